This is an optimization exercise on Yosys and OpenROAD, whose aim is small area and a short achievable clock period, not a production implementation. Only simulation tests tie the RTL to the original design; equivalence was not proved. Order is by start time. A run may have started before the one above it ended, and the first run may already hold edits. The series may have gaps, and a smaller design here may also do less where the tests do not look.

**run.sh**
```bash
#!/bin/bash
# synth_recipe.tcl (not shown) runs the flow's synth.tcl, then flattens the netlist and writes it again
# the make line also repeats each setting of config.mk as NAME=value (left out here)
make -C /OpenROAD-flow-scripts/flow DESIGN_CONFIG=/design/flow/config.mk WORK_HOME=/design/flow/orfs CLKGATE_MAP_FILE= SYNTH_SCRIPT=/design/flow/synth_recipe.tcl finish
```
**config.mk**
```make
export PLATFORM = sky130hd
export DESIGN_NAME = mc_banked_memory_top
export DESIGN_NICKNAME = mc_banked_memory_top
export VERILOG_FILES = /design/flow/design.v
export SDC_FILE = /design/flow/constraint.sdc
export NUM_CORES = 4
export LEC_CHECK = 0
export CAP_MARGIN = 20
export CORE_MARGIN = 2
export CORE_UTILIZATION = 40
export SLEW_MARGIN = 20
```
**constraint.sdc**
```tcl
create_clock -name core_clock -period 5.5 [get_ports {clk}]
set_input_delay 1.1000 -clock core_clock [delete_from_list [all_inputs] [get_ports {clk}]]
set_output_delay 1.1000 -clock core_clock [all_outputs]
set_load 0.01 [all_outputs]
```
**design.v**
```verilog
`default_nettype none
module mc_banked_memory #(
    parameter int              WIDTH      = 32,
    parameter int              DEPTH      = 64,
    parameter int              ADDR_WIDTH = 6,
    parameter int              NUM_CH     = 2,
    parameter int              RD_LAT     = 1,
    parameter logic [WIDTH-1:0] INIT_VAL  = '0
) (
    input  wire                       clk,
    input  wire                       res,
    input  wire  [NUM_CH-1:0]            bus_valid,
    output logic [NUM_CH-1:0]            bus_ready,
    input  wire  [NUM_CH-1:0]            bus_wr_rd,
    input  wire  [NUM_CH*ADDR_WIDTH-1:0] bus_addr,
    input  wire  [NUM_CH*WIDTH-1:0]      bus_wdata,
    input  wire  [NUM_CH*WIDTH/8-1:0]    bus_wstrb,
    output logic [NUM_CH-1:0]            bus_rvalid,
    output logic [NUM_CH*WIDTH-1:0]      bus_rdata,
    output logic [NUM_CH-1:0]            bus_err,
    output logic                         init_done
);
    localparam int C_NB  = WIDTH / 8;
    localparam int C_CHW = (NUM_CH > 1) ? $clog2(NUM_CH) : 1;
    localparam logic [ADDR_WIDTH:0]   C_DEPTH = (ADDR_WIDTH+1)'(DEPTH);
    localparam logic [ADDR_WIDTH-1:0] C_LAST  = ADDR_WIDTH'(DEPTH - 1);
    localparam logic [C_CHW-1:0]      C_LAST_CH = C_CHW'(NUM_CH - 1);
    typedef enum logic [0:0] {
        ST_INIT = 1'b0,
        ST_RUN  = 1'b1
    } state_t;
    state_t                r_state;
    state_t                w_state_nxt;
    logic [ADDR_WIDTH-1:0] r_init_cnt;
    logic                  r_init_done;
    logic [WIDTH-1:0]      r_mem [DEPTH];
    logic [C_CHW-1:0]      r_last;
    logic [C_CHW-1:0]      w_cand;
    logic                  w_gnt_any;
    logic [C_CHW-1:0]      w_gnt_ch;
    logic [NUM_CH-1:0]     w_ready;
    logic [ADDR_WIDTH-1:0] w_sel_addr;
    logic                  w_sel_wr;
    logic [WIDTH-1:0]      w_sel_wdata;
    logic [C_NB-1:0]       w_sel_wstrb;
    logic                  w_in_range;
    logic                  w_acc_wr;
    logic                  w_acc_rd;
    logic [WIDTH-1:0]      w_rd_word;
    logic                  w_rsp_v;
    logic [C_CHW-1:0]      w_rsp_ch;
    logic                  w_rsp_oor;
    logic [WIDTH-1:0]      w_rsp_data;
    logic [NUM_CH-1:0]       r_rvalid;
    logic [NUM_CH-1:0]       r_err;
    logic [NUM_CH*WIDTH-1:0] r_rdata;
    always_ff @(posedge clk) begin
        if (res) begin
            r_state <= ST_INIT;
        end else begin
            r_state <= w_state_nxt;
        end
    end
    always_comb begin
        w_state_nxt = r_state;
        case (r_state)
            ST_INIT: if (r_init_cnt == C_LAST) w_state_nxt = ST_RUN;
            ST_RUN:  w_state_nxt = ST_RUN;
            default: w_state_nxt = ST_INIT;
        endcase
    end
    always_ff @(posedge clk) begin
        if (res) begin
            r_init_cnt  <= '0;
            r_init_done <= 1'b0;
        end else if (r_state == ST_INIT) begin
            r_init_cnt <= r_init_cnt + ADDR_WIDTH'(1);
            if (r_init_cnt == C_LAST) begin
                r_init_done <= 1'b1;
            end
        end
    end
    assign init_done = r_init_done;
    always_comb begin
        w_gnt_any = 1'b0;
        w_gnt_ch  = '0;
        w_cand    = '0;
        if ((r_state == ST_RUN) && !res) begin
            for (int k = 1; k <= NUM_CH; k++) begin
                w_cand = C_CHW'((int'(r_last) + k) % NUM_CH);
                if (!w_gnt_any && bus_valid[w_cand]) begin
                    w_gnt_any = 1'b1;
                    w_gnt_ch  = w_cand;
                end
            end
        end
    end
    always_comb begin
        w_ready = '0;
        if (w_gnt_any) begin
            w_ready[w_gnt_ch] = 1'b1;
        end
    end
    assign bus_ready = w_ready;
    always_ff @(posedge clk) begin
        if (res) begin
            r_last <= C_LAST_CH;
        end else if (w_gnt_any) begin
            r_last <= w_gnt_ch;
        end
    end
    always_comb begin
        w_sel_addr  = '0;
        w_sel_wr    = 1'b0;
        w_sel_wdata = '0;
        w_sel_wstrb = '0;
        for (int i = 0; i < NUM_CH; i++) begin
            if (w_gnt_ch == C_CHW'(i)) begin
                w_sel_addr  = bus_addr[i*ADDR_WIDTH +: ADDR_WIDTH];
                w_sel_wr    = bus_wr_rd[i];
                w_sel_wdata = bus_wdata[i*WIDTH +: WIDTH];
                w_sel_wstrb = bus_wstrb[i*C_NB +: C_NB];
            end
        end
    end
    assign w_in_range = ({1'b0, w_sel_addr} < C_DEPTH);
    assign w_acc_wr   = w_gnt_any & w_sel_wr;
    assign w_acc_rd   = w_gnt_any & ~w_sel_wr;
    assign w_rd_word  = w_in_range ? r_mem[w_sel_addr] : '0;
    always_ff @(posedge clk) begin
        if (!res) begin
            if (r_state == ST_INIT) begin
                r_mem[r_init_cnt] <= INIT_VAL;
            end else if (w_acc_wr && w_in_range) begin
                for (int b = 0; b < C_NB; b++) begin
                    if (w_sel_wstrb[b]) begin
                        r_mem[w_sel_addr][8*b +: 8] <= w_sel_wdata[8*b +: 8];
                    end
                end
            end
        end
    end
    generate
        if (RD_LAT == 1) begin : g_lat1
            assign w_rsp_v    = w_acc_rd;
            assign w_rsp_ch   = w_gnt_ch;
            assign w_rsp_oor  = ~w_in_range;
            assign w_rsp_data = w_rd_word;
        end else begin : g_latn
            logic             r_pv    [RD_LAT-1];
            logic [C_CHW-1:0] r_pch   [RD_LAT-1];
            logic             r_poor  [RD_LAT-1];
            logic [WIDTH-1:0] r_pdata [RD_LAT-1];
            always_ff @(posedge clk) begin
                if (res) begin
                    for (int j = 0; j < RD_LAT-1; j++) begin
                        r_pv[j]    <= 1'b0;
                        r_pch[j]   <= '0;
                        r_poor[j]  <= 1'b0;
                        r_pdata[j] <= '0;
                    end
                end else begin
                    r_pv[0]    <= w_acc_rd;
                    r_pch[0]   <= w_gnt_ch;
                    r_poor[0]  <= ~w_in_range;
                    r_pdata[0] <= w_rd_word;
                    for (int j = 1; j < RD_LAT-1; j++) begin
                        r_pv[j]    <= r_pv[j-1];
                        r_pch[j]   <= r_pch[j-1];
                        r_poor[j]  <= r_poor[j-1];
                        r_pdata[j] <= r_pdata[j-1];
                    end
                end
            end
            assign w_rsp_v    = r_pv[RD_LAT-2];
            assign w_rsp_ch   = r_pch[RD_LAT-2];
            assign w_rsp_oor  = r_poor[RD_LAT-2];
            assign w_rsp_data = r_pdata[RD_LAT-2];
        end
    endgenerate
    always_ff @(posedge clk) begin
        if (res) begin
            r_rvalid <= '0;
            r_err    <= '0;
            r_rdata  <= '0;
        end else begin
            for (int i = 0; i < NUM_CH; i++) begin
                r_rvalid[i] <= w_rsp_v && (w_rsp_ch == C_CHW'(i));
                r_err[i]    <= (w_rsp_v && (w_rsp_ch == C_CHW'(i)) && w_rsp_oor) ||
                               (w_acc_wr && !w_in_range && (w_gnt_ch == C_CHW'(i)));
                if (w_rsp_v && (w_rsp_ch == C_CHW'(i))) begin
                    r_rdata[i*WIDTH +: WIDTH] <= w_rsp_data;
                end
            end
        end
    end
    assign bus_rvalid = r_rvalid;
    assign bus_err    = r_err;
    assign bus_rdata  = r_rdata;
endmodule
`default_nettype wire
`default_nettype none
module mc_banked_memory_top (
    input  wire         clk,
    input  wire         res,
    input  wire  [3:0]  valid,
    output logic [3:0]  ready,
    input  wire  [3:0]  wr_rd,
    input  wire  [23:0] addr,
    input  wire  [127:0] wdata,
    input  wire  [15:0] wstrb,
    output logic [3:0]  rvalid,
    output logic [127:0] rdata,
    output logic [3:0]  err,
    output logic        init_done
);
    mc_banked_memory #(
        .WIDTH(32), .DEPTH(48), .ADDR_WIDTH(6), .NUM_CH(4), .RD_LAT(2),
        .INIT_VAL('0)
    ) u_mem (
        .clk(clk), .res(res),
        .bus_valid(valid), .bus_ready(ready), .bus_wr_rd(wr_rd),
        .bus_addr(addr), .bus_wdata(wdata), .bus_wstrb(wstrb),
        .bus_rvalid(rvalid), .bus_rdata(rdata), .bus_err(err),
        .init_done(init_done)
    );
endmodule
`default_nettype wire
```
==> summary.md, run 1 <==
The run finished with no timing, DRC or antenna violations. The final layout contains 5894 nets. The relative area change from synthesis to final layout is 20.1%, and the reported max-cap violation count is 0. The site row count is 152.

In the final layout, the multi-input gates occupy 17600 µm². After filler insertion, the fill cell instance count of the layout stands at 14900. The tools report the total clock buffers created by CTS as 168.

For this run the aggregate overflow at the end of global routing stands at 0. In this run the cell area of the synthesized design comes to 68800 µm². The top-level I/O count is 319, and the final antenna-violating net count is 0.

Global routing used 24.2% of the available tracks across all layers. The floorplan step defined a die boundary enclosing 175000 µm². The tools report the final RePlAce weighted congestion as 0.934. The biggest area contributor in the post-synthesis netlist is edfxtp_1.

The max-slew violation total from the final report was 0. The number of warnings printed during yosys synthesis is 5. Counting every net in the synthesized netlist gives 5371. The setup slack of the most critical reg-to-reg path came out at 0.96 ns. For the clock insertion delay at the later pin of the skew report, the log shows 0.82 ns.

The worst setup path is launched from an input port. Number of remaining DRC errors: 0. The horizontal die dimension came out at 419 µm. Entering global routing, the biggest net connects 91 pins. Summing all flip-flop and latch instances after layout gives 49800 µm². Along the worst path, the maximum fanout reaches 18.

The initial antenna violation count was 4. The tools report the first-pass iteration count of the detailed router as 6. The worst register-to-register path begins at u_mem.r_state. For hold timing, the worst endpoint is u_mem.r_rdata[83]. Clock-pin slew was measured on the worst setup and hold paths at 0.06 ns. Count of flip-flops with a built-in enable after synthesis: 1536. Yosys attributes the largest share of cell area to edfxtp_1 (67%), nand2_1 (6.7%), dfxtp_1 (5.3%), a21oi_1 (3.1%), mux2i_1 (3.0%). In the layout the commonest cells are edfxtp_1 (1536), nand2_1 (1226), a21oi_1 (428). After detailed routing, the average wire length per cell comes to 26.7 µm. The total vias in the final route was 46100; the post-DP HPWL was 145 mm. After detailed placement, the total cell area comes to 77100 µm². Wires add up to 216 mm. Data on the critical path arrives at its endpoint at 3.86 ns. The worst path meets setup with 0.545 ns of slack. Static timing analysis puts the maximum clock frequency at 202 MHz. Once the clock tree was built, the resizer swapped 0 gates to a different size.

Counting I/O delays and the setup requirement, the final critical path takes 4.96 ns. Measured along the y axis, the die boundary spans 419 µm. The min-delay analysis places its worst path in the category register to register. The most used flip-flop cell after synthesis was edfxtp_1. Data on the critical path is required at its endpoint by 4.40 ns. The first global-routing pass estimated 309 mm of wire. The worst setup slack before clock tree synthesis came out at -0.0535 ns.

The final-report hold violation count was 0; the average size of a mapped cell was 13.3 µm². By startpoint and endpoint, the worst setup path is classified as input port to primary output. The tools report the worst clock skew as 0.0282 ns. The synthesized design devotes to its leading area cell type 67.0% of total area.

Headroom to the max-slew limit came out at 28.3%. The number of cells on the worst reg-to-reg path is 11. The number of setup violations in the final report was 0; the number of global-route vias before repair was 44200.

Critical path endpoint category: a primary output. The share of flip-flops with an asynchronous set or reset after synthesis works out to 0%. The endpoint identified for the worst register-to-register timing path is u_mem.r_mem[41][30].

In this run the most critical hold path is launched from u_mem.r_rdata[83]. The share of synthesized area occupied by flip-flops and latches came out at 72.3%. The synthesized design contains 1718 register bits.

Post-CTS timing repair inserted 0 buffers for setup. Setup repair after global routing left no endpoint under its margin. The root buffer cell is clkbuf_16.

TritonCTS built the clock tree. The tools report the maximum clock insertion buffer count as 3. The library cell used most frequently in the layout, excluding fill and tap cells, is edfxtp_1.

In this run the standard cell core region covers 171000 µm². Along the worst hold path, the cell count comes to 2. The tools report the number of sinks handled by clock tree synthesis as 1718.

Input and output buffers added on the ports amount to 318. The average via count per standard cell works out to 5.70. Summed over all failing endpoints, the final setup total negative slack is 0 ns. The H-tree was split into 4 levels. The tools report the final instance area as 82600 µm². The initial core utilization was 40.2%; the ratio of final minimum period to clock period was 90.1%.

The transition time of the tightest slew-check pin is 1.07 ns. The post-route netlist has 12.8% of its cells at a drive strength greater than 1. The cell count after synthesis is 5192, and the number of design-rule violations left by the first detailed-router iteration is 5623. The netlist uses 79 different library cells. Hold repair after CTS inserted 0 buffers.
==> cells in the mapped netlist (all sizes together), types with 2 or more instances <==
library cell  count
edfxtp         1536
nand2          1229
a21oi           430
a22oi           276
nand3           260
buf             219
mux2i           209
o21ai           205
dfxtp           182
clkbuf          141
nor2             74
a211oi           68
and3             65
a31oi            59
a221oi           38
nand4            33
and4             30
mux4             26
nor3             18
and2             10
inv               7
or2               7
a21o              5
nand2b            5
nor3b             5
mux2              4
o211ai            4
o32ai             4
xnor2             4
a2bb2oi           3
a32oi             3
o2111ai           3
or3b              3
a2111oi           2
a311oi            2
and3b             2
nand3b            2
nor2b             2
nor4              2
o21a              2
==> state kept, by name (all words and copies together), names as in the netlist <==
| name | cells |
|---|---|
| u_mem.r_mem | 1536 |
| u_mem.r_err | 4 |
| u_mem.r_last | 2 |
| u_mem.r_state | 1 |
| u_mem.r_init_cnt | 6 |
| u_mem.g_latn.r_pv | 1 |
| u_mem.g_latn.r_pdata | 32 |
| u_mem.r_init_done | 1 |
| u_mem.r_rdata | 128 |
| u_mem.g_latn.r_pch | 2 |
| u_mem.r_rvalid | 4 |
| u_mem.g_latn.r_poor | 1 |
==> critical path, cell delays in order <==
cell and delay (ns):
clkdlybuf4s50_1 0.58, buf_4 0.19, nor2_1 0.07, a21oi_2 0.41, o31ai_4 0.25, buf_4 0.21
nor2_4 0.14, buf_4 0.29, clkdlybuf4s50_1 0.59
==> cells by family (layout without fill, tap and decap cells) <==
family                     after synthesis  after routing  share of synthesized area [%]
adders and majority gates                1              1                         0.0182
DFF                                   1718           1718                           72.3
AOI/OAI and AO/OA                     1111           1111                           9.96
buffers and inverters                  367           1029                           2.63
xor gates and xnor gates                 5              5                         0.0636
other                                    0              9                              0
and+or+nand+nor                       1751           1751                           11.0
muxes                                  239            239                           3.96
==> routing by layer <==
metal | share of wire, % | global-route usage (%) | wire length, µm | vias to the layer above
li1 | - | - | - | 20500
met4 | 4.4 | 10.5 | 9570 | 0
met5 | 0 | 0 | 0 | -
met2 | 47 | 38.7 | 101000 | 2175
met3 | 8.0 | 4.04 | 17300 | 385
met1 | 41 | 32.6 | 88700 | 23100
==> worst max-delay path by stage <==
stage	cells past startpoint	startpoint	endpoint	slack, ns
after CTS	9	valid[3]	ready[1]	0.57
after floorplan	8	valid[2]	u_mem.r_mem[0][22]	0.69
after detailed placement	14	valid[3]	u_mem.r_mem[21][24]	-0.05
final	9	valid[1]	ready[1]	0.54
after global placement	14	valid[3]	u_mem.r_mem[21][24]	-0.04
after global routing	9	valid[3]	ready[1]	0.44
==> metrics by stage <==
stage                     utilization, %  hold slack, ns  instances
after floorplan                        -           0.459       5192
after global placement              45.1           0.441       7776
after detailed placement            45.1           0.445       7776
after CTS                           48.2           0.454       8085
after global routing                48.3           0.470       8089
final                               48.3           0.453       8096
==> cell type report <==
class | count | area share (%)
Sequential cell | 1718 | 60.2
Multi-Input combinational cell | 3107 | 21.3
Timing Repair Buffer | 713 | 8.50
Clock buffer | 205 | 5.41
Tap cell | 2233 | 3.38
Clock inverter | 104 | 1.16
Inverter | 7 | 0.0348
Antenna cell | 9 | 0.0273
Power of run 1 is not shown: the default activity estimate is doubtful for this run.
==> run 2: changes to the inputs <==
==> design.v (replaced) <==
`default_nettype none
module mc_banked_memory #(
    parameter int              WIDTH      = 32,
    parameter int              DEPTH      = 48,
    parameter int              ADDR_WIDTH = 6,
    parameter int              NUM_CH     = 4,
    parameter int              RD_LAT     = 2,
    parameter logic [WIDTH-1:0] INIT_VAL  = '0
) (
    input  wire                       clk,
    input  wire                       res,
    input  wire  [NUM_CH-1:0]            bus_valid,
    output logic [NUM_CH-1:0]            bus_ready,
    input  wire  [NUM_CH-1:0]            bus_wr_rd,
    input  wire  [NUM_CH*ADDR_WIDTH-1:0] bus_addr,
    input  wire  [NUM_CH*WIDTH-1:0]      bus_wdata,
    input  wire  [NUM_CH*WIDTH/8-1:0]    bus_wstrb,
    output logic [NUM_CH-1:0]            bus_rvalid,
    output logic [NUM_CH*WIDTH-1:0]      bus_rdata,
    output logic [NUM_CH-1:0]            bus_err,
    output logic                         init_done
);
    localparam int C_NB  = WIDTH / 8;
    localparam int C_CHW = (NUM_CH > 1) ? $clog2(NUM_CH) : 1;
    localparam logic [ADDR_WIDTH-1:0] C_LAST    = ADDR_WIDTH'(DEPTH - 1);
    localparam logic [C_CHW-1:0]      C_LAST_CH = C_CHW'(NUM_CH - 1);
    logic                  r_run;       
    logic [ADDR_WIDTH-1:0] r_addr;      
    logic [C_NB-1:0]       r_wstrb;     
    logic [WIDTH-1:0]      r_wdata;     
    logic [NUM_CH-1:0]     r_rd;        
    logic [C_CHW-1:0]      r_last;
    logic [NUM_CH-1:0]     r_rvalid;
    logic [NUM_CH-1:0]     r_err;
    logic [WIDTH-1:0]      r_rdata;
    logic [WIDTH-1:0]      r_mem [DEPTH];
    logic [NUM_CH-1:0] w_ready;
    logic              w_gnt_any;
    logic [C_CHW-1:0]  w_gnt_ch;
    function automatic logic is_before(input logic [C_CHW-1:0] last, input int j, input int c);
        logic [C_CHW-1:0] dj, dc;
        dj = C_CHW'(j) - last - C_CHW'(1);
        dc = C_CHW'(c) - last - C_CHW'(1);
        is_before = (dj < dc);
    endfunction
    logic [NUM_CH-1:0] w_blocked;
    always_comb begin
        for (int c = 0; c < NUM_CH; c++) begin
            w_blocked[c] = 1'b0;
            for (int j = 0; j < NUM_CH; j++) begin
                if (j != c && is_before(r_last, j, c) && bus_valid[j]) w_blocked[c] = 1'b1;
            end
            w_ready[c] = bus_valid[c] && !w_blocked[c] && r_run && !res;
        end
    end
    always_comb begin
        w_gnt_ch = '0;
        for (int c = 0; c < NUM_CH; c++) begin
            if (w_ready[c]) w_gnt_ch = w_gnt_ch | C_CHW'(c);
        end
    end
    assign w_gnt_any = |w_ready;
    assign bus_ready = w_ready;
    always_ff @(posedge clk) begin
        if (res) begin
            r_last <= C_LAST_CH;
        end else if (w_gnt_any) begin
            r_last <= w_gnt_ch;
        end
    end
    logic [ADDR_WIDTH-1:0] w_sel_addr;
    logic [WIDTH-1:0]      w_sel_wdata;
    logic [C_NB-1:0]       w_sel_wstrb;
    logic [NUM_CH-1:0]     w_gnt_wr;
    always_comb begin
        w_sel_addr  = '0;
        w_sel_wdata = '0;
        w_sel_wstrb = '0;
        for (int i = 0; i < NUM_CH; i++) begin
            w_gnt_wr[i] = w_ready[i] & bus_wr_rd[i];
            w_sel_addr  = w_sel_addr  | ({ADDR_WIDTH{w_ready[i]}}  & bus_addr[i*ADDR_WIDTH +: ADDR_WIDTH]);
            w_sel_wdata = w_sel_wdata | ({WIDTH{w_gnt_wr[i]}}      & bus_wdata[i*WIDTH +: WIDTH]);
            w_sel_wstrb = w_sel_wstrb | ({C_NB{w_gnt_wr[i]}}       & bus_wstrb[i*C_NB +: C_NB]);
        end
    end
    always_ff @(posedge clk) begin
        if (res) begin
            r_run  <= 1'b0;
            r_addr <= '1;
        end else if (!r_run) begin
            r_addr <= r_addr + ADDR_WIDTH'(1);
            if (r_addr == C_LAST - ADDR_WIDTH'(1)) r_run <= 1'b1;
        end else begin
            r_addr <= w_sel_addr;
        end
    end
    always_ff @(posedge clk) begin
        r_wstrb <= (res || r_run) ? w_sel_wstrb : {C_NB{1'b1}};
        r_wdata <= w_sel_wdata;
        r_rd    <= w_ready & ~bus_wr_rd;
    end
    assign init_done = r_run;
    logic [DEPTH-1:0] w_dec;
    always_comb begin
        for (int i = 0; i < DEPTH; i++) w_dec[i] = (r_addr == ADDR_WIDTH'(i));
    end
    always_ff @(posedge clk) begin
        for (int i = 0; i < DEPTH; i++) begin
            for (int b = 0; b < C_NB; b++) begin
                if (w_dec[i] && r_wstrb[b]) r_mem[i][8*b +: 8] <= r_wdata[8*b +: 8];
            end
        end
    end
    logic [WIDTH-1:0] w_rd_word;
    always_comb begin
        w_rd_word = '0;
        for (int i = 0; i < DEPTH; i++) w_rd_word = w_rd_word | ({WIDTH{w_dec[i]}} & r_mem[i]);
    end
    logic w_oor;
    assign w_oor = (r_addr > C_LAST);
    always_ff @(posedge clk) begin
        r_rdata <= w_rd_word;
        if (res) begin
            r_rvalid <= '0;
            r_err    <= '0;
        end else begin
            for (int i = 0; i < NUM_CH; i++) begin
                r_rvalid[i] <= r_rd[i];
                r_err[i]    <= (r_rd[i] && w_oor) ||
                               (w_gnt_wr[i] && (bus_addr[i*ADDR_WIDTH +: ADDR_WIDTH] > C_LAST));
            end
        end
    end
    assign bus_rvalid = r_rvalid;
    assign bus_err    = r_err;
    assign bus_rdata  = {NUM_CH{r_rdata}};
endmodule
`default_nettype wire
`default_nettype none
module mc_banked_memory_top (
    input  wire         clk,
    input  wire         res,
    input  wire  [3:0]  valid,
    output logic [3:0]  ready,
    input  wire  [3:0]  wr_rd,
    input  wire  [23:0] addr,
    input  wire  [127:0] wdata,
    input  wire  [15:0] wstrb,
    output logic [3:0]  rvalid,
    output logic [127:0] rdata,
    output logic [3:0]  err,
    output logic        init_done
);
    mc_banked_memory #(
        .WIDTH(32), .DEPTH(48), .ADDR_WIDTH(6), .NUM_CH(4), .RD_LAT(2),
        .INIT_VAL('0)
    ) u_mem (
        .clk(clk), .res(res),
        .bus_valid(valid), .bus_ready(ready), .bus_wr_rd(wr_rd),
        .bus_addr(addr), .bus_wdata(wdata), .bus_wstrb(wstrb),
        .bus_rvalid(rvalid), .bus_rdata(rdata), .bus_err(err),
        .init_done(init_done)
    );
endmodule
`default_nettype wire
==> summary.md, run 2 <==
The number of design-rule violations left by the first detailed-router iteration is 7054 (was 5623), and the depth of the critical timing path with buffers and inverters included is 6 (was 9). The initial core utilization is 40.3% (was 40.2%), and the final RePlAce weighted congestion is 0.940 (was 0.934). The run gives 4061 (was 5894) as the number of nets in the final layout.

Startpoint of the worst hold path: u_mem.r_rd[1] (was u_mem.r_rdata[83]). Endpoint arrival time on the critical path: 3.64 ns (was 3.86 ns). TritonCTS built the clock tree. The time the worst path needs with I/O delays and setup is 4.74 ns (was 4.96 ns), and the number of warnings printed during yosys synthesis is 2 (was 5). The total routing usage reported by global routing is 28.3% (was 24.2%).

The tools report the post-synthesis instance area as 61300 µm² (was 68800 µm²). Net count after synthesis: 3760 (was 5371). The kind of cell adding the most delay to the critical path was buffers and inverters (unchanged). The setup TNS was 0 ns (unchanged). The clock edge transition at the registers on the reported setup and hold paths works out to 0.06 ns (about the same). The share of flip-flops with an asynchronous set or reset after synthesis was 0% (unchanged); the number of flip-flops in the largest register was 1536 (unchanged).

The final-report hold violation count is 0 (unchanged). The transition time of the tightest slew-check pin is 1.24 ns (was 1.07 ns). Critical path endpoint category: a primary output (unchanged).

The post-CTS repair timing setup buffer count was 0 (unchanged); the average size of a mapped cell was 17.1 µm² (was 13.3 µm²). The tools report the normalized max-slew margin as 17.1% (was 28.3%). Critical path data required time: 4.40 ns (about the same). Critical path launch point: res (was valid[1]). For the number of global-route vias before repair, the log shows 36100 (was 44200).

The number of buffer and inverter instances along the worst setup path came out at 3 (was 5). The vertical die dimension is 395 µm (was 419 µm). The reported max-cap violation count is 0 (unchanged). The count of flip-flops with a built-in enable after synthesis works out to 1536 (unchanged). Cell types with the highest counts after synthesis: edfxtp_1 (1536), a22oi_1 (373), and2_1 (202), a22o_1 (157), a221oi_1 (155) (was edfxtp_1 (1536), nand2_1 (1227), a21oi_1 (428), a22oi_1 (276), nand3_1 (259)). The post-DP HPWL was 146 mm (was 145 mm).

The top-level I/O count is 319 (unchanged), and the worst clock skew is 0.0475 ns (was 0.0282 ns). Fraction of final layout cells with drive strength greater than 1: 11.7% (was 12.8%). Root buffer cell: clkbuf_16 (unchanged). The horizontal die dimension came out at 395 µm (was 419 µm). The total wire length came out at 226 mm (was 216 mm). The detail-routed net length per standard cell was 37.3 µm (was 26.7 µm); the first-pass iteration count of the detailed router was 6 (unchanged). The cell repeated most along the worst path was clkdlybuf4s50_1 (was buf_4). The logs give 12800 (was 14900) for the number of fill cells and 143 (was 152) for the site row count. The startpoint class of the critical path was an input port (unchanged). The post-synthesis cell type count is 64 (was 79), and the count of input and output buffers is 318 (unchanged). The area share of the leading cell type in the synthesized netlist is 75.3% (was 67.0%). The leading cell type in the layout, fill and taps excluded is edfxtp_1 (unchanged). The cell depth of the worst flop-to-flop path is 6 (was 11), and the relative area change from synthesis to final layout is 17.4% (was 20.1%). The initial antenna violation count is 11 (was 4). Worst path cell trace: clkdlybuf4s50_1, nor2b_1, nand2_1, a2111oi_2, buf_4, clkdlybuf4s50_1 (was clkdlybuf4s50_1, buf_4, nor2_1, a21oi_2, o31ai_4, buf_4, nor2_4, buf_4, clkdlybuf4s50_1). The tools report the global-route wire length before repair as 304 mm (was 309 mm).

The tools report the level count of the clock H-tree as 4 (unchanged). Cell count after synthesis: 3574 (was 5192). Largest cells by area after synthesis: edfxtp_1 (75%), a22oi_1 (4.6%), dfxtp_1 (2.9%), a22o_1 (2.2%), a221oi_1 (2.2%) (was edfxtp_1 (67%), nand2_1 (6.7%), dfxtp_1 (5.3%), a21oi_1 (3.1%), mux2i_1 (3.0%)). The largest stage delay on the critical path works out to 0.67 ns (was 0.59 ns). Cell at the slowest stage of the critical path: clkdlybuf4s50_1 (unchanged). The number of sinks handled by clock tree synthesis came out at 1625 (was 1718).

The logs give 3 (unchanged) for the maximum clock insertion buffer count and 156000 µm² (was 175000 µm²) for the die area. The leading cell type by number of instances after synthesis was edfxtp_1 (unchanged). The logs give 152000 µm² (was 171000 µm²) for the placeable core region and 78.2% (was 72.3%) for the share of synthesized area occupied by flip-flops and latches. The post-cts hold buffer count came out at 0 (unchanged). The flow ran to the end and the layout has no timing, DRC or antenna violations. The global route total overflow was 0 (unchanged).

The tools report the maximum number of pins on one net before global-route repair as 49 (was 91). The tools report the number of remaining DRC errors as 0 (unchanged). Most used flip-flop cell after synthesis: edfxtp_1 (unchanged). The biggest fanout along the worst timing path was 14 (was 18).

The total vias in the final route is 38700 (was 46100). The worst setup path category is input port to primary output (unchanged). Largest registers: u_mem.r_mem x1536, u_mem.r_rdata x32, u_mem.r_wdata x32 (was u_mem.r_mem x1536, u_mem.r_rdata x128, u_mem.g_latn.r_pdata x32). Setup repair after global routing left no endpoint under its margin.

Top library cells by usage in the layout, fill and taps aside: edfxtp_1 (1536), a22oi_1 (373), clkdlybuf4s50_1 (318) (was edfxtp_1 (1536), nand2_1 (1226), a21oi_1 (428)). Number of setup violations in the final report: 0 (unchanged). The final antenna-violating net count is 0 (unchanged). Leading area contributor after synthesis: edfxtp_1 (unchanged). Clock insertion delay at the later pin of the skew report: 0.82 ns (about the same).

The register bank with the most flops is u_mem.r_mem (unchanged). The reg-to-reg critical path startpoint is u_mem.r_addr[0] (was u_mem.r_state). Count of cells along the worst hold path: 1 (was 2).

The ratio of final minimum period to clock period came out at 86.3% (was 90.1%). The max-slew violation total from the final report was 0 (unchanged). The total clock buffers created by CTS is 164 (was 168). Path type of the worst min-delay path: register to register (unchanged). Achievable clock frequency: 211 MHz (was 202 MHz). The tools report the post-cts resize count as 0 (unchanged). Average via count per standard cell: 6.40 (was 5.70). Number of flip-flops and latches in the synthesized netlist: 1625 (was 1718).
==> run 2: cell count changes in the layout (fill, tap and decap cells not counted), sizes merged, moves of 117 or more <==
cell,previous run,this run
and2,10,202
a21oi,430,54
nand3,260,34
mux2i,209,89
a22o,1,157
buf,396,135
o21ai,205,7
a221oi,38,155
nand2,1229,88
==> run 2: worst paths after layout <==
check,slack [ns],to
setup / recovery,0.76,ready[1]
setup reg to reg,1.43,u_mem.r_mem[12][13]
hold / removal,0.47,u_mem.r_rvalid[1]
hold reg to reg,0.47,u_mem.r_rvalid[1]
==> run 2: cells by family after synthesis <==
group	Yosys count	share of synthesized area, %
XOR/XNOR	4	0.0572
buffers and inverters	325	2.92
flip-flops	1625	78.2
AND/OR/NAND/NOR	661	6.12
multiplexers	99	1.64
AO/OA/AOI/OAI	852	10.9
adder cells (fa/ha/maj)	8	0.163
==> run 2: area by class of cell <==
type | instances | area (µm²) | area share (%)
Sequential cell | 1625 | 48000 | 66.6
Multi-Input combinational cell | 1624 | 11900 | 16.5
Clock buffer | 241 | 4630 | 6.43
Timing Repair Buffer | 453 | 4360 | 6.06
Tap cell | 2030 | 2540 | 3.53
Clock inverter | 58 | 558 | 0.776
Inverter | 7 | 26.3 | 0.0365
Antenna cell | 6 | 15.0 | 0.0209
==> run 2: metrics by stage <==
stage	cell area, µm²	worst slack, ns	util [%]	hold WS (ns)	std cells
after floorplan	61300	2.30	-	0.439	3574
after global placement	66700	0.922	43.9	0.462	5738
after detailed placement	66700	0.804	43.9	0.463	5738
after CTS	71900	0.800	47.3	0.471	6037
after global routing	71900	0.580	47.3	0.492	6038
final	72000	0.756	47.3	0.473	6044
==> run 2: metal layers <==
metal	GRT usage, %	routed length, µm	up-vias
met3	7.94	29800	514
met4	12.0	10200	8
met2	42.6	101000	3185
li1	-	-	15200
met5	0	47	-
met1	38.5	84800	19800
Power of run 2 is not shown: the default activity estimate is doubtful for this run.
==> run 3: changes to the inputs <==
--- a/config.mk
+++ b/config.mk
@@ -10,2 +10,3 @@
 export CORE_UTILIZATION = 40
+export SETUP_SLACK_MARGIN = 2.5
 export SLEW_MARGIN = 20
==> summary.md, run 3 <==
The final worst setup slack is 2.20 ns (was 0.756 ns). The most used flip-flop cell after synthesis is edfxtp_1 (unchanged). The run gives 4.40 ns (about the same) as the critical path data required time. The relative area change from synthesis to final layout is 20.0% (was 17.4%). The path type of the worst min-delay path is register to register (unchanged). The flow ran to the end and the layout has no timing, DRC or antenna violations. The time the worst path needs with I/O delays and setup was 3.30 ns (was 4.74 ns). The worst setup path category was input port to primary output (unchanged). For the reported max-cap violation count, the log shows 0 (unchanged). The normalized max-slew margin was 19.0% (was 17.1%); the count of flip-flops with a built-in enable after synthesis was 1536 (unchanged). Setup repair after global routing could not meet its margin everywhere. The number of remaining DRC errors came out at 0 (unchanged). The largest family of logic cells by synthesized area was compound AO/OA/AOI/OAI gates (unchanged). The run gives 4166 (was 4061) as the number of nets in the final layout. The tools report the maximum number of pins on one net before global-route repair as 49 (unchanged).

The tools report the reg-to-reg critical path startpoint as u_mem.r_addr[0] (unchanged). The tools report the root buffer cell as clkbuf_16 (unchanged). The leading cell type by number of instances after synthesis was edfxtp_1 (unchanged).

Total clock buffers created by CTS: 163 (was 164). Level count of the clock H-tree: 4 (unchanged). The kind of cell adding the most delay to the critical path is buffers and inverters (unchanged).

Site row count: 143 (unchanged). Top library cells by usage in the layout, fill and taps aside: edfxtp_1 (1536), a22oi_1 (372), clkdlybuf4s50_1 (309) (was edfxtp_1 (1536), a22oi_1 (373), clkdlybuf4s50_1 (318)). The average via count per standard cell is 6.45 (was 6.40). Leading cell type in the layout, fill and taps excluded: edfxtp_1 (unchanged). The share of flip-flops with an asynchronous set or reset after synthesis works out to 0% (unchanged). The global-route wire length before repair is 311 mm (was 304 mm). The share of synthesized cell area in and, or, nand and nor gates is 6.12% (unchanged), and the fraction of the mapped netlist area in compound gates is 10.9% (unchanged). Worst path cell trace: clkdlybuf4s15_1, nor2b_4, a2111oi_4, buf_2 (was clkdlybuf4s50_1, nor2b_1, nand2_1, a2111oi_2, buf_4, clkdlybuf4s50_1).

The run gives 319 (unchanged) as the top-level I/O count. The cell at the slowest stage of the critical path was a2111oi_4 (was clkdlybuf4s50_1). The die area is 156000 µm² (unchanged).

The fraction of synthesized area in multiplexers was 1.64% (unchanged). The clock edge transition at the registers on the reported setup and hold paths was 0.06 ns (about the same). The logs give 231 mm (was 226 mm) for the total wire length and 7689 (was 7054) for the number of design-rule violations left by the first detailed-router iteration.

The register bank with the most flops is u_mem.r_mem (unchanged). The total vias in the final route is 39700 (was 38700). The horizontal die dimension was 395 µm (unchanged). The run gives 3760 (unchanged) as the net count after synthesis.

The fraction of final layout cells with drive strength greater than 1 came out at 16.8% (was 11.7%). The final antenna-violating net count is 0 (unchanged), and the number of flip-flops and latches in the synthesized netlist is 1625 (unchanged). For the worst setup slack before clock tree synthesis, the log shows 1.20 ns (was 0.804 ns). The tools report the total routing usage reported by global routing as 28.8% (was 28.3%).

Leading area contributor after synthesis: edfxtp_1 (unchanged). The run gives 0 (unchanged) as the final-report hold violation count. The placeable core region came out at 152000 µm² (unchanged).

The tools report the post-DP HPWL as 146 mm (about the same). Largest cells by area after synthesis: edfxtp_1 (75%), a22oi_1 (4.6%), dfxtp_1 (2.9%), a22o_1 (2.2%), a221oi_1 (2.2%) (unchanged). The average size of a mapped cell works out to 17.1 µm² (unchanged). The number of buffer and inverter instances along the worst setup path came out at 2 (was 3). For the maximum clock insertion buffer count, the log shows 3 (unchanged). The number of setup violations in the final report is 0 (unchanged), and the count of input and output buffers is 318 (unchanged).

Ratio of final minimum period to clock period: 60.0% (was 86.3%). The largest stage delay on the critical path works out to 0.44 ns (was 0.67 ns). The initial antenna violation count is 11 (unchanged). The number of global-route vias before repair came out at 37000 (was 36100). For the setup TNS, the log shows 0 ns (unchanged). For the final RePlAce weighted congestion, the log shows 0.937 (was 0.940). The vertical die dimension works out to 395 µm (unchanged). Biggest fanout along the worst timing path: 4 (was 14). The number of fill cells is 12700 (was 12800), and the detail-routed net length per standard cell is 37.6 µm (was 37.3 µm). The depth of the critical timing path with buffers and inverters included is 4 (was 6), and the share of synthesized area occupied by flip-flops and latches is 78.2% (unchanged). The adder-cell share of the synthesized area is 0.163% (unchanged), and the transition time of the tightest slew-check pin is 1.22 ns (was 1.24 ns). The startpoint class of the critical path was an input port (unchanged). The global route total overflow was 0 (unchanged); the post-synthesis instance area was 61300 µm² (unchanged). The logs give 2.20 ns (was 3.64 ns) for the endpoint arrival time on the critical path and 40.3% (unchanged) for the initial core utilization. The tools report the cell count after synthesis as 3574 (unchanged).

Area share of the leading cell type in the synthesized netlist: 75.3% (unchanged). The achievable clock frequency came out at 303 MHz (was 211 MHz). TritonCTS built the clock tree.

Fraction of synthesized cell area in xor and xnor cells: 0.0572% (unchanged). The number of warnings printed during yosys synthesis was 2 (unchanged); the clock insertion delay at the later pin of the skew report was 0.82 ns (about the same). For the worst clock skew, the log shows 0.0284 ns (was 0.0475 ns).

Critical path launch point: valid[0] (was res). Cell types with the highest counts after synthesis: edfxtp_1 (1536), a22oi_1 (373), and2_1 (202), a22o_1 (157), a221oi_1 (155) (unchanged). Largest registers: u_mem.r_mem x1536, u_mem.r_rdata x32, u_mem.r_wdata x32 (unchanged).

The post-synthesis cell type count came out at 64 (unchanged). The number of flip-flops in the largest register came out at 1536 (unchanged). The tools report the startpoint of the worst hold path as u_mem.r_rd[1] (unchanged).

The max-slew violation total from the final report is 0 (unchanged), and the cell depth of the worst flop-to-flop path is 10 (was 6). Number of sinks handled by clock tree synthesis: 1625 (unchanged). The tools report the critical path endpoint category as a primary output (unchanged). The count of cells along the worst hold path came out at 1 (unchanged). The first-pass iteration count of the detailed router came out at 7 (was 6).
run 3: changes by cell type in the layout (fill, tap and decap cells not counted), moves of 9 or more:
cell / before / now
a221oi_1: 155 / 132
a221oi_2: 0 / 21
and2_1: 198 / 163
and2_2: 4 / 36
buf_4: 122 / 203
buf_6: 0 / 13
clkbuf_1: 59 / 48
clkdlybuf4s50_1: 318 / 309
clkinv_1: 18 / 38
dfxtp_1: 59 / 50
run 3: per-layer routing:
| metal | routed length [µm] | vias to the layer above | track usage (%) | share of wire, % |
|---|---|---|---|---|
| li1 | - | 15400 | - | - |
| met1 | 85500 | 20300 | 39.7 | 37 |
| met2 | 103000 | 3427 | 43.0 | 45 |
| met3 | 31600 | 580 | 7.72 | 14 |
| met4 | 10600 | 14 | 12.6 | 4.6 |
| met5 | 82 | - | 0 | 0.035 |
run 3: kinds of logic (layout without fill, tap and decap cells):
logic type | after synthesis | count (layout)
adder cells (fa/ha/maj) | 8 | 8
other | 0 | 5
AO/OA/AOI/OAI | 852 | 852
buffers and inverters | 325 | 864
AND/OR/NAND/NOR | 661 | 662
multiplexers | 99 | 99
XOR/XNOR | 4 | 4
flip-flops | 1625 | 1625
run 3: path summary, 6_finish.rpt:
check                      end  slack [ns]
min reg2reg  u_mem.r_rvalid[1]        0.47
max reg2reg  u_mem.r_rdata[17]        2.42
min          u_mem.r_rvalid[1]        0.47
max                   ready[1]        2.20
run 3: per-stage QoR:
step	std cells	area, µm²	hold WS, ns	utilization, %
floorplan	3574	61300	0.439	-
global placement	5740	66700	0.457	43.8
detailed placement	5742	66700	0.464	43.9
CTS	6122	73200	0.474	48.1
global route	6144	73500	0.488	48.4
finish	6149	73600	0.472	48.4
run 3: repair_timing:
item                        CTS  global route
setup endpoints to repair  1493           114
gates cloned                  1             0
gates resized for setup     163            42
setup buffers                80            20
pin swaps                    26             7
hold buffers                  0             0
run 3: cell type report:
type | instances | area (µm²) | share of cell area [%]
Antenna cell | 5 | 12.5 | 0.0170
Clock buffer | 222 | 4480 | 6.09
Clock inverter | 77 | 718 | 0.976
Inverter | 7 | 28.8 | 0.0391
Multi-Input combinational cell | 1625 | 12500 | 17.0
Sequential cell | 1625 | 48000 | 65.2
Tap cell | 2030 | 2540 | 3.45
Timing Repair Buffer | 558 | 5330 | 7.25
Power of run 3 is not shown: the default activity estimate is doubtful for this run.
==> run 4: changes to the inputs <==
--- a/design.v
+++ b/design.v
@@ -31,3 +31,2 @@
     logic [NUM_CH-1:0]     r_rd;        
-    logic [C_CHW-1:0]      r_last;
     logic [NUM_CH-1:0]     r_rvalid;
@@ -37,24 +36,13 @@
     logic [NUM_CH-1:0] w_ready;
+    logic [NUM_CH-1:0] w_blocked;
     logic              w_gnt_any;
-    logic [C_CHW-1:0]  w_gnt_ch;
-    function automatic logic is_before(input logic [C_CHW-1:0] last, input int j, input int c);
-        logic [C_CHW-1:0] dj, dc;
-        dj = C_CHW'(j) - last - C_CHW'(1);
-        dc = C_CHW'(c) - last - C_CHW'(1);
-        is_before = (dj < dc);
+    logic [NUM_CH-1:0] r_pri     [NUM_CH];
+    logic [NUM_CH-1:0] w_pri_nxt [NUM_CH];
+    function automatic logic is_before(input int last, input int j, input int c);
+        is_before = (((j - last - 1 + 2*NUM_CH) % NUM_CH) < ((c - last - 1 + 2*NUM_CH) % NUM_CH));
     endfunction
-    logic [NUM_CH-1:0] w_blocked;
     always_comb begin
         for (int c = 0; c < NUM_CH; c++) begin
-            w_blocked[c] = 1'b0;
-            for (int j = 0; j < NUM_CH; j++) begin
-                if (j != c && is_before(r_last, j, c) && bus_valid[j]) w_blocked[c] = 1'b1;
-            end
-            w_ready[c] = bus_valid[c] && !w_blocked[c] && r_run && !res;
-        end
-    end
-    always_comb begin
-        w_gnt_ch = '0;
-        for (int c = 0; c < NUM_CH; c++) begin
-            if (w_ready[c]) w_gnt_ch = w_gnt_ch | C_CHW'(c);
+            w_blocked[c] = |(r_pri[c] & bus_valid);
+            w_ready[c]   = bus_valid[c] && !w_blocked[c] && r_run && !res;
         end
@@ -63,7 +51,21 @@
     assign bus_ready = w_ready;
+    always_comb begin
+        for (int c = 0; c < NUM_CH; c++) begin
+            for (int j = 0; j < NUM_CH; j++) begin
+                w_pri_nxt[c][j] = 1'b0;
+                for (int g = 0; g < NUM_CH; g++) begin
+                    if (is_before(g, j, c)) w_pri_nxt[c][j] = w_pri_nxt[c][j] | w_ready[g];
+                end
+            end
+        end
+    end
     always_ff @(posedge clk) begin
-        if (res) begin
-            r_last <= C_LAST_CH;
-        end else if (w_gnt_any) begin
-            r_last <= w_gnt_ch;
+        for (int c = 0; c < NUM_CH; c++) begin
+            for (int j = 0; j < NUM_CH; j++) begin
+                if (res) begin
+                    r_pri[c][j] <= is_before(NUM_CH - 1, j, c);
+                end else if (w_gnt_any) begin
+                    r_pri[c][j] <= w_pri_nxt[c][j];
+                end
+            end
         end
==> flow/run.sh (new file) <==
#!/bin/bash
set -uo pipefail
export BUFFER_PORTS_ARGS="-buffer_cell sky130_fd_sc_hd__buf_1"
bash standard.sh finish > orfs_make.log 2>&1
==> standard.sh (new file) <==
#!/bin/bash
# synth_recipe.tcl (not shown) runs the flow's synth.tcl, then flattens the netlist and writes it again
# the make line also repeats each setting of config.mk as NAME=value (left out here)
make -C /OpenROAD-flow-scripts/flow DESIGN_CONFIG=/design/flow/config.mk WORK_HOME=/design/flow/orfs CLKGATE_MAP_FILE= SYNTH_SCRIPT=/design/flow/synth_recipe.tcl "${@:-finish}"
removed: run.sh
==> summary.md, run 4 <==
Post-DP HPWL: 147 mm (was 146 mm). Number of flip-flops and latches in the synthesized netlist: 1635 (was 1625). Global-route wire length before repair: 312 mm (was 311 mm).

Largest cells by area after synthesis: edfxtp_1 (75%), a22oi_1 (4.0%), dfxtp_1 (3.2%), a22o_1 (2.6%), a221oi_1 (2.4%) (was edfxtp_1 (75%), a22oi_1 (4.6%), dfxtp_1 (2.9%), a22o_1 (2.2%), a221oi_1 (2.2%)). The number of sinks handled by clock tree synthesis came out at 1635 (was 1625). The leading cell type in the layout, fill and taps excluded is edfxtp_1 (unchanged).

The detail-routed net length per standard cell works out to 37.9 µm (was 37.6 µm). Largest registers: u_mem.r_mem x1536, u_mem.r_rdata x32, u_mem.r_wdata x32 (unchanged). The placed cell area came out at 64700 µm² (was 66700 µm²). The critical path data required time is 4.40 ns (about the same), and the clock insertion delay at the later pin of the skew report is 0.81 ns (was 0.82 ns). The logs give 61300 µm² (about the same) for the post-synthesis instance area and 0 (unchanged) for the final antenna-violating net count. The run gives 152000 µm² (unchanged) as the placeable core region.

The reg-to-reg critical path startpoint was u_mem.r_addr[0] (unchanged). The run gives 39600 (was 39700) as the total vias in the final route. Total clock buffers created by CTS: 163 (unchanged). End point of the critical path: ready[0] (was ready[1]). Share of flip-flops with an asynchronous set or reset after synthesis: 0% (unchanged). The number of nets in the final layout is 4123 (was 4166).

The number of remaining DRC errors came out at 0 (unchanged). The flow ran to the end and the layout has no timing, DRC or antenna violations. The horizontal die dimension works out to 395 µm (about the same). The leading area contributor after synthesis was edfxtp_1 (unchanged). The run gives 7 (unchanged) as the first-pass iteration count of the detailed router. The number of global-route vias before repair is 37000 (about the same).

The maximum clock insertion buffer count was 3 (unchanged); the area share of the leading cell type in the synthesized netlist was 75.3% (about the same). For the achievable clock frequency, the log shows 323 MHz (was 303 MHz). The tools report the maximum number of pins on one net before global-route repair as 49 (unchanged). The normalized max-slew margin came out at 14.6% (was 19.0%).

The logs give 60 (was 64) for the post-synthesis cell type count and 0 (unchanged) for the reported max-cap violation count. The count of input and output buffers is 318 (unchanged). Setup repair after global routing could not meet its margin everywhere. The level count of the clock H-tree came out at 4 (unchanged). Count of flip-flops with a built-in enable after synthesis: 1536 (unchanged).

The endpoint of the most critical register-to-register path was u_mem.r_mem[38][15] (was u_mem.r_rdata[17]). For the top-level I/O count, the log shows 319 (unchanged). The total wire length was 232 mm (was 231 mm); the initial antenna violation count was 13 (was 11).

Worst setup path category: input port to primary output (unchanged). The tools report the share of synthesized area occupied by flip-flops and latches as 78.5% (was 78.2%). Cell types with the highest counts after synthesis: edfxtp_1 (1536), a22oi_1 (323), and2_1 (185), a22o_1 (183), a221oi_1 (165) (was edfxtp_1 (1536), a22oi_1 (373), and2_1 (202), a22o_1 (157), a221oi_1 (155)). The biggest fanout along the worst timing path is 3 (was 4). The tools report the startpoint class of the critical path as an input port (unchanged). The time the worst path needs with I/O delays and setup came out at 3.09 ns (was 3.30 ns).

The root buffer cell was clkbuf_16 (unchanged). Top library cells by usage in the layout, fill and taps aside: edfxtp_1 (1536), a22oi_1 (319), buf_1 (310) (was edfxtp_1 (1536), a22oi_1 (372), clkdlybuf4s50_1 (309)). The worst clock skew was 0.0583 ns (was 0.0284 ns); the ratio of final minimum period to clock period was 56.2% (was 60.0%). The leading cell type by number of instances after synthesis is edfxtp_1 (unchanged). The critical path launch point is valid[1] (was valid[0]). The logs give 0 ns (unchanged) for the setup TNS and 0 (unchanged) for the max-slew violation total from the final report. The total routing usage reported by global routing was 29.0% (was 28.8%); the net count after synthesis was 3716 (was 3760). The tools report the number of fill cells as 12800 (was 12700).

TritonCTS built the clock tree. The number of flip-flops in the largest register came out at 1536 (unchanged). Cell depth of the worst flop-to-flop path: 7 (was 10).

The global route total overflow is 0 (unchanged), and the number of setup violations in the final report is 0 (unchanged). The logs give 7274 (was 7689) for the number of design-rule violations left by the first detailed-router iteration and 3534 (was 3574) for the cell count after synthesis. The path type of the worst min-delay path was register to register (unchanged). Register bank with the most flops: u_mem.r_mem (unchanged). The final-report hold violation count is 0 (unchanged), and the fraction of final layout cells with drive strength greater than 1 is 16.6% (was 16.8%). The average size of a mapped cell is 17.3 µm² (was 17.1 µm²), and the die area is 156000 µm² (about the same). The clock edge transition at the registers on the reported setup and hold paths is 0.06 ns (about the same).

The tools report the final instance area as 71900 µm² (was 73600 µm²). The post-cts hold buffer count was 0 (unchanged). The relative area change from synthesis to final layout is 17.4% (was 20.0%). The logs give 0.946 (was 0.937) for the final RePlAce weighted congestion and 40.3% (about the same) for the initial core utilization. The number of warnings printed during yosys synthesis is 4 (was 2).

The worst setup slack before clock tree synthesis is 1.41 ns (was 1.20 ns). Most used flip-flop cell after synthesis: edfxtp_1 (unchanged). The vertical die dimension was 395 µm (about the same); the cell total after placement was 5674 (was 5742). Final worst setup slack: 2.41 ns (was 2.20 ns). The transition time of the tightest slew-check pin came out at 1.28 ns (was 1.22 ns).

The average via count per standard cell is 6.47 (was 6.45). Setup slack of the most critical reg-to-reg path: 2.46 ns (was 2.42 ns). The final non-filler cell total came out at 6117 (was 6149). The endpoint arrival time on the critical path is 1.99 ns (was 2.20 ns), and the site row count is 143 (unchanged).

The critical path endpoint category was a primary output (unchanged).
-- run 4: changes by cell type after synthesis, sizes merged, moves of 11 or more --
cell,previous run,this run
a211oi,15,2
a221o,1,32
a22o,157,183
a22oi,373,323
and2,202,186
buf,221,187
clkbuf,97,137
nand2,88,52
nor3,24,13
o2bb2ai,2,16
-- run 4: worst min path at each step --
stage | endpoint | slack [ns] | start | depth (start not counted)
6_report | u_mem.r_pri[3][0] | 0.46 | u_mem.r_pri[3][0] | 2
2_1_floorplan | u_mem.r_pri[0][3] | 0.43 | u_mem.r_pri[0][3] | 1
3_5_place_dp | u_mem.r_pri[2][0] | 0.44 | u_mem.r_pri[2][0] | 1
3_3_place_gp | u_mem.r_pri[0][2] | 0.44 | u_mem.r_pri[0][2] | 2
5_1_grt | u_mem.r_rvalid[1] | 0.48 | u_mem.r_rd[1] | 1
4_1_cts | u_mem.r_pri[3][0] | 0.46 | u_mem.r_pri[3][0] | 2
-- run 4: stage by stage --
step / hold WS, ns / utilization [%]
final: 0.458 / 47.3
after global routing: 0.481 / 47.3
after CTS: 0.459 / 47.0
after detailed placement: 0.445 / 42.5
after global placement: 0.442 / 42.5
after floorplan: 0.427 / -
-- run 4: metal layers --
metal,routed length (µm),global-route usage (%)
met3,33500,9.00
met5,72,0
met1,84400,38.9
met2,102000,43.1
met4,11600,13.3
-- run 4: logic make-up after synthesis --
kind of cell / after synthesis / share of synthesized area (%)
fa+ha+maj: 4 / 0.0817
flops: 1635 / 78.5
simple gates: 595 / 5.52
buf+inv: 331 / 2.84
xor+xnor: 1 / 0.0143
mux: 98 / 1.66
compound gates: 870 / 11.4
-- run 4: repair_timing --
item                       4_1_cts  5_1_grt
setup buffers                  118       12
cloned                           2        0
resized for setup              124       47
pin swaps                       41       14
setup endpoints to repair     1393      141
-- run 4: cell type report --
type / instances / area, µm² / area share (%)
Sequential cell: 1635 / 48200 / 67.0
Multi-Input combinational cell: 1570 / 12400 / 17.2
Clock buffer: 225 / 4410 / 6.13
Timing Repair Buffer: 564 / 3590 / 4.99
Tap cell: 2030 / 2540 / 3.53
Clock inverter: 78 / 741 / 1.03
Inverter: 7 / 33.8 / 0.0470
Antenna cell: 8 / 20.0 / 0.0278
-- run 4: critical path, cell delays in order --
cell	delay [ns]
buf_8	0.10
a222oi_1	0.34
nand3_2	0.16
clkinvlp_4	0.17
buf_6	0.12
Power of run 4 is not shown: the default activity estimate is doubtful for this run.
==> run 5: changes to the inputs <==
--- a/config.mk
+++ b/config.mk
@@ -10,3 +10,5 @@
 export CORE_UTILIZATION = 40
-export SETUP_SLACK_MARGIN = 2.5
+export CTS_CLUSTER_DIAMETER = 80
+export CTS_CLUSTER_SIZE = 30
+export SETUP_SLACK_MARGIN = 2.6
 export SLEW_MARGIN = 20
==> summary.md, run 5 <==
The flow ran to the end and the layout has no timing, DRC or antenna violations. The run gives 0.0483 ns (was 0.0583 ns) as the worst clock skew. The clock insertion delay at the later pin of the skew report was 0.73 ns (was 0.81 ns); the total clock buffers created by CTS was 73 (was 163). Critical path endpoint category: a register (was a primary output). Placeable core region: 152000 µm² (unchanged). The ratio of final minimum period to clock period works out to 56.3% (was 56.2%).

The tools report the root buffer cell as clkbuf_16 (unchanged). The number of sinks handled by clock tree synthesis is 1635 (unchanged). Setup repair after global routing could not meet its margin everywhere. The logs give 0 (unchanged) for the reported max-cap violation count and 0 (unchanged) for the post-cts hold buffer count.

Critical path data required time: 6.09 ns (was 4.40 ns). The global route total overflow came out at 0 (unchanged). The relative area change from synthesis to final layout works out to 14.6% (was 17.4%).

Setup TNS: 0 ns (unchanged). For the achievable clock frequency, the log shows 323 MHz (about the same). The count of input and output buffers was 318 (unchanged); the net count after synthesis was 3716 (unchanged).

The tools report the initial antenna violation count as 7 (was 13). The leading area contributor after synthesis is edfxtp_1 (unchanged). For the total area of multi-input combinational cells, the log shows 12800 µm² (was 12400 µm²).

The logs give 29.2% (was 29.0%) for the total routing usage reported by global routing and 143 (unchanged) for the site row count. The transition time of the tightest slew-check pin is 1.38 ns (was 1.28 ns), and the final-report hold violation count is 0 (unchanged). Number of fill cells: 13000 (was 12800).

The number of global-route vias before repair was 36300 (was 37000). The share of synthesized area occupied by flip-flops and latches is 78.5% (unchanged). The maximum clock insertion buffer count was 3 (unchanged).

The count of flip-flops with a built-in enable after synthesis is 1536 (unchanged), and the number of design-rule violations left by the first detailed-router iteration is 7229 (was 7274). The vertical die dimension was 395 µm (unchanged). The path type of the worst min-delay path is register to register (unchanged). The logs give 319 (unchanged) for the top-level I/O count and 40.3% (unchanged) for the initial core utilization. The tools report the met3 layer usage reported by global route as 9.45% (was 9.00%). The startpoint class of the critical path was a register (was an input port). The logs give 48200 µm² (about the same) for the total area of sequential cells and 4089 (was 4123) for the number of nets in the final layout. The final RePlAce weighted congestion came out at 0.932 (was 0.946).

Cell types with the highest counts after synthesis: edfxtp_1 (1536), a22oi_1 (323), and2_1 (185), a22o_1 (183), a221oi_1 (165) (unchanged). The detail-routed net length per standard cell was 39.3 µm (was 37.9 µm). The average size of a mapped cell works out to 17.3 µm² (unchanged).

Largest registers: u_mem.r_mem x1536, u_mem.r_rdata x32, u_mem.r_wdata x32 (unchanged). The level count of the clock H-tree was 3 (was 4). The tools report the met1 track demand over resource in global routing as 39.0% (was 38.9%).

The number of warnings printed during yosys synthesis was 4 (unchanged). The run gives 9 (was 7) as the first-pass iteration count of the detailed router. The post-synthesis cell type count is 60 (unchanged), and the share of flip-flops with an asynchronous set or reset after synthesis is 0% (unchanged).

The average via count per standard cell was 6.55 (was 6.47); the number of remaining DRC errors was 0 (unchanged). Horizontal die dimension: 395 µm (unchanged). Register bank with the most flops: u_mem.r_mem (unchanged). The endpoint arrival time on the critical path was 3.69 ns (was 1.99 ns); the time the worst path needs with I/O delays and setup was 3.10 ns (was 3.09 ns). The number of flip-flops in the largest register was 1536 (unchanged).

The post-DP HPWL is 148 mm (was 147 mm), and the fraction of final layout cells with drive strength greater than 1 is 17.6% (was 16.6%). The clock edge transition at the registers on the reported setup and hold paths is 0.12 ns (was 0.06 ns), and the number of setup violations in the final report is 0 (unchanged). The worst setup path category is register to register (was input port to primary output).

Largest cells by area after synthesis: edfxtp_1 (75%), a22oi_1 (4.0%), dfxtp_1 (3.2%), a22o_1 (2.6%), a221oi_1 (2.4%) (unchanged). The run gives 0 (unchanged) as the final antenna-violating net count. Post-synthesis instance area: 61300 µm² (unchanged). Global routing met2 resource utilization: 43.4% (was 43.1%).

Biggest fanout along the worst timing path: 31 (was 3). The cell count after synthesis was 3534 (unchanged); the setup slack of the most critical reg-to-reg path was 2.40 ns (was 2.46 ns). The run gives 236 mm (was 232 mm) as the total wire length. The number of flip-flops and latches in the synthesized netlist is 1635 (unchanged).

Top library cells by usage in the layout, fill and taps aside: edfxtp_1 (1536), a22oi_1 (315), buf_1 (309) (was edfxtp_1 (1536), a22oi_1 (319), buf_1 (310)). Area share of the leading cell type in the synthesized netlist: 75.3% (unchanged). The run gives 49 (unchanged) as the maximum number of pins on one net before global-route repair. The run gives 0 (unchanged) as the max-slew violation total from the final report. The most used flip-flop cell after synthesis is edfxtp_1 (unchanged). Layer carrying the most global-route usage: met2 (unchanged). Leading cell type in the layout, fill and taps excluded: edfxtp_1 (unchanged). The tools report the die area as 156000 µm² (unchanged).

For the normalized max-slew margin, the log shows 7.58% (was 14.6%). TritonCTS built the clock tree. The leading cell type by number of instances after synthesis is edfxtp_1 (unchanged).

The tools report the total vias in the final route as 39300 (was 39600). The global-route wire length before repair is 313 mm (was 312 mm).
==> run 5: timing repair <==
| item | 4_1_cts | 5_1_grt |
|---|---|---|
| setup buffers | 138 | 37 |
| pin swaps | 56 | 40 |
| endpoints found under the setup margin | 1463 | 215 |
| cloned | 6 | 2 |
| gates resized for setup | 199 | 88 |
==> run 5: final cells by class <==
class | instances | share of cell area (%)
Multi-Input combinational cell | 1575 | 18.2
Tap cell | 2030 | 3.62
Inverter | 7 | 0.0517
Antenna cell | 7 | 0.0249
Timing Repair Buffer | 615 | 5.97
Clock buffer | 100 | 2.81
Clock inverter | 33 | 0.700
Sequential cell | 1635 | 68.6
==> run 5: per-stage QoR <==
stage	setup slack, ns	cell area, µm²	cells	utilization (%)	hold WS [ns]
after global routing	2.33	70200	5998	46.2	0.457
after floorplan	2.42	61300	3534	-	0.427
after CTS	2.43	69400	5956	45.6	0.442
final	2.40	70200	6002	46.2	0.436
after global placement	0.808	64600	5675	42.5	0.445
after detailed placement	1.40	64700	5679	42.6	0.455
==> run 5: cells by family (layout without fill, tap and decap cells) <==
logic type | after synthesis | count (layout) | share of synthesized area [%]
AOI/OAI and AO/OA | 870 | 870 | 11.4
xor gates and xnor gates | 1 | 1 | 0.0143
adders and majority gates | 4 | 4 | 0.0817
buffers and inverters | 331 | 755 | 2.84
DFF | 1635 | 1635 | 78.5
muxes | 98 | 98 | 1.66
other | 0 | 7 | 0
and+or+nand+nor | 595 | 602 | 5.52
==> run 5: layer usage <==
metal / part of all wire, % / up-vias / wire length [µm]
li1: - / 15200 / -
met2: 43 / 3562 / 102000
met1: 36 / 20000 / 85900
met5: 0.19 / - / 443
met4: 5.6 / 10 / 13300
met3: 14 / 643 / 33900
==> run 5: path summary, 6_finish.rpt <==
kind,from,end,cells after the start
setup / recovery,u_mem.r_addr[2],u_mem.r_rdata[20],8
setup reg to reg,u_mem.r_addr[2],u_mem.r_rdata[20],8
hold reg to reg,u_mem.r_rd[1],u_mem.r_rvalid[1],1
hold / removal,u_mem.r_rd[1],u_mem.r_rvalid[1],1
==> run 5: worst max-delay path: stages, from the launching register on <==
cell       delay, ns
dfxtp_4         0.42
clkbuf_4        0.22
buf_4           0.22
and2_4          0.33
nand2_1         0.21
o32ai_1         0.16
a2111oi_4       0.58
nand4_1         0.19
or4_1           0.57
Power of run 5 is not shown: the default activity estimate is doubtful for this run.
==> run 6: changes to the inputs <==
--- a/design.v
+++ b/design.v
@@ -27,3 +27,2 @@
     logic                  r_run;       
-    logic [ADDR_WIDTH-1:0] r_addr;      
     logic [C_NB-1:0]       r_wstrb;     
@@ -87,11 +86,19 @@
     end
+    logic [DEPTH-1:0] r_dec;
+    logic             r_first;
+    logic             r_oor;
+    logic [DEPTH-1:0] w_sel_dec;
+    always_comb begin
+        for (int i = 0; i < DEPTH; i++) w_sel_dec[i] = w_gnt_any && (w_sel_addr == ADDR_WIDTH'(i));
+    end
     always_ff @(posedge clk) begin
+        r_first <= res;
         if (res) begin
-            r_run  <= 1'b0;
-            r_addr <= '1;
+            r_run <= 1'b0;
+            r_dec <= '0;
         end else if (!r_run) begin
-            r_addr <= r_addr + ADDR_WIDTH'(1);
-            if (r_addr == C_LAST - ADDR_WIDTH'(1)) r_run <= 1'b1;
+            r_dec <= {r_dec[DEPTH-2:0], r_first};
+            if (r_dec[DEPTH-2]) r_run <= 1'b1;
         end else begin
-            r_addr <= w_sel_addr;
+            r_dec <= w_sel_dec;
         end
@@ -102,8 +109,5 @@
         r_rd    <= w_ready & ~bus_wr_rd;
+        r_oor   <= (w_sel_addr > C_LAST);
     end
     assign init_done = r_run;
-    logic [DEPTH-1:0] w_dec;
-    always_comb begin
-        for (int i = 0; i < DEPTH; i++) w_dec[i] = (r_addr == ADDR_WIDTH'(i));
-    end
     always_ff @(posedge clk) begin
@@ -111,3 +115,3 @@
             for (int b = 0; b < C_NB; b++) begin
-                if (w_dec[i] && r_wstrb[b]) r_mem[i][8*b +: 8] <= r_wdata[8*b +: 8];
+                if (r_dec[i] && r_wstrb[b]) r_mem[i][8*b +: 8] <= r_wdata[8*b +: 8];
             end
@@ -118,6 +122,4 @@
         w_rd_word = '0;
-        for (int i = 0; i < DEPTH; i++) w_rd_word = w_rd_word | ({WIDTH{w_dec[i]}} & r_mem[i]);
+        for (int i = 0; i < DEPTH; i++) w_rd_word = w_rd_word | ({WIDTH{r_dec[i]}} & r_mem[i]);
     end
-    logic w_oor;
-    assign w_oor = (r_addr > C_LAST);
     always_ff @(posedge clk) begin
@@ -130,3 +132,3 @@
                 r_rvalid[i] <= r_rd[i];
-                r_err[i]    <= (r_rd[i] && w_oor) ||
+                r_err[i]    <= (r_rd[i] && r_oor) ||
                                (w_gnt_wr[i] && (bus_addr[i*ADDR_WIDTH +: ADDR_WIDTH] > C_LAST));
--- a/config.mk
+++ b/config.mk
@@ -12,3 +12,3 @@
 export CTS_CLUSTER_SIZE = 30
-export SETUP_SLACK_MARGIN = 2.6
+export SETUP_SLACK_MARGIN = 2.7
 export SLEW_MARGIN = 20
==> summary.md, run 6 <==
The tools report the startpoint class of the critical path as an input port (was a register). For the maximum number of pins on one net before global-route repair, the log shows 49 (unchanged). The run gives 13200 (was 13000) as the number of fill cells. TritonCTS built the clock tree.

The number of sinks handled by clock tree synthesis was 1679 (was 1635); the average size of a mapped cell was 17.9 µm² (was 17.3 µm²). The fraction of synthesized cell area in xor and xnor cells is 0% (was 0.0143%), and the setup slack of the most critical reg-to-reg path is 2.71 ns (was 2.40 ns). The cell depth of the worst flop-to-flop path works out to 5 (was 8). Cell types with the highest counts after synthesis: edfxtp_1 (1536), a221oi_1 (320), a22o_1 (320), and2_1 (200), a22oi_1 (196) (was edfxtp_1 (1536), a22oi_1 (323), and2_1 (185), a22o_1 (183), a221oi_1 (165)). Clock edge transition at the registers on the reported setup and hold paths: 0.11 ns (was 0.12 ns).

The run gives 79.8% (was 78.5%) as the share of synthesized area occupied by flip-flops and latches. Largest cells by area after synthesis: edfxtp_1 (75%), dfxtp_1 (4.7%), a221oi_1 (4.6%), a22o_1 (4.6%), a22oi_1 (2.4%) (was edfxtp_1 (75%), a22oi_1 (4.0%), dfxtp_1 (3.2%), a22o_1 (2.6%), a221oi_1 (2.4%)). The leading cell type in the layout, fill and taps excluded is edfxtp_1 (unchanged). The relative area change from synthesis to final layout was 9.63% (was 14.6%); the worst setup slack before clock tree synthesis was 1.40 ns (about the same).

The fraction of the mapped netlist area in compound gates works out to 12.6% (was 11.4%). The run gives 3422 (was 3534) as the cell count after synthesis. The average via count per standard cell came out at 6.37 (was 6.55). The achievable clock frequency was 313 MHz (was 323 MHz); the site row count was 143 (unchanged). Leading cell type by number of instances after synthesis: edfxtp_1 (unchanged).

Setup TNS: 0 ns (unchanged). The maximum clock insertion buffer count came out at 3 (unchanged). The logs give 0 (unchanged) for the max-slew violation total from the final report and 3749 (was 4089) for the number of nets in the final layout. The die area is 157000 µm² (was 156000 µm²). The run gives 11 (was 7) as the initial antenna violation count. The level count of the clock H-tree came out at 3 (unchanged). The count of input and output buffers is 318 (unchanged), and the area share of the leading cell type in the synthesized netlist is 75.2% (was 75.3%).

Reg-to-reg critical path startpoint: u_mem.r_dec[42] (was u_mem.r_addr[2]). The global route total overflow was 0 (unchanged); the first-pass iteration count of the detailed router was 5 (was 9). The critical path endpoint category is a primary output (was a register). The vertical die dimension was 396 µm (was 395 µm); the net count after synthesis was 3600 (was 3716). The number of design-rule violations left by the first detailed-router iteration is 5795 (was 7229), and the horizontal die dimension is 396 µm (was 395 µm). The run gives 201 mm (was 236 mm) as the total wire length.

The end point of the critical path was ready[3] (was u_mem.r_rdata[20]). The biggest fanout along the worst timing path came out at 5 (was 31). The run finished with no timing, DRC or antenna violations. The final RePlAce weighted congestion is 0.881 (was 0.932), and the fraction of synthesized area in multiplexers is 0% (was 1.66%).

The tools report the endpoint of the most critical register-to-register path as u_mem.r_rdata[7] (was u_mem.r_rdata[20]). The top-level I/O count was 319 (unchanged). Fraction of final layout cells with drive strength greater than 1: 10.2% (was 17.6%). For the fraction of the core area covered by cells at the end of the flow, the log shows 44.2% (was 46.2%). The tools report the final antenna-violating net count as 0 (unchanged). The number of warnings printed during yosys synthesis was 4 (unchanged); the endpoint arrival time on the critical path was 2.10 ns (was 3.69 ns).

The number of remaining DRC errors was 0 (unchanged). The worst hold margin was 0.458 ns (was 0.436 ns); the placeable core region was 152000 µm² (unchanged). The total vias in the final route came out at 36100 (was 39300).

The total routing usage reported by global routing is 25.1% (was 29.2%). For the number of setup violations in the final report, the log shows 0 (unchanged). The largest family of logic cells by synthesized area was compound AO/OA/AOI/OAI gates (unchanged). The final worst setup slack is 2.30 ns (was 2.40 ns), and the number of flip-flops in the largest register is 1536 (unchanged). The tools report the normalized max-slew margin as 20.2% (was 7.58%).

Critical path launch point: valid[2] (was u_mem.r_addr[2]). Setup repair after global routing could not meet its margin everywhere. The worst clock skew was 0.0563 ns (was 0.0483 ns). The critical path data required time came out at 4.40 ns (was 6.09 ns). Largest registers: u_mem.r_mem x1536, u_mem.r_dec x48 (was u_mem.r_mem x1536, u_mem.r_rdata x32, u_mem.r_wdata x32).

The logs give 0 (unchanged) for the final-report hold violation count and 125 mm (was 148 mm) for the post-DP HPWL. The ratio of final minimum period to clock period was 58.1% (was 56.3%); the transition time of the tightest slew-check pin was 1.20 ns (was 1.38 ns). The post-synthesis cell type count came out at 37 (was 60). The initial core utilization is 40.3% (about the same), and the clock insertion delay at the later pin of the skew report is 0.74 ns (was 0.73 ns). Top library cells by usage in the layout, fill and taps aside: edfxtp_1 (1536), a22o_1 (320), a221oi_1 (317) (was edfxtp_1 (1536), a22oi_1 (315), buf_1 (309)). Share of synthesized cell area in and, or, nand and nor gates: 4.63% (was 5.52%). The post-synthesis instance area was 61300 µm² (about the same). The count of flip-flops with a built-in enable after synthesis is 1536 (unchanged), and the number of flip-flops and latches in the synthesized netlist is 1679 (was 1635). The register bank with the most flops is u_mem.r_mem (unchanged). For the global-route wire length before repair, the log shows 276 mm (was 313 mm). The reported max-cap violation count was 0 (unchanged). Root buffer cell: clkbuf_16 (unchanged).

The path type of the worst min-delay path was register to register (unchanged). The most used flip-flop cell after synthesis was edfxtp_1 (unchanged). The worst setup path category is input port to primary output (was register to register). The leading area contributor after synthesis is edfxtp_1 (unchanged). The post-cts hold buffer count was 0 (unchanged); the adder-cell share of the synthesized area was 0% (was 0.0817%). Detail-routed net length per standard cell: 35.5 µm (was 39.3 µm). The time the worst path needs with I/O delays and setup came out at 3.20 ns (was 3.10 ns). The share of flip-flops with an asynchronous set or reset after synthesis is 0% (unchanged). The run gives 34100 (was 36300) as the number of global-route vias before repair. The total clock buffers created by CTS is 76 (was 73).
run 6: cell types whose count changed after synthesis, sizes merged, moves of 18 or more:
| cell | previous run | this run |
|---|---|---|
| a21oi | 49 | 5 |
| and3 | 19 | 1 |
| nand3 | 42 | 73 |
| a221oi | 165 | 320 |
| a22o | 183 | 320 |
| a32o | 2 | 48 |
| a221o | 32 | 0 |
| o22ai | 36 | 0 |
| dfxtp | 99 | 143 |
| nor2 | 101 | 17 |
| mux2i | 89 | 0 |
| clkbuf | 137 | 176 |
| a22oi | 323 | 196 |
run 6: area by class of cell:
cell class	count	area [µm²]	area share [%]
Timing Repair Buffer	425	2200	3.27
Clock inverter	35	519	0.772
Sequential cell	1679	49100	73.0
Multi-Input combinational cell	1381	10800	16.1
Clock buffer	102	2030	3.02
Inverter	8	42.5	0.0633
Antenna cell	1	2.50	0.00372
Tap cell	2030	2540	3.78
run 6: worst max-delay path: stages:
cell and delay, ns:
buf_12 0.11, a222oi_1 0.34, buf_4 0.19, nand3_1 0.13
inv_2 0.10, buf_6 0.12
run 6: worst min-delay path by stage:
stage | startpoint | to | slack, ns | cells past startpoint
after detailed placement | u_mem.r_first | u_mem.r_dec[0] | 0.43 | 1
after floorplan | u_mem.r_first | u_mem.r_dec[0] | 0.42 | 1
after global placement | u_mem.r_first | u_mem.r_dec[0] | 0.43 | 1
after CTS | u_mem.r_first | u_mem.r_dec[0] | 0.46 | 1
final | u_mem.r_first | u_mem.r_dec[0] | 0.46 | 1
after global routing | u_mem.r_pri[0][3] | u_mem.r_pri[0][3] | 0.47 | 2
run 6: through the flow:
step                      area, µm²  std cells
after global routing          67300       5660
after detailed placement      64100       5481
after global placement        64100       5480
final                         67300       5661
after floorplan               61700       3422
after CTS                     67100       5651
run 6: repair_timing:
action	CTS	global route
endpoints found under the setup margin	95	53
resized for setup	44	6
pin swaps	9	6
setup buffers	32	7
gates cloned	1	0
run 6: kinds of logic after synthesis:
group / after synthesis
flip-flops: 1679
AO/OA/AOI/OAI: 905
AND/OR/NAND/NOR: 476
buffers and inverters: 362
run 6: layer usage:
metal  wire [µm]  track usage (%)  share of wire [%]  up-vias
met5          35                0              0.017        -
met4        6600             7.50                3.3        6
met3       21400             4.20                 11      266
met2       94100             40.0                 47     2524
met1       79100             35.3                 39    18900
li1            -                -                  -    14400
Power of run 6 is not shown: the default activity estimate is doubtful for this run.
==> run 7: changes to the inputs <==
--- a/config.mk
+++ b/config.mk
@@ -10,4 +10,5 @@
 export CORE_UTILIZATION = 40
-export CTS_CLUSTER_DIAMETER = 80
-export CTS_CLUSTER_SIZE = 30
+export CTS_CLUSTER_DIAMETER = 70
+export CTS_CLUSTER_SIZE = 24
+export PLACE_DENSITY = 0.75
 export SETUP_SLACK_MARGIN = 2.7
==> summary.md, run 7 <==
The average size of a mapped cell works out to 17.9 µm² (unchanged). The logs give 0 (unchanged) for the reported max-cap violation count and 3422 (unchanged) for the cell count after synthesis. The logs give 61300 µm² (unchanged) for the post-synthesis instance area and 0 (unchanged) for the final antenna-violating net count. The leading cell type in the layout, fill and taps excluded is edfxtp_1 (unchanged).

The worst clock skew is 0.0534 ns (was 0.0563 ns). The run gives 0 (unchanged) as the final-report hold violation count. The number of flip-flops in the largest register was 1536 (unchanged); the vertical die dimension was 396 µm (unchanged).

Worst setup path category: input port to primary output (unchanged). For the number of remaining DRC errors, the log shows 0 (unchanged). The number of sinks handled by clock tree synthesis is 1679 (unchanged), and the number of design-rule violations left by the first detailed-router iteration is 7323 (was 5795). The first-pass iteration count of the detailed router was 6 (was 5); the area share of the leading cell type in the synthesized netlist was 75.2% (unchanged).

Setup repair after global routing could not meet its margin everywhere. The share of synthesized area occupied by flip-flops and latches was 79.8% (unchanged). Post-synthesis cell type count: 37 (unchanged). Largest cells by area after synthesis: edfxtp_1 (75%), dfxtp_1 (4.7%), a221oi_1 (4.6%), a22o_1 (4.6%), a22oi_1 (2.4%) (unchanged). The leading cell type by number of instances after synthesis was edfxtp_1 (unchanged).

The clock edge transition at the registers on the reported setup and hold paths was 0.10 ns (was 0.11 ns). The count of input and output buffers is 318 (unchanged), and the maximum clock insertion buffer count is 3 (unchanged). The fraction of final layout cells with drive strength greater than 1 was 9.79% (was 10.2%). The die area came out at 157000 µm² (unchanged).

The net count after synthesis was 3600 (unchanged). The critical path endpoint category was a primary output (unchanged). The share of flip-flops with an asynchronous set or reset after synthesis came out at 0% (unchanged).

The path type of the worst min-delay path is register to register (unchanged). For the total clock buffers created by CTS, the log shows 85 (was 76). Average via count per standard cell: 6.44 (was 6.37). Most used flip-flop cell after synthesis: edfxtp_1 (unchanged). Time the worst path needs with I/O delays and setup: 3.25 ns (was 3.20 ns).

Top library cells by usage in the layout, fill and taps aside: edfxtp_1 (1536), a22o_1 (320), a221oi_1 (313) (was edfxtp_1 (1536), a22o_1 (320), a221oi_1 (317)). The biggest fanout along the worst timing path was 5 (unchanged). The global-route wire length before repair is 261 mm (was 276 mm). The run gives 3 (unchanged) as the level count of the clock H-tree.

The logs give 4 (unchanged) for the number of warnings printed during yosys synthesis and 23.3% (was 25.1%) for the total routing usage reported by global routing. Register bank with the most flops: u_mem.r_mem (unchanged). The logs give 152000 µm² (unchanged) for the placeable core region and 319 (unchanged) for the top-level I/O count. The total vias in the final route was 36500 (was 36100).

The count of flip-flops with a built-in enable after synthesis works out to 1536 (unchanged). Largest registers: u_mem.r_mem x1536, u_mem.r_dec x48 (unchanged). Transition time of the tightest slew-check pin: 1.21 ns (was 1.20 ns). The number of flip-flops and latches in the synthesized netlist is 1679 (unchanged). The number of nets in the final layout was 3752 (was 3749). The initial antenna violation count was 17 (was 11). The worst setup slack before clock tree synthesis was 1.43 ns (was 1.40 ns); the global route total overflow was 0 (unchanged).

The final worst setup slack was 2.25 ns (was 2.30 ns); the total wire length was 189 mm (was 201 mm). Endpoint arrival time on the critical path: 2.15 ns (was 2.10 ns). The run gives 34500 (was 34100) as the number of global-route vias before repair.

The achievable clock frequency came out at 308 MHz (was 313 MHz). The clock insertion delay at the later pin of the skew report was 0.73 ns (was 0.74 ns). Detail-routed net length per standard cell: 33.4 µm (was 35.5 µm).

The horizontal die dimension is 396 µm (unchanged). The ratio of final minimum period to clock period is 59.1% (was 58.1%), and the maximum number of pins on one net before global-route repair is 49 (unchanged). TritonCTS built the clock tree. The max-slew violation total from the final report was 0 (unchanged); the relative area change from synthesis to final layout was 9.66% (was 9.63%). Cell types with the highest counts after synthesis: edfxtp_1 (1536), a221oi_1 (320), a22o_1 (320), and2_1 (200), a22oi_1 (196) (unchanged).

The leading area contributor after synthesis was edfxtp_1 (unchanged). For the number of setup violations in the final report, the log shows 0 (unchanged). The tools report the setup TNS as 0 ns (unchanged). The run gives 40.3% (unchanged) as the initial core utilization.

The final instance area is 67300 µm² (about the same). The run finished with no timing, DRC or antenna violations. The root buffer cell was clkbuf_16 (unchanged). The final RePlAce weighted congestion was 0.931 (was 0.881).

The placed cell area came out at 64100 µm² (about the same). The startpoint class of the critical path was an input port (unchanged). For the post-DP HPWL, the log shows 118 mm (was 125 mm). The site row count was 143 (unchanged). The critical path data required time is 4.40 ns (about the same), and the normalized max-slew margin is 19.7% (was 20.2%).
-- run 7: cell counts after synthesis --
No cell type changed its count.
-- run 7: routing by layer --
layer,share of wire [%],up-vias,GRT usage [%]
met5,0.022,-,0
met4,5.2,6,11.0
met3,15,475,5.58
met2,46,3350,36.7
met1,34,18200,30.5
li1,-,14400,-
-- run 7: worst max-delay path, cell delays in order --
cell	delay, ns
buf_12	0.11
a222oi_1	0.44
nand3_1	0.22
inv_2	0.16
buf_6	0.12
-- run 7: path summary, 6_finish.rpt --
check | cells past startpoint | slack [ns] | from | end
min | 1 | 0.48 | u_mem.r_dec[18] | u_mem.r_dec[19]
min reg2reg | 1 | 0.48 | u_mem.r_dec[18] | u_mem.r_dec[19]
max reg2reg | 6 | 2.65 | u_mem.r_dec[16] | u_mem.r_rdata[3]
max | 5 | 2.25 | valid[2] | ready[3]
-- run 7: area by class of cell --
class / count / area, µm²
fillers: 12800 / 84800
flip-flops and latches: 1679 / 49100
multi-input cells: 1382 / 10800
well taps: 2030 / 2540
clock buffers: 130 / 2400
repair buffers: 418 / 2100
clock inverters: 18 / 243
inverters: 8 / 42.5
diodes: 6 / 15.0
-- run 7: cells by family after synthesis --
logic type	Yosys count	synth area share, %
DFF	1679	79.8
AOI/OAI and AO/OA	905	12.6
and+or+nand+nor	476	4.63
buffers and inverters	362	2.93
-- run 7: what timing repair did --
item                       4_1_cts  5_1_grt
hold endpoints to repair         0        0
hold buffers                     0        0
pin swaps                       10        9
setup endpoints to repair       91       57
setup buffers                   24       10
cloned                           2        0
resized for setup               30       17
-- run 7: per-stage QoR --
step	hold slack, ns	instances	utilization (%)
after floorplan	0.419	3422	-
after global placement	0.444	5480	42.1
after detailed placement	0.452	5481	42.1
after CTS	0.473	5655	44.1
after global routing	0.487	5669	44.2
final	0.476	5671	44.2
Power of run 7 is not shown: the default activity estimate is doubtful for this run.
==> run 8: changes to the inputs <==
--- a/design.v
+++ b/design.v
@@ -36,2 +36,3 @@
     logic [NUM_CH-1:0] w_blocked;
+    logic [NUM_CH-1:0] logic_blk_o;
     logic              w_gnt_any;
@@ -49,3 +50,23 @@
     assign w_gnt_any = |w_ready;
-    assign bus_ready = w_ready;
+    logic [NUM_CH-1:0] r_last_oh;
+    logic [NUM_CH-1:0] w_ready_o;
+    always_comb begin
+        for (int c = 0; c < NUM_CH; c++) begin
+            logic_blk_o[c] = 1'b0;
+            for (int j = 0; j < NUM_CH; j++) begin
+                for (int g = 0; g < NUM_CH; g++) begin
+                    if (is_before(g, j, c)) logic_blk_o[c] = logic_blk_o[c] | (r_last_oh[g] & bus_valid[j]);
+                end
+            end
+            w_ready_o[c] = bus_valid[c] && !logic_blk_o[c] && r_run && !res;
+        end
+    end
+    assign bus_ready = w_ready_o;
+    always_ff @(posedge clk) begin
+        if (res) begin
+            r_last_oh <= NUM_CH'(1) << (NUM_CH - 1);
+        end else if (w_gnt_any) begin
+            r_last_oh <= w_ready;
+        end
+    end
     always_comb begin
--- a/config.mk
+++ b/config.mk
@@ -13,3 +13,3 @@
 export PLACE_DENSITY = 0.75
-export SETUP_SLACK_MARGIN = 2.7
+export SETUP_SLACK_MARGIN = 2.8
 export SLEW_MARGIN = 20
==> summary.md, run 8 <==
The run finished with no timing, DRC or antenna violations. The fraction of final layout cells with drive strength greater than 1 is 9.04% (was 9.79%), and the number of flip-flops and latches in the synthesized netlist is 1679 (unchanged). Top library cells by usage in the layout, fill and taps aside: edfxtp_1 (1536), a22o_1 (320), a221oi_1 (312) (was edfxtp_1 (1536), a22o_1 (320), a221oi_1 (313)). Normalized max-slew margin: 23.0% (was 19.7%). The run gives 7 (was 6) as the first-pass iteration count of the detailed router. The run gives 0 ns (unchanged) as the setup TNS. The count of input and output buffers was 318 (unchanged); the share of synthesized area occupied by flip-flops and latches was 79.9% (was 79.8%). Relative area change from synthesis to final layout: 9.87% (was 9.66%). The largest stage delay on the critical path is 0.22 ns (was 0.44 ns). For the final antenna-violating net count, the log shows 0 (unchanged). The vertical die dimension was 396 µm (about the same).

Largest cells by area after synthesis: edfxtp_1 (75%), dfxtp_1 (4.7%), a221oi_1 (4.6%), a22o_1 (4.6%), a22oi_1 (2.4%) (unchanged). The root buffer cell is clkbuf_16 (unchanged). The total vias in the final route is 37200 (was 36500).

TritonCTS built the clock tree. The run gives 152000 µm² (unchanged) as the placeable core region. The cell at the slowest stage of the critical path is and3_4 (was a222oi_1). Kind of cell adding the most delay to the critical path: simple AND/OR/NAND/NOR gates (was compound AO/OA/AOI/OAI gates). The run gives 3 (unchanged) as the maximum clock insertion buffer count. The run gives 1.84 ns (was 1.43 ns) as the worst setup slack before clock tree synthesis.

The final RePlAce weighted congestion was 0.911 (was 0.931); the number of sinks handled by clock tree synthesis was 1679 (unchanged). The tools report the critical path data required time as 4.40 ns (about the same). The leading area contributor after synthesis is edfxtp_1 (unchanged). The achievable clock frequency is 336 MHz (was 308 MHz), and the number of global-route vias before repair is 35000 (was 34500).

The post-synthesis instance area was 61300 µm² (about the same). The net count after synthesis was 3606 (was 3600). The total clock buffers created by CTS came out at 96 (was 85). For the maximum number of pins on one net before global-route repair, the log shows 50 (was 49). The final non-filler cell total was 5675 (was 5671); the reported max-cap violation count was 0 (unchanged). The worst clock skew was 0.0657 ns (was 0.0534 ns).

Global-route wire length before repair: 265 mm (was 261 mm). The number of flip-flops in the largest register was 1536 (unchanged); the site row count was 143 (unchanged). Setup repair after global routing could not meet its margin everywhere.

The share of flip-flops with an asynchronous set or reset after synthesis came out at 0% (unchanged). The post-synthesis cell type count is 35 (was 37), and the level count of the clock H-tree is 3 (unchanged). The cell count after synthesis is 3428 (was 3422), and the time the worst path needs with I/O delays and setup is 2.97 ns (was 3.25 ns). The number of design-rule violations left by the first detailed-router iteration is 7555 (was 7323), and the final worst setup slack is 2.53 ns (was 2.25 ns). The average size of a mapped cell is 17.9 µm² (about the same). The biggest fanout along the worst timing path came out at 5 (unchanged).

For the number of warnings printed during yosys synthesis, the log shows 4 (unchanged). The detail-routed net length per standard cell works out to 33.7 µm (was 33.4 µm). The startpoint class of the critical path was an input port (unchanged). The max-slew violation total from the final report was 0 (unchanged); the post-cts hold buffer count was 0 (unchanged). Initial core utilization: 40.3% (about the same).

Leading cell type by number of instances after synthesis: edfxtp_1 (unchanged). The initial antenna violation count is 22 (was 17). Path type of the worst min-delay path: register to register (unchanged).

Worst path cell trace: buf_8, and2_4, o32ai_2, and3_4, buf_6 (was buf_12, a222oi_1, nand3_1, inv_2, buf_6). The run gives 0 (unchanged) as the global route total overflow. The run gives 115 mm (was 118 mm) as the post-DP HPWL.

Cell types with the highest counts after synthesis: edfxtp_1 (1536), a221oi_1 (320), a22o_1 (320), and2_1 (199), a22oi_1 (195) (was edfxtp_1 (1536), a221oi_1 (320), a22o_1 (320), and2_1 (200), a22oi_1 (196)). The total wire length is 191 mm (was 189 mm), and the number of setup violations in the final report is 0 (unchanged). The ratio of final minimum period to clock period came out at 54.1% (was 59.1%). The logs give 3745 (was 3752) for the number of nets in the final layout and 319 (unchanged) for the top-level I/O count.

The area share of the leading cell type in the synthesized netlist was 75.2% (about the same). The tools report the final-report hold violation count as 0 (unchanged). Worst setup path category: input port to primary output (unchanged).

The horizontal die dimension works out to 396 µm (about the same). Largest registers: u_mem.r_mem x1536, u_mem.r_dec x48 (unchanged). The tools report the number of remaining DRC errors as 0 (unchanged). For the endpoint arrival time on the critical path, the log shows 1.87 ns (was 2.15 ns). The count of flip-flops with a built-in enable after synthesis is 1536 (unchanged), and the die area is 156000 µm² (was 157000 µm²). The leading cell type in the layout, fill and taps excluded was edfxtp_1 (unchanged).

For the clock insertion delay at the later pin of the skew report, the log shows 0.77 ns (was 0.73 ns). The register bank with the most flops was u_mem.r_mem (unchanged). Total routing usage reported by global routing: 23.7% (was 23.3%). For the cell total after placement, the log shows 5489 (was 5481). The transition time of the tightest slew-check pin came out at 1.16 ns (was 1.21 ns). Most used flip-flop cell after synthesis: edfxtp_1 (unchanged). The tools report the critical path endpoint category as a primary output (unchanged).

The average via count per standard cell is 6.55 (was 6.44). The number of buffer and inverter instances along the worst setup path is 2 (was 3), and the clock edge transition at the registers on the reported setup and hold paths is 0.09 ns (was 0.10 ns).
run 8: cell types whose count changed in the layout (fill, tap and decap cells not counted), moves of 7 or more:
cell	before	now
a22oi_1	172	195
a22oi_2	24	0
a32o_1	40	48
a32o_2	8	0
buf_4	94	70
clkbuf_1	39	28
clkbuf_16	89	98
inv_16	2	9
run 8: cell families (layout without fill, tap and decap cells):
group	Yosys count	count (layout)	synth area share, %
flip-flops	1679	1679	79.9
AND/OR/NAND/NOR	487	487	4.65
AO/OA/AOI/OAI	909	909	12.7
buffers and inverters	353	564	2.82
other	0	6	0
run 8: per-stage QoR:
stage,utilization (%),hold WS [ns],instance area (µm²)
2_1_floorplan,-,0.419,61500
3_3_place_gp,42.1,0.438,64000
3_5_place_dp,42.1,0.431,64000
4_1_cts,44.2,0.443,67300
5_1_grt,44.3,0.461,67400
6_report,44.3,0.436,67400
run 8: layout make-up:
class	instances	area, µm²
Clock inverter	44	588
Fill cell	12800	84700
Antenna cell	6	15.0
Multi-Input combinational cell	1396	10800
Inverter	5	18.8
Clock buffer	126	2560
Timing Repair Buffer	389	1780
Sequential cell	1679	49100
Tap cell	2030	2540
run 8: repair_timing:
action                                  4_1_cts  5_1_grt
gates resized for setup                      37       20
pin swaps                                     9        3
setup buffers                                 8        2
endpoints found under the setup margin       78       87
run 8: final timing paths:
path | startpoint | to | slack [ns] | cells after the start
worst max-delay path | valid[3] | ready[0] | 2.53 | 5
worst min-delay path | u_mem.r_first | u_mem.r_dec[0] | 0.44 | 1
worst max register to register | u_mem.r_dec[45] | u_mem.r_rdata[11] | 2.73 | 5
worst min register to register | u_mem.r_first | u_mem.r_dec[0] | 0.44 | 1
run 8: routing by layer:
layer  up-vias  share of wire (%)  track usage (%)
li1      14500                  -                -
met1     18400                 34             32.0
met2      3761                 44             35.9
met3       576                 17             6.37
met4        20                5.0             10.6
met5         -              0.075                0
Power of run 8 is not shown: the default activity estimate is doubtful for this run.
==> run 9: changes to the inputs <==
--- a/design.v
+++ b/design.v
@@ -50,15 +50,18 @@
     assign w_gnt_any = |w_ready;
-    logic [NUM_CH-1:0] r_last_oh;
+    logic [NUM_CH-1:0] r_next_oh;
     logic [NUM_CH-1:0] w_ready_o;
-    always_comb begin
+    function automatic logic [NUM_CH-1:0] blocked_from(input logic [NUM_CH-1:0] nxt,
+                                                       input logic [NUM_CH-1:0] v);
+        blocked_from = '0;
         for (int c = 0; c < NUM_CH; c++) begin
-            logic_blk_o[c] = 1'b0;
             for (int j = 0; j < NUM_CH; j++) begin
                 for (int g = 0; g < NUM_CH; g++) begin
-                    if (is_before(g, j, c)) logic_blk_o[c] = logic_blk_o[c] | (r_last_oh[g] & bus_valid[j]);
+                    if (((j - g + NUM_CH) % NUM_CH) < ((c - g + NUM_CH) % NUM_CH))
+                        blocked_from[c] = blocked_from[c] | (nxt[g] & v[j]);
                 end
             end
-            w_ready_o[c] = bus_valid[c] && !logic_blk_o[c] && r_run && !res;
         end
-    end
+    endfunction
+    assign logic_blk_o = blocked_from(r_next_oh, bus_valid);
+    assign w_ready_o   = bus_valid & ~logic_blk_o & {NUM_CH{r_run & ~res}};
     assign bus_ready = w_ready_o;
@@ -66,5 +69,5 @@
         if (res) begin
-            r_last_oh <= NUM_CH'(1) << (NUM_CH - 1);
+            r_next_oh <= NUM_CH'(1);
         end else if (w_gnt_any) begin
-            r_last_oh <= w_ready;
+            r_next_oh <= {w_ready[NUM_CH-2:0], w_ready[NUM_CH-1]};
         end
==> summary.md, run 9 <==
The run finished with no timing, DRC or antenna violations. The vertical die dimension came out at 396 µm (about the same). The average via count per standard cell came out at 6.47 (was 6.55). TritonCTS built the clock tree. The run gives 3737 (was 3745) as the number of nets in the final layout. The largest stage delay on the critical path is 0.16 ns (was 0.22 ns). The logs give 40.4% (was 40.3%) for the initial core utilization and 14 (was 22) for the initial antenna violation count. Cell types with the highest counts after synthesis: edfxtp_1 (1536), a22o_1 (359), a221oi_1 (320), a22oi_1 (204), and2_1 (203) (was edfxtp_1 (1536), a221oi_1 (320), a22o_1 (320), and2_1 (199), a22oi_1 (195)). The root buffer cell was clkbuf_16 (unchanged). The run gives 23.6% (was 23.7%) as the total routing usage reported by global routing.

Largest registers: u_mem.r_mem x1536, u_mem.r_dec x48 (unchanged). The final RePlAce weighted congestion came out at 0.886 (was 0.911). The count of flip-flops with a built-in enable after synthesis came out at 1536 (unchanged). Worst min-delay path endpoint: u_mem.r_pri[0][3] (was u_mem.r_dec[0]).

The clock edge transition at the registers on the reported setup and hold paths works out to 0.09 ns (about the same). The horizontal die dimension is 396 µm (about the same), and the maximum number of pins on one net before global-route repair is 52 (was 50). The tools report the normalized max-slew margin as 16.2% (was 23.0%).

For the die area, the log shows 157000 µm² (was 156000 µm²). The transition time of the tightest slew-check pin is 1.26 ns (was 1.16 ns), and the number of remaining DRC errors is 0 (unchanged). The cell at the slowest stage of the critical path is and2_4 (was and3_4).

The setup TNS was 0 ns (unchanged); the fraction of the core area covered by cells at the end of the flow was 43.9% (was 44.3%). The count of cells along the worst hold path is 2 (was 1), and the cell count after synthesis is 3425 (was 3428). Register bank with the most flops: u_mem.r_mem (unchanged). Leading area contributor after synthesis: edfxtp_1 (unchanged). Top library cells by usage in the layout, fill and taps aside: edfxtp_1 (1536), a22o_1 (359), a221oi_1 (314) (was edfxtp_1 (1536), a22o_1 (320), a221oi_1 (312)). The cell depth of the worst flop-to-flop path was 5 (unchanged); the post-cts hold buffer count was 0 (unchanged). Leading cell type in the layout, fill and taps excluded: edfxtp_1 (unchanged). The time the worst path needs with I/O delays and setup was 3.02 ns (was 2.97 ns); the post-synthesis cell type count was 48 (was 35). The max-slew violation total from the final report came out at 0 (unchanged). The worst setup path category was input port to primary output (unchanged). For the number of global-route vias before repair, the log shows 34500 (was 35000).

Endpoint of the most critical register-to-register path: u_mem.r_rdata[9] (was u_mem.r_rdata[11]). The share of flip-flops with an asynchronous set or reset after synthesis works out to 0% (unchanged). Largest cells by area after synthesis: edfxtp_1 (75%), a22o_1 (5.1%), dfxtp_1 (4.7%), a221oi_1 (4.6%), a22oi_1 (2.5%) (was edfxtp_1 (75%), dfxtp_1 (4.7%), a221oi_1 (4.6%), a22o_1 (4.6%), a22oi_1 (2.4%)). The number of buffer and inverter instances along the worst setup path was 3 (was 2); the global-route wire length before repair was 263 mm (was 265 mm). The post-DP HPWL came out at 115 mm (about the same). The count of input and output buffers was 318 (unchanged); the relative area change from synthesis to final layout was 8.86% (was 9.87%).

Worst path cell trace: buf_8, buf_6, nor2b_4, and2_4, and4_1, buf_2 (was buf_8, and2_4, o32ai_2, and3_4, buf_6). The placeable core region is 152000 µm² (about the same), and the reported max-cap violation count is 0 (unchanged). The critical path data required time is 4.40 ns (about the same). The achievable clock frequency is 331 MHz (was 336 MHz), and the worst clock skew is 0.0682 ns (was 0.0657 ns).

The number of flip-flops and latches in the synthesized netlist was 1679 (unchanged). Number of sinks handled by clock tree synthesis: 1679 (unchanged). Total clock buffers created by CTS: 85 (was 96).

The kind of cell adding the most delay to the critical path is simple AND/OR/NAND/NOR gates (unchanged). Post-synthesis instance area: 61500 µm² (was 61300 µm²). Setup slack of the most critical reg-to-reg path: 2.65 ns (was 2.73 ns). The detail-routed net length per standard cell is 33.6 µm (was 33.7 µm).

The average size of a mapped cell was 17.9 µm² (about the same); the first-pass iteration count of the detailed router was 7 (unchanged). Number of warnings printed during yosys synthesis: 4 (unchanged). The critical path endpoint category was a primary output (unchanged).

The startpoint class of the critical path was an input port (unchanged). The number of flip-flops in the largest register came out at 1536 (unchanged). The total vias in the final route came out at 36600 (was 37200). The final-report hold violation count came out at 0 (unchanged).

The area share of the leading cell type in the synthesized netlist is 75.1% (was 75.2%). The logs give 319 (unchanged) for the top-level I/O count and 3 (unchanged) for the maximum clock insertion buffer count. The tools report the site row count as 143 (unchanged). Most used flip-flop cell after synthesis: edfxtp_1 (unchanged). The tools report the worst hold margin as 0.474 ns (was 0.436 ns). The run gives 0.73 ns (was 0.77 ns) as the clock insertion delay at the later pin of the skew report. The reg-to-reg critical path startpoint is u_mem.r_dec[31] (was u_mem.r_dec[45]). For the net count after synthesis, the log shows 3603 (was 3606). The startpoint of the worst hold path was u_mem.r_pri[0][3] (was u_mem.r_first).

The run gives 79.7% (was 79.9%) as the share of synthesized area occupied by flip-flops and latches. The leading cell type by number of instances after synthesis is edfxtp_1 (unchanged). Path type of the worst min-delay path: register to register (unchanged). The global route total overflow is 0 (unchanged), and the total wire length is 191 mm (about the same).

The biggest fanout along the worst timing path is 3 (was 5). The number of design-rule violations left by the first detailed-router iteration came out at 7065 (was 7555). Setup repair after global routing could not meet its margin everywhere. Final antenna-violating net count: 0 (unchanged). The endpoint arrival time on the critical path was 1.92 ns (was 1.87 ns); the ratio of final minimum period to clock period was 54.9% (was 54.1%). For the level count of the clock H-tree, the log shows 3 (unchanged). The number of setup violations in the final report is 0 (unchanged). The fraction of final layout cells with drive strength greater than 1 was 7.91% (was 9.04%).
[run 9: cell types whose count changed after synthesis, moves of 4 or more]
| cell | before | now |
|---|---|---|
| a22o_1 | 320 | 359 |
| a32o_1 | 48 | 16 |
| nand4_1 | 90 | 64 |
| a22oi_1 | 195 | 204 |
| nand3_1 | 75 | 67 |
| clkbuf_1 | 180 | 173 |
| and3_1 | 8 | 2 |
| nand2_1 | 47 | 53 |
| a21oi_1 | 5 | 9 |
| and2_1 | 199 | 203 |
| and3b_1 | 4 | 0 |
| buf_1 | 51 | 47 |
[run 9: per-layer routing]
metal | GRT usage, % | share of wire, % | vias to the layer above
li1 | - | - | 14400
met1 | 30.5 | 33 | 18200
met2 | 36.8 | 46 | 3482
met3 | 6.20 | 15 | 513
met4 | 11.8 | 5.3 | 6
met5 | 0 | 0.024 | -
[run 9: cell type report]
class | count | area, µm²
diodes | 9 | 22.5
clock buffers | 138 | 2350
clock inverters | 18 | 280
fillers | 12800 | 85400
inverters | 4 | 15.0
multi-input cells | 1400 | 10800
flip-flops and latches | 1679 | 49100
well taps | 2030 | 2540
repair buffers | 389 | 1790
[run 9: cells by family (layout without fill, tap and decap cells)]
logic type,after synthesis,after routing,synth area share (%)
flip-flops,1679,1679,79.7
AND/OR/NAND/NOR,461,461,4.44
other,0,9,0
AO/OA/AOI/OAI,939,939,13.0
buffers and inverters,346,549,2.82
[run 9: worst reg2reg max path: stages (launching register included)]
cell,delay (ns)
dfxtp_4,0.49
buf_4,0.33
a22o_1,0.24
a221oi_1,0.46
nand4_1,0.47
or4_1,0.69
[run 9: through the flow]
stage	worst slack (ns)	area [µm²]	std cells
finish	2.48	66900	5667
global route	2.46	66900	5663
CTS	2.49	66800	5656
detailed placement	1.71	64100	5498
global placement	1.73	64100	5498
floorplan	2.71	61500	3425
[run 9: repair_timing]
action,4_1_cts,5_1_grt
pin swaps,2,4
endpoints found under the setup margin,75,69
endpoints found under the hold margin,0,0
resized for setup,21,12
setup buffers,2,1
[run 9: worst max-delay path by stage]
stage / start / end / slack, ns / depth (start not counted)
final: res / ready[0] / 2.48 / 6
after floorplan: res / ready[0] / 2.71 / 4
after CTS: res / ready[0] / 2.49 / 6
after global routing: res / ready[0] / 2.46 / 6
after global placement: res / u_mem.r_wdata[0] / 1.73 / 8
after detailed placement: res / u_mem.r_wdata[1] / 1.71 / 8
Power of run 9 is not shown: the default activity estimate is doubtful for this run.
==> run 10: changes to the inputs <==
--- a/config.mk
+++ b/config.mk
@@ -10,4 +10,4 @@
 export CORE_UTILIZATION = 40
-export CTS_CLUSTER_DIAMETER = 70
-export CTS_CLUSTER_SIZE = 24
+export CTS_CLUSTER_DIAMETER = 75
+export CTS_CLUSTER_SIZE = 28
 export PLACE_DENSITY = 0.75
==> summary.md, run 10 <==
The count of flip-flops with a built-in enable after synthesis came out at 1536 (unchanged). The maximum number of pins on one net before global-route repair came out at 52 (unchanged). The average size of a mapped cell came out at 17.9 µm² (unchanged).

Largest cells by area after synthesis: edfxtp_1 (75%), a22o_1 (5.1%), dfxtp_1 (4.7%), a221oi_1 (4.6%), a22oi_1 (2.5%) (unchanged). Relative area change from synthesis to final layout: 8.38% (was 8.86%). The cell at the slowest stage of the critical path is and2_4 (unchanged). The number of nets in the final layout is 3726 (was 3737).

The area share of the leading cell type in the synthesized netlist was 75.1% (unchanged). The path type of the worst min-delay path is register to register (unchanged). The total wire length is 191 mm (about the same). The largest stage delay on the critical path works out to 0.16 ns (about the same). The final-report hold violation count is 0 (unchanged). The initial antenna violation count is 9 (was 14). Number of sinks handled by clock tree synthesis: 1679 (unchanged). The achievable clock frequency came out at 331 MHz (about the same). Leading area contributor after synthesis: edfxtp_1 (unchanged). Number of flip-flops and latches in the synthesized netlist: 1679 (unchanged). Ratio of final minimum period to clock period: 54.9% (about the same). Root buffer cell: clkbuf_16 (unchanged). The net count after synthesis is 3603 (unchanged). The tools report the total vias in the final route as 36500 (was 36600). The logs give 79.7% (unchanged) for the share of synthesized area occupied by flip-flops and latches and 34300 (was 34500) for the number of global-route vias before repair. The logs give 0 (unchanged) for the number of setup violations in the final report and 0 (unchanged) for the reported max-cap violation count. Normalized max-slew margin: 20.1% (was 16.2%). Leading cell type by number of instances after synthesis: edfxtp_1 (unchanged). The first-pass iteration count of the detailed router is 9 (was 7), and the post-synthesis cell type count is 48 (unchanged).

The average via count per standard cell was 6.48 (was 6.47). Final antenna-violating net count: 0 (unchanged). Post-synthesis instance area: 61500 µm² (unchanged). The run gives 4.40 ns (about the same) as the critical path data required time.

For the site row count, the log shows 143 (unchanged). The share of flip-flops with an asynchronous set or reset after synthesis works out to 0% (unchanged). Largest registers: u_mem.r_mem x1536, u_mem.r_dec x48 (unchanged). The logs give 7063 (was 7065) for the number of design-rule violations left by the first detailed-router iteration and 0 ns (unchanged) for the setup TNS.

The worst setup path category is input port to primary output (unchanged). The startpoint class of the critical path was an input port (unchanged). The logs give 4 (unchanged) for the number of warnings printed during yosys synthesis and 115 mm (unchanged) for the post-DP HPWL. The count of input and output buffers came out at 318 (unchanged). The biggest fanout along the worst timing path is 3 (unchanged), and the transition time of the tightest slew-check pin is 1.20 ns (was 1.26 ns).

The register bank with the most flops was u_mem.r_mem (unchanged). Cell types with the highest counts after synthesis: edfxtp_1 (1536), a22o_1 (359), a221oi_1 (320), a22oi_1 (204), and2_1 (203) (unchanged). The cell count after synthesis is 3425 (unchanged). The total routing usage reported by global routing was 23.6% (about the same). The critical path endpoint category was a primary output (unchanged). The global-route wire length before repair is 263 mm (about the same), and the maximum clock insertion buffer count is 3 (unchanged). The most used flip-flop cell after synthesis was edfxtp_1 (unchanged). The number of flip-flops in the largest register was 1536 (unchanged); the endpoint arrival time on the critical path was 1.92 ns (about the same). The run finished with no timing, DRC or antenna violations. The fraction of final layout cells with drive strength greater than 1 came out at 7.69% (was 7.91%). The detail-routed net length per standard cell is 33.8 µm (was 33.6 µm). The run gives 40.4% (unchanged) as the initial core utilization.

Horizontal die dimension: 396 µm (unchanged). The worst clock skew was 0.0608 ns (was 0.0682 ns). The clock insertion delay at the later pin of the skew report was 0.72 ns (was 0.73 ns); the vertical die dimension was 396 µm (unchanged). The time the worst path needs with I/O delays and setup works out to 3.02 ns (about the same). Final RePlAce weighted congestion: 0.886 (unchanged). The die area was 157000 µm² (unchanged); the clock edge transition at the registers on the reported setup and hold paths was 0.11 ns (was 0.09 ns). The run gives 319 (unchanged) as the top-level I/O count. TritonCTS built the clock tree. The number of remaining DRC errors came out at 0 (unchanged). Setup repair after global routing could not meet its margin everywhere.

The tools report the max-slew violation total from the final report as 0 (unchanged). Worst path cell trace: buf_8, buf_6, nor2b_4, and2_4, and4_1, buf_2 (unchanged). The tools report the level count of the clock H-tree as 3 (unchanged). Top library cells by usage in the layout, fill and taps aside: edfxtp_1 (1536), a22o_1 (359), a221oi_1 (314) (unchanged). The tools report the total clock buffers created by CTS as 74 (was 85). Placeable core region: 152000 µm² (unchanged). The leading cell type in the layout, fill and taps excluded was edfxtp_1 (unchanged). The global route total overflow is 0 (unchanged).
-- run 10: cell count changes in the layout (fill, tap and decap cells not counted), moves of 2 or more --
cell	before	now
inv_6	5	2
inv_16	1	4
diode_2	9	6
clkbuf_1	52	40
clkinv_8	3	1
clkinv_16	4	2
clkbuf_16	86	77
-- run 10: worst paths after layout --
kind              slack (ns)         startpoint  cells past startpoint                 to
setup reg to reg        2.78    u_mem.r_dec[16]                      5  u_mem.r_rdata[16]
setup / recovery        2.48                res                      6           ready[0]
hold reg to reg         0.48  u_mem.r_pri[1][3]                      2  u_mem.r_pri[1][3]
hold / removal          0.48  u_mem.r_pri[1][3]                      2  u_mem.r_pri[1][3]
-- run 10: per-stage QoR --
stage / instances / area (µm²) / hold WS (ns) / utilization [%] / setup slack (ns)
2_1_floorplan: 3425 / 61500 / 0.419 / - / 2.71
3_3_place_gp: 5498 / 64100 / 0.450 / 42.1 / 1.73
3_5_place_dp: 5498 / 64100 / 0.459 / 42.1 / 1.71
4_1_cts: 5632 / 66500 / 0.475 / 43.7 / 2.49
5_1_grt: 5639 / 66600 / 0.502 / 43.7 / 2.46
6_report: 5640 / 66600 / 0.479 / 43.7 / 2.48
-- run 10: cell type report --
type | count | area, µm²
clock buffer | 117 | 2080
clock inverter | 15 | 255
multi-input combinational | 1400 | 10800
fill | 12800 | 85700
inverter | 4 | 15.0
timing repair buffer | 389 | 1800
tap | 2030 | 2540
sequential | 1679 | 49100
antenna | 6 | 15.0
-- run 10: cell families (layout without fill, tap and decap cells) --
family | count (synthesis) | after routing | share of synthesized area [%]
buffers and inverters | 346 | 525 | 2.82
DFF | 1679 | 1679 | 79.7
and+or+nand+nor | 461 | 461 | 4.44
other | 0 | 6 | 0
AOI/OAI and AO/OA | 939 | 939 | 13.0
-- run 10: repair_timing --
action / in CTS / in global routing
cloned: 0 / 0
hold buffers: 0 / 0
pin swaps: 1 / 3
setup endpoints to repair: 76 / 69
endpoints found under the hold margin: 0 / 0
resized for setup: 22 / 12
setup buffers: 2 / 1
-- run 10: critical path, delay by kind of cell --
kind / cells / cell delay [ns]
buffers and inverters: 3 / 0.34
and+or+nand+nor: 3 / 0.47
-- run 10: routing by layer --
metal,GRT usage [%],vias to the layer above,share of wire [%]
li1,-,14400,-
met1,30.8,18200,34
met2,37.0,3456,46
met3,6.05,519,15
met4,11.1,6,5.2
met5,0,-,0.024
Power of run 10 is not shown: the default activity estimate is doubtful for this run.
==> run 11: changes to the inputs <==
--- a/design.v
+++ b/design.v
@@ -50,18 +50,15 @@
     assign w_gnt_any = |w_ready;
-    logic [NUM_CH-1:0] r_next_oh;
+    logic [NUM_CH-1:0] r_last_oh;
     logic [NUM_CH-1:0] w_ready_o;
-    function automatic logic [NUM_CH-1:0] blocked_from(input logic [NUM_CH-1:0] nxt,
-                                                       input logic [NUM_CH-1:0] v);
-        blocked_from = '0;
+    always_comb begin
         for (int c = 0; c < NUM_CH; c++) begin
+            logic_blk_o[c] = 1'b0;
             for (int j = 0; j < NUM_CH; j++) begin
                 for (int g = 0; g < NUM_CH; g++) begin
-                    if (((j - g + NUM_CH) % NUM_CH) < ((c - g + NUM_CH) % NUM_CH))
-                        blocked_from[c] = blocked_from[c] | (nxt[g] & v[j]);
+                    if (is_before(g, j, c)) logic_blk_o[c] = logic_blk_o[c] | (r_last_oh[g] & bus_valid[j]);
                 end
             end
+            w_ready_o[c] = bus_valid[c] && !logic_blk_o[c] && r_run && !res;
         end
-    endfunction
-    assign logic_blk_o = blocked_from(r_next_oh, bus_valid);
-    assign w_ready_o   = bus_valid & ~logic_blk_o & {NUM_CH{r_run & ~res}};
+    end
     assign bus_ready = w_ready_o;
@@ -69,5 +66,5 @@
         if (res) begin
-            r_next_oh <= NUM_CH'(1);
+            r_last_oh <= NUM_CH'(1) << (NUM_CH - 1);
         end else if (w_gnt_any) begin
-            r_next_oh <= {w_ready[NUM_CH-2:0], w_ready[NUM_CH-1]};
+            r_last_oh <= w_ready;
         end
==> summary.md, run 11 <==
The run finished with no timing, DRC or antenna violations. The number of remaining DRC errors was 0 (unchanged). For the global route total overflow, the log shows 0 (unchanged). Largest cells by area after synthesis: edfxtp_1 (75%), dfxtp_1 (4.7%), a221oi_1 (4.6%), a22o_1 (4.6%), a22oi_1 (2.4%) (was edfxtp_1 (75%), a22o_1 (5.1%), dfxtp_1 (4.7%), a221oi_1 (4.6%), a22oi_1 (2.5%)). The time the worst path needs with I/O delays and setup is 2.99 ns (was 3.02 ns), and the initial antenna violation count is 15 (was 9). The tools report the critical path launch point as valid[3] (was res).

The max-slew violation total from the final report is 0 (unchanged), and the number of warnings printed during yosys synthesis is 4 (unchanged). Path type of the worst min-delay path: register to register (unchanged). The reg-to-reg critical path startpoint was u_mem.r_dec[45] (was u_mem.r_dec[16]).

The tools report the post-synthesis cell type count as 35 (was 48). For the share of synthesized area occupied by flip-flops and latches, the log shows 79.9% (was 79.7%). The cell count after synthesis is 3428 (was 3425). The leading cell type by number of instances after synthesis is edfxtp_1 (unchanged). Cell types with the highest counts after synthesis: edfxtp_1 (1536), a221oi_1 (320), a22o_1 (320), and2_1 (199), a22oi_1 (195) (was edfxtp_1 (1536), a22o_1 (359), a221oi_1 (320), a22oi_1 (204), and2_1 (203)). Setup repair after global routing could not meet its margin everywhere. The startpoint of the worst hold path is u_mem.r_first (was u_mem.r_pri[1][3]). The tools report the final-report hold violation count as 0 (unchanged). The fraction of the mapped netlist area in compound gates works out to 12.7% (was 13.0%). The number of nets in the final layout came out at 3739 (was 3726). The tools report the net count after synthesis as 3606 (was 3603).

The fraction of synthesized area in multiplexers is 0% (unchanged), and the total wire length is 191 mm (about the same). Top library cells by usage in the layout, fill and taps aside: edfxtp_1 (1536), a22o_1 (320), a221oi_1 (313) (was edfxtp_1 (1536), a22o_1 (359), a221oi_1 (314)). Worst setup path category: input port to primary output (unchanged).

The share of synthesized cell area in and, or, nand and nor gates was 4.65% (was 4.44%). The relative area change from synthesis to final layout works out to 10.1% (was 8.38%). The top-level I/O count is 319 (unchanged), and the ratio of final minimum period to clock period is 54.4% (was 54.9%).

The normalized max-slew margin was 23.0% (was 20.1%). The count of input and output buffers is 318 (unchanged), and the total clock buffers created by CTS is 90 (was 74). Site row count: 143 (unchanged). The logs give 0 ns (unchanged) for the setup TNS and 3 (unchanged) for the level count of the clock H-tree. Achievable clock frequency: 334 MHz (was 331 MHz).

The initial core utilization came out at 40.3% (was 40.4%). The final RePlAce weighted congestion is 0.911 (was 0.886). Leading cell type in the layout, fill and taps excluded: edfxtp_1 (unchanged). The number of flip-flops and latches in the synthesized netlist was 1679 (unchanged); the average via count per standard cell was 6.50 (was 6.48). The biggest fanout along the worst timing path is 4 (was 3).

The number of global-route vias before repair was 34900 (was 34300). The post-DP HPWL came out at 115 mm (about the same). Root buffer cell: clkbuf_16 (unchanged). For the number of sinks handled by clock tree synthesis, the log shows 1679 (unchanged).

The largest family of logic cells by synthesized area is compound AO/OA/AOI/OAI gates (unchanged). The placeable core region came out at 152000 µm² (about the same). Fraction of synthesized cell area in xor and xnor cells: 0% (unchanged). The average size of a mapped cell came out at 17.9 µm² (about the same). The critical path data required time is 4.40 ns (about the same), and the detail-routed net length per standard cell is 33.6 µm (was 33.8 µm). The tools report the critical path endpoint category as a primary output (unchanged).

The tools report the maximum clock insertion buffer count as 3 (unchanged). The fraction of final layout cells with drive strength greater than 1 came out at 9.38% (was 7.69%). The tools report the clock insertion delay at the later pin of the skew report as 0.76 ns (was 0.72 ns).

The global-route wire length before repair came out at 264 mm (was 263 mm). The run gives 156000 µm² (was 157000 µm²) as the die area. Most used flip-flop cell after synthesis: edfxtp_1 (unchanged). The total vias in the final route is 36900 (was 36500), and the horizontal die dimension is 396 µm (about the same). The worst clock skew came out at 0.0584 ns (was 0.0608 ns). The post-synthesis instance area is 61300 µm² (was 61500 µm²). The clock edge transition at the registers on the reported setup and hold paths works out to 0.10 ns (was 0.11 ns).

The run gives 9 (unchanged) as the first-pass iteration count of the detailed router. The number of design-rule violations left by the first detailed-router iteration is 7186 (was 7063). The leading area contributor after synthesis was edfxtp_1 (unchanged). The maximum number of pins on one net before global-route repair was 50 (was 52); the adder-cell share of the synthesized area was 0% (unchanged). The reported max-cap violation count is 0 (unchanged). The endpoint arrival time on the critical path is 1.89 ns (was 1.92 ns), and the number of flip-flops in the largest register is 1536 (unchanged).

The total routing usage reported by global routing is 23.6% (about the same), and the transition time of the tightest slew-check pin is 1.16 ns (was 1.20 ns). The tools report the startpoint class of the critical path as an input port (unchanged). The count of flip-flops with a built-in enable after synthesis is 1536 (unchanged). The final antenna-violating net count is 0 (unchanged). TritonCTS built the clock tree. Largest registers: u_mem.r_mem x1536, u_mem.r_dec x48 (unchanged). The area share of the leading cell type in the synthesized netlist came out at 75.2% (was 75.1%). The vertical die dimension was 396 µm (about the same); the share of flip-flops with an asynchronous set or reset after synthesis was 0% (unchanged). Register bank with the most flops: u_mem.r_mem (unchanged). The number of setup violations in the final report is 0 (unchanged).
[run 11: worst paths after layout]
kind,to,cells past startpoint,slack [ns]
min,u_mem.r_dec[0],1,0.45
max,ready[0],5,2.51
min reg2reg,u_mem.r_dec[0],1,0.45
max reg2reg,u_mem.r_rdata[11],5,2.73
[run 11: per-layer routing]
layer	GRT usage [%]	share of wire, %
met3	6.87	16
met5	0	0.053
met1	31.6	34
met4	10.4	4.7
met2	35.9	45
[run 11: stage by stage]
| stage | cell area (µm²) | hold slack [ns] | util (%) | setup slack (ns) | cells |
|---|---|---|---|---|---|
| 2_1_floorplan | 61500 | 0.419 | - | 2.64 | 3428 |
| 3_3_place_gp | 64000 | 0.438 | 42.1 | 1.87 | 5489 |
| 3_5_place_dp | 64000 | 0.431 | 42.1 | 1.84 | 5489 |
| 4_1_cts | 67400 | 0.455 | 44.3 | 2.52 | 5665 |
| 5_1_grt | 67500 | 0.476 | 44.4 | 2.48 | 5670 |
| 6_report | 67500 | 0.453 | 44.4 | 2.51 | 5678 |
[run 11: worst max-delay path, cell delays in order]
cell and delay, ns:
buf_8 0.10, and2_4 0.16, o32ai_2 0.21, and3_4 0.22
buf_6 0.10
[run 11: cells by family (layout without fill, tap and decap cells)]
| group | after synthesis | count (layout) |
|---|---|---|
| AO/OA/AOI/OAI | 909 | 909 |
| AND/OR/NAND/NOR | 487 | 487 |
| buffers and inverters | 353 | 561 |
| flip-flops | 1679 | 1679 |
| other | 0 | 12 |
[run 11: area by class of cell]
| type | instances | area (µm²) |
|---|---|---|
| sequential | 1679 | 49100 |
| tap | 2030 | 2540 |
| antenna | 12 | 30.0 |
| multi-input combinational | 1396 | 10800 |
| inverter | 5 | 18.8 |
| fill | 12800 | 84500 |
| timing repair buffer | 389 | 1780 |
| clock buffer | 108 | 2390 |
| clock inverter | 59 | 901 |
[run 11: timing repair]
item,in CTS,in global routing
gates cloned,0,0
endpoints found under the hold margin,0,0
gates resized for setup,32,24
endpoints found under the setup margin,78,108
setup buffers,9,1
hold buffers,0,0
pin swaps,7,5
Power of run 11 is not shown: the default activity estimate is doubtful for this run.
==> run 12: changes to the inputs <==
--- a/design.v
+++ b/design.v
@@ -46,3 +46,3 @@
             w_blocked[c] = |(r_pri[c] & bus_valid);
-            w_ready[c]   = bus_valid[c] && !w_blocked[c] && r_run && !res;
+            w_ready[c]   = bus_valid[c] && !w_blocked[c] && r_run;
         end
@@ -129,3 +129,3 @@
         r_wdata <= w_sel_wdata;
-        r_rd    <= w_ready & ~bus_wr_rd;
+        r_rd    <= res ? '0 : (w_ready & ~bus_wr_rd);
         r_oor   <= (w_sel_addr > C_LAST);
==> summary.md, run 12 <==
Biggest fanout along the worst timing path: 6 (was 4). The run gives 28 (was 15) as the initial antenna violation count. Final antenna-violating net count: 0 (unchanged).

The post-synthesis cell type count was 46 (was 35); the number of global-route vias before repair was 34700 (was 34900). The maximum clock insertion buffer count came out at 3 (unchanged). The clock edge transition at the registers on the reported setup and hold paths was 0.10 ns (about the same); the final-report hold violation count was 0 (unchanged).

The global route total overflow is 0 (unchanged). For the worst clock skew, the log shows 0.0521 ns (was 0.0584 ns). The number of sinks handled by clock tree synthesis came out at 1679 (unchanged). Largest cells by area after synthesis: edfxtp_1 (75%), dfxtp_1 (4.7%), a22o_1 (4.6%), a221oi_1 (4.6%), a22oi_1 (2.4%) (was edfxtp_1 (75%), dfxtp_1 (4.7%), a221oi_1 (4.6%), a22o_1 (4.6%), a22oi_1 (2.4%)).

The site row count is 143 (unchanged), and the global-route wire length before repair is 263 mm (was 264 mm). The worst setup path category was input port to primary output (unchanged). The register bank with the most flops is u_mem.r_mem (unchanged).

Most used flip-flop cell after synthesis: edfxtp_1 (unchanged). The run gives 3449 (was 3428) as the cell count after synthesis. Level count of the clock H-tree: 3 (unchanged).

The startpoint class of the critical path was an input port (unchanged). Met1 track demand over resource in global routing: 30.5% (was 31.6%). The reported max-cap violation count came out at 0 (unchanged). The post-DP HPWL is 118 mm (was 115 mm). Cell types with the highest counts after synthesis: edfxtp_1 (1536), a22o_1 (321), a221oi_1 (320), clkbuf_1 (208), and2_1 (204) (was edfxtp_1 (1536), a221oi_1 (320), a22o_1 (320), and2_1 (199), a22oi_1 (195)). The number of flip-flops and latches in the synthesized netlist was 1679 (unchanged); the largest stage delay on the critical path was 0.25 ns (was 0.22 ns).

The root buffer cell is clkbuf_16 (unchanged). The achievable clock frequency is 343 MHz (was 334 MHz). For the post-synthesis instance area, the log shows 61500 µm² (was 61300 µm²).

The total vias in the final route is 36900 (about the same). Setup TNS: 0 ns (unchanged). Top library cells by usage in the layout, fill and taps aside: edfxtp_1 (1536), a22o_1 (321), a221oi_1 (314) (was edfxtp_1 (1536), a22o_1 (320), a221oi_1 (313)). The average via count per standard cell is 6.50 (about the same).

The tools report the top-level I/O count as 319 (unchanged). The ratio of final minimum period to clock period was 53.0% (was 54.4%). The time the worst path needs with I/O delays and setup works out to 2.91 ns (was 2.99 ns). The detail-routed net length per standard cell works out to 33.7 µm (was 33.6 µm). The horizontal die dimension works out to 396 µm (about the same). Global routing met2 resource utilization: 36.6% (was 35.9%). The normalized max-slew margin is 19.2% (was 23.0%). The max-slew violation total from the final report was 0 (unchanged); the number of design-rule violations left by the first detailed-router iteration was 6638 (was 7186).

The layer carrying the most global-route usage was met2 (unchanged). The tools report the clock insertion delay at the later pin of the skew report as 0.70 ns (was 0.76 ns). The endpoint arrival time on the critical path is 1.81 ns (was 1.89 ns), and the relative area change from synthesis to final layout is 8.77% (was 10.1%). Cell at the slowest stage of the critical path: nor4bb_4 (was and3_4). Worst path cell trace: buf_12, and2_4, nand2_4, nor4bb_4, buf_2 (was buf_8, and2_4, o32ai_2, and3_4, buf_6). Number of flip-flops in the largest register: 1536 (unchanged). The total wire length was 192 mm (was 191 mm); the critical path data required time was 4.40 ns (about the same). The run gives 157000 µm² (was 156000 µm²) as the die area. The leading area contributor after synthesis was edfxtp_1 (unchanged). Largest registers: u_mem.r_mem x1536, u_mem.r_dec x48 (unchanged). The path type of the worst min-delay path is register to register (unchanged). The share of flip-flops with an asynchronous set or reset after synthesis was 0% (unchanged).

The count of input and output buffers is 318 (unchanged), and the count of cells along the worst hold path is 1 (unchanged). The leading cell type by number of instances after synthesis was edfxtp_1 (unchanged). The number of warnings printed during yosys synthesis was 4 (unchanged); the initial core utilization was 40.4% (was 40.3%).

The tools report the number of remaining DRC errors as 0 (unchanged). Met3 layer usage reported by global route: 7.23% (was 6.87%). The tools report the number of setup violations in the final report as 0 (unchanged). The run finished with no timing, DRC or antenna violations. The logs give 23.6% (about the same) for the total routing usage reported by global routing and 3627 (was 3606) for the net count after synthesis.

Transition time of the tightest slew-check pin: 1.21 ns (was 1.16 ns). Number of nets in the final layout: 3751 (was 3739). The maximum number of pins on one net before global-route repair is 52 (was 50). The count of flip-flops with a built-in enable after synthesis works out to 1536 (unchanged). Setup repair after global routing could not meet its margin everywhere.

The critical path endpoint category is a primary output (unchanged). The vertical die dimension came out at 396 µm (about the same). The final RePlAce weighted congestion was 0.926 (was 0.911); the total clock buffers created by CTS was 74 (was 90). The average size of a mapped cell came out at 17.8 µm² (was 17.9 µm²). The first-pass iteration count of the detailed router is 6 (was 9), and the area share of the leading cell type in the synthesized netlist is 75.0% (was 75.2%). The placeable core region was 152000 µm² (about the same).

TritonCTS built the clock tree. Fraction of final layout cells with drive strength greater than 1: 7.90% (was 9.38%). The leading cell type in the layout, fill and taps excluded was edfxtp_1 (unchanged).

For the share of synthesized area occupied by flip-flops and latches, the log shows 79.6% (was 79.9%). The post-cts hold buffer count is 0 (unchanged), and the cell depth of the worst flop-to-flop path is 5 (unchanged).
-- run 12: cell count changes in the layout (fill, tap and decap cells not counted), sizes merged, moves of 9 or more --
cell    before  now
inv         24   15
clkbuf     109  123
nand2       47   63
a32o        48   38
clkinv      30    4
o31ai        2   12
-- run 12: metal layers --
layer	part of all wire, %	up-vias
li1	-	14500
met4	5.1	18
met2	45	3433
met5	0.062	-
met1	34	18400
met3	16	561
-- run 12: worst paths after layout --
kind | from | end | slack (ns)
setup / recovery | valid[3] | ready[3] | 2.59
hold / removal | u_mem.r_rd[0] | u_mem.r_rvalid[0] | 0.47
setup reg to reg | u_mem.r_dec[19] | u_mem.r_rdata[24] | 2.73
hold reg to reg | u_mem.r_rd[0] | u_mem.r_rvalid[0] | 0.47
-- run 12: per-stage QoR --
| step | instance area, µm² | std cells | util, % | setup slack [ns] | hold slack, ns |
|---|---|---|---|---|---|
| 3_5_place_dp | 64200 | 5518 | 42.2 | 1.93 | 0.450 |
| 4_1_cts | 66700 | 5659 | 43.8 | 2.58 | 0.475 |
| 3_3_place_gp | 64200 | 5518 | 42.2 | 2.04 | 0.447 |
| 6_report | 66900 | 5680 | 43.9 | 2.59 | 0.475 |
| 2_1_floorplan | 61600 | 3449 | - | 2.68 | 0.419 |
| 5_1_grt | 66900 | 5668 | 43.9 | 2.55 | 0.489 |
-- run 12: kinds of logic after synthesis --
group / count (synthesis) / share of synthesized area (%)
AO/OA/AOI/OAI: 916 / 12.8
buffers and inverters: 349 / 2.74
flip-flops: 1679 / 79.6
AND/OR/NAND/NOR: 505 / 4.85
-- run 12: area by class of cell --
class,count,area (µm²)
fillers,12800,85400
inverters,7,26.3
repair buffers,390,1840
clock buffers,122,2130
well taps,2030,2540
diodes,19,47.5
flip-flops and latches,1679,49100
multi-input cells,1421,11000
clock inverters,12,174
-- run 12: what timing repair did --
item	4_1_cts	5_1_grt
setup buffers	7	0
resized for setup	46	9
setup endpoints to repair	36	20
pin swaps	10	1
-- run 12: critical path: cells and delay by family --
family | cells | cell delay [ns]
and+or+nand+nor | 3 | 0.45
buffers and inverters | 2 | 0.25
Power of run 12 is not shown: the default activity estimate is doubtful for this run.
==> run 13: changes to the inputs <==
--- a/config.mk
+++ b/config.mk
@@ -10,4 +10,4 @@
 export CORE_UTILIZATION = 40
-export CTS_CLUSTER_DIAMETER = 75
-export CTS_CLUSTER_SIZE = 28
+export CTS_CLUSTER_DIAMETER = 70
+export CTS_CLUSTER_SIZE = 24
 export PLACE_DENSITY = 0.75
==> summary.md, run 13 <==
Total routing usage reported by global routing: 23.7% (was 23.6%). Largest registers: u_mem.r_mem x1536, u_mem.r_dec x48 (unchanged). The clock edge transition at the registers on the reported setup and hold paths was 0.09 ns (was 0.10 ns); the clock insertion delay at the later pin of the skew report was 0.72 ns (was 0.70 ns).

The total area of multi-input combinational cells was 11000 µm² (about the same); the number of global-route vias before repair was 35000 (was 34700). The ratio of final minimum period to clock period works out to 53.1% (was 53.0%). Cell types with the highest counts after synthesis: edfxtp_1 (1536), a22o_1 (321), a221oi_1 (320), clkbuf_1 (208), and2_1 (204) (unchanged).

The leading cell type in the layout, fill and taps excluded was edfxtp_1 (unchanged). The maximum clock insertion buffer count is 3 (unchanged), and the normalized max-slew margin is 17.8% (was 19.2%). The level count of the clock H-tree came out at 3 (unchanged). The tools report the final instance area as 67300 µm² (was 66900 µm²).

The number of warnings printed during yosys synthesis is 4 (unchanged). Endpoint of the most critical register-to-register path: u_mem.r_rdata[28] (was u_mem.r_rdata[24]). The first-pass iteration count of the detailed router is 6 (unchanged), and the global route total overflow is 0 (unchanged). Largest cells by area after synthesis: edfxtp_1 (75%), dfxtp_1 (4.7%), a22o_1 (4.6%), a221oi_1 (4.6%), a22oi_1 (2.4%) (unchanged).

The die area is 157000 µm² (unchanged), and the initial antenna violation count is 23 (was 28). The run gives 3449 (unchanged) as the cell count after synthesis. The placeable core region was 152000 µm² (unchanged); the share of flip-flops with an asynchronous set or reset after synthesis was 0% (unchanged).

The total vias in the final route is 37100 (was 36900). The horizontal die dimension was 396 µm (unchanged); the max-slew violation total from the final report was 0 (unchanged). The run gives 319 (unchanged) as the top-level I/O count. The final antenna-violating net count came out at 0 (unchanged). For the number of remaining DRC errors, the log shows 0 (unchanged).

The critical path endpoint category is a primary output (unchanged). The average size of a mapped cell came out at 17.8 µm² (unchanged). The tools report the total area of sequential cells as 49100 µm² (unchanged). Worst setup path category: input port to primary output (unchanged). The setup slack of the most critical reg-to-reg path was 2.73 ns (about the same).

Final non-filler cell total: 5701 (was 5680). The tools report the wire length on met3 as 29.7 mm (was 30.0 mm). The transition time of the tightest slew-check pin came out at 1.23 ns (was 1.21 ns). Path type of the worst min-delay path: register to register (unchanged). The average via count per standard cell is 6.51 (was 6.50), and the number of flip-flops in the largest register is 1536 (unchanged).

Top library cells by usage in the layout, fill and taps aside: edfxtp_1 (1536), a22o_1 (321), a221oi_1 (315) (was edfxtp_1 (1536), a22o_1 (321), a221oi_1 (314)). The most used flip-flop cell after synthesis was edfxtp_1 (unchanged). Count of input and output buffers: 318 (unchanged).

The worst min-delay path endpoint is u_mem.r_rvalid[0] (unchanged). Setup repair after global routing could not meet its margin everywhere. The share of synthesized area occupied by flip-flops and latches was 79.6% (unchanged); the number of flip-flops and latches in the synthesized netlist was 1679 (unchanged).

The startpoint of the worst hold path is u_mem.r_rd[0] (unchanged). The relative area change from synthesis to final layout is 9.37% (was 8.77%), and the net count after synthesis is 3627 (unchanged). The endpoint arrival time on the critical path was 1.82 ns (was 1.81 ns). The achievable clock frequency was 343 MHz (about the same). The tools report the number of fill cells as 12800 (about the same). The vertical die dimension works out to 396 µm (unchanged).

The flow ran to the end and the layout has no timing, DRC or antenna violations. The tools report the number of sinks handled by clock tree synthesis as 1679 (unchanged). The area share of the leading cell type in the synthesized netlist was 75.0% (unchanged); the post-synthesis instance area was 61500 µm² (unchanged). The count of flip-flops with a built-in enable after synthesis is 1536 (unchanged), and the sum of routed wire segments on met1 is 65.3 mm (was 64.7 mm). The count of cells along the worst hold path was 1 (unchanged). The setup TNS was 0 ns (unchanged); the number of setup violations in the final report was 0 (unchanged). The critical path data required time came out at 4.40 ns (about the same).

The tools report the placed cell area as 64200 µm² (unchanged). The logs give 85 (was 74) for the total clock buffers created by CTS and 5518 (unchanged) for the cell total after placement. The biggest fanout along the worst timing path works out to 6 (unchanged). The total wire length was 192 mm (about the same).

The leading area contributor after synthesis is edfxtp_1 (unchanged). For the number of nets in the final layout, the log shows 3764 (was 3751). The tools report the initial core utilization as 40.4% (unchanged). Final RePlAce weighted congestion: 0.926 (unchanged). The time the worst path needs with I/O delays and setup works out to 2.92 ns (was 2.91 ns).

The global-route wire length before repair was 264 mm (was 263 mm). The root buffer cell was clkbuf_16 (unchanged). Leading cell type by number of instances after synthesis: edfxtp_1 (unchanged). The post-DP HPWL was 118 mm (unchanged); the maximum number of pins on one net before global-route repair was 52 (unchanged). Sum of met2 wire segment lengths after detailed routing: 87.0 mm (was 87.1 mm). The register bank with the most flops is u_mem.r_mem (unchanged). The reported max-cap violation count was 0 (unchanged).

TritonCTS built the clock tree. The detail-routed net length per standard cell came out at 33.7 µm (about the same). The run gives 0.0519 ns (was 0.0521 ns) as the worst clock skew. The startpoint class of the critical path was an input port (unchanged). The cell depth of the worst flop-to-flop path was 5 (unchanged); the number of design-rule violations left by the first detailed-router iteration was 6521 (was 6638). The fraction of final layout cells with drive strength greater than 1 came out at 8.29% (was 7.90%). Reg-to-reg critical path startpoint: u_mem.r_dec[7] (was u_mem.r_dec[19]). Post-synthesis cell type count: 46 (unchanged). Final-report hold violation count: 0 (unchanged). Top layer reached by signal wires: met5 (unchanged).

The site row count was 143 (unchanged).
-- run 13: cell counts after synthesis --
No cell type changed its count.
-- run 13: critical path, stage by stage --
cell	delay, ns
buf_12	0.08
and2_4	0.15
nand2_4	0.05
nor4bb_4	0.25
buf_2	0.17
-- run 13: worst max path at each step --
stage,start,end
after floorplan,valid[3],ready[3]
after detailed placement,valid[2],u_mem.r_dec[2]
after global placement,valid[2],u_mem.r_dec[9]
after global routing,u_mem.r_last_oh[1],ready[1]
final,valid[3],ready[3]
after CTS,valid[3],ready[3]
-- run 13: cells by family after synthesis --
family	after synthesis	synth area share [%]
compound gates	916	12.8
simple gates	505	4.85
buf+inv	349	2.74
flops	1679	79.6
-- run 13: cell type report --
class                           count  area share (%)
Antenna cell                       15          0.0558
Clock inverter                     16           0.348
Timing Repair Buffer              392            2.78
Inverter                            7          0.0391
Clock buffer                      141            3.63
Tap cell                         2030            3.78
Multi-Input combinational cell   1421            16.4
Sequential cell                  1679            73.0
-- run 13: metrics by stage --
| stage | util, % | hold slack [ns] | worst slack, ns |
|---|---|---|---|
| detailed placement | 42.2 | 0.450 | 1.93 |
| floorplan | - | 0.419 | 2.68 |
| finish | 44.2 | 0.473 | 2.58 |
| global route | 44.2 | 0.487 | 2.53 |
| global placement | 42.2 | 0.447 | 2.04 |
| CTS | 44.1 | 0.473 | 2.58 |
-- run 13: timing repair --
| item | CTS | global route |
|---|---|---|
| setup buffers | 7 | 1 |
| endpoints found under the setup margin | 37 | 19 |
| pin swaps | 11 | 3 |
| hold buffers | 0 | 0 |
| resized for setup | 46 | 7 |
-- run 13: per-layer routing --
metal | vias up | global-route usage [%]
met2 | 3362 | 36.5
met1 | 18600 | 30.2
met3 | 562 | 7.56
met4 | 18 | 11.5
li1 | 14600 | -
met5 | - | 0
Power of run 13 is not shown: the default activity estimate is doubtful for this run.

[re-timing with driven ports]
The flow's constraints put no driver on any port. The routed layouts listed below were extracted and timed again, unchanged, in two steps. Step 1 sets driving cells, clkbuf_16 on the clock port and buf_2 on the other inputs (assumed; they add their load-dependent delay and slew). Step 2 times the ports against the registers' clock, not the clock port: input delays grow and output delays shrink by t, the midpoint of the rising clock arrivals with the driver on. a / b / c = ideal ports / drivers / drivers and shift; a / b = the first two.
| run | t, ns | slack for setup (ns) | worst hold slack (ns) | worst register clock-pin slew, ns | worst data-port slew with drivers (ns) |
|---|---|---|---|---|---|
| run 1 | 0.893 | 0.545 / 0.456 / -0.183 | 0.453 / 0.453 / 0.453 | 0.07 / 0.07 | 0.11 |
| run 2 | 0.881 | 0.756 / 0.729 / 0.729 | 0.473 / 0.473 / 0.473 | 0.07 / 0.07 | 0.07 |
| run 3 | 0.883 | 2.201 / 2.162 / 1.975 | 0.472 / 0.472 / 0.472 | 0.07 / 0.07 | 0.07 |
| run 4 | 0.865 | 2.408 / 2.360 / 1.891 | 0.458 / 0.458 / 0.458 | 0.07 / 0.07 | 0.17 |
| run 5 | 0.796 | 2.403 / 2.365 / 2.003 | 0.436 / 0.436 / 0.436 | 0.12 / 0.12 | 0.13 |
| run 6 | 0.800 | 2.302 / 2.214 / 1.836 | 0.458 / 0.458 / 0.458 | 0.12 / 0.12 | 0.13 |
| run 7 | 0.782 | 2.252 / 2.156 / 1.965 | 0.476 / 0.476 / 0.476 | 0.10 / 0.10 | 0.17 |
| run 8 | 0.827 | 2.527 / 2.476 / 2.132 | 0.436 / 0.436 / 0.436 | 0.10 / 0.10 | 0.13 |
| run 9 | 0.780 | 2.482 / 2.444 / 2.194 | 0.474 / 0.474 / 0.474 | 0.10 / 0.10 | 0.14 |
| run 10 | 0.772 | 2.481 / 2.443 / 2.192 | 0.479 / 0.479 / 0.479 | 0.11 / 0.11 | 0.14 |
| run 11 | 0.821 | 2.506 / 2.455 / 2.114 | 0.453 / 0.453 / 0.453 | 0.11 / 0.11 | 0.13 |
| run 12 | 0.754 | 2.585 / 2.513 / 2.146 | 0.475 / 0.475 / 0.475 | 0.11 / 0.11 | 0.28 |
| run 13 | 0.772 | 2.582 / 2.511 / 2.122 | 0.473 / 0.473 / 0.473 | 0.10 / 0.10 | 0.25 |
Met with ideal ports but missed after step 2: setup timing in run 1. The setup slack of run 1, which loses most, moves by -0.089 ns with the drivers and by -0.728 ns with both steps.
